This design comes from an exercise in tuning for small area on the open sky130 flow, not from production work.
Only simulation tests tie the RTL to the original design; equivalence was not proved.
The runs stand in the order in which they began. Some may have run side by side, so a run need not build on the results above it, and the first need not be the original design.
The series may have gaps, and a smaller design here may also do less where the tests do not look.
No driver is modelled on the clock port, so clocking that relies on it looks cheaper here than on a real chip.
Power is estimated from default activity; no workload was simulated.

`flow/run.sh`:
```
#!/bin/bash
# synth_recipe.tcl (not shown) runs the flow's synth.tcl, then flattens the netlist and writes it again
# the make line also repeats each setting of config.mk as NAME=value (left out here)
make -C /OpenROAD-flow-scripts/flow DESIGN_CONFIG=/design/flow/config.mk WORK_HOME=/design/flow/orfs CLKGATE_MAP_FILE= SYNTH_SCRIPT=/design/flow/synth_recipe.tcl finish
```
`flow/config.mk`:
```
export PLATFORM = sky130hd
export DESIGN_NAME = kairo_csr_hpm
export DESIGN_NICKNAME = kairo_csr_hpm
export VERILOG_FILES = /design/flow/design.v
export SDC_FILE = /design/flow/constraint.sdc
export NUM_CORES = 4
export LEC_CHECK = 0
export CAP_MARGIN = 20
export CORE_MARGIN = 2
export CORE_UTILIZATION = 30
export PLACE_DENSITY = 0.5
export SLEW_MARGIN = 20
```
`flow/constraint.sdc`:
```
create_clock -name core_clock -period 7.0 [get_ports {clk_i}]
set_input_delay 1.4000 -clock core_clock [delete_from_list [all_inputs] [get_ports {clk_i}]]
set_output_delay 1.4000 -clock core_clock [all_outputs]
set_load 0.01 [all_outputs]
```
`flow/design.v`:
```
module kairo_csr_hpm #(
  parameter int NUM_HPM    = 13,
  parameter int CNT_WIDTH  = 64,
  parameter int NUM_EVENTS = 16
) (
  input  logic                  clk_i,
  input  logic                  rst_i,
  input  logic [11:0]           csr_addr_i,
  input  logic                  csr_we_i,
  input  logic [31:0]           csr_wdata_i,
  input  logic [31:0]           csr_wmask_i,
  output logic [31:0]           csr_rdata_o,
  output logic                  csr_hit_o,
  input  logic                  retire_i,
  input  logic [NUM_EVENTS-1:0] events_i,
  output logic                  ovf_irq_o
);
  localparam int HPM_ARR = (NUM_HPM > 0) ? NUM_HPM : 1;
  logic [4:0] idx;
  logic       selCntLo, selCntHi, selEvt;
  assign idx      = csr_addr_i[4:0];
  assign selCntLo = (csr_addr_i[11:5] == 7'h58);
  assign selCntHi = (csr_addr_i[11:5] == 7'h5C);
  assign selEvt   = (csr_addr_i[11:5] == 7'h19);
  logic [63:0] mcycle_q, minstret_q;
  logic [63:0] mcycle_d, minstret_d;
  logic [HPM_ARR-1:0][63:0] hpmCnt_q;
  logic [HPM_ARR-1:0][63:0] hpmCnt_d;
  logic [HPM_ARR-1:0][NUM_EVENTS-1:0] hpmEvt_q;
  logic [HPM_ARR-1:0][NUM_EVENTS-1:0] hpmEvt_d;
  logic [HPM_ARR-1:0] hpmOf_q, hpmOf_d;
  logic [31:0] inhibit_q, inhibit_d;
  logic [31:0] rdata_q, rdata_d;
  logic        hit_q, hit_d;
  logic        ovfIrq_q, ovfIrq_d;
  logic [31:0] inhMask;
  always_comb begin
    inhMask = 32'h0000_0005;
    for (int i = 0; i < NUM_HPM; i++) inhMask[3+i] = 1'b1;
  end
  always_comb begin
    mcycle_d = mcycle_q;
    if (csr_we_i && selCntLo && idx == 5'd0)
      mcycle_d[31:0] = (mcycle_q[31:0] & ~csr_wmask_i) | (csr_wdata_i & csr_wmask_i);
    if (csr_we_i && selCntHi && idx == 5'd0)
      mcycle_d[63:32] = (mcycle_q[63:32] & ~csr_wmask_i) | (csr_wdata_i & csr_wmask_i);
    if (!(csr_we_i && (selCntLo || selCntHi) && idx == 5'd0) && !inhibit_q[0])
      mcycle_d = mcycle_q + 64'd1;
    if (CNT_WIDTH < 64) mcycle_d = mcycle_d & ((64'd1 << CNT_WIDTH) - 64'd1);
    minstret_d = minstret_q;
    if (csr_we_i && selCntLo && idx == 5'd2)
      minstret_d[31:0] = (minstret_q[31:0] & ~csr_wmask_i) | (csr_wdata_i & csr_wmask_i);
    if (csr_we_i && selCntHi && idx == 5'd2)
      minstret_d[63:32] = (minstret_q[63:32] & ~csr_wmask_i) | (csr_wdata_i & csr_wmask_i);
    if (!(csr_we_i && (selCntLo || selCntHi) && idx == 5'd2) && retire_i && !inhibit_q[2])
      minstret_d = minstret_q + 64'd1;
    if (CNT_WIDTH < 64) minstret_d = minstret_d & ((64'd1 << CNT_WIDTH) - 64'd1);
    inhibit_d = inhibit_q;
    if (csr_we_i && selEvt && idx == 5'd0)
      inhibit_d = ((inhibit_q & ~csr_wmask_i) | (csr_wdata_i & csr_wmask_i)) & inhMask;
  end
  genvar g;
  generate
    for (g = 0; g < NUM_HPM; g++) begin : gHpm
      logic wrLo, wrHi, wrEvt, inc;
      assign wrLo  = csr_we_i && selCntLo && idx == (g + 3);
      assign wrHi  = csr_we_i && selCntHi && idx == (g + 3);
      assign wrEvt = csr_we_i && selEvt && idx == (g + 3);
      assign inc   = (|(events_i & hpmEvt_q[g])) && !inhibit_q[g+3];
      always_comb begin
        hpmCnt_d[g] = hpmCnt_q[g];
        if (wrLo)
          hpmCnt_d[g][31:0] = (hpmCnt_q[g][31:0] & ~csr_wmask_i) | (csr_wdata_i & csr_wmask_i);
        if (wrHi)
          hpmCnt_d[g][63:32] = (hpmCnt_q[g][63:32] & ~csr_wmask_i) | (csr_wdata_i & csr_wmask_i);
        if (!wrLo && !wrHi && inc)
          hpmCnt_d[g] = hpmCnt_q[g] + 64'd1;
        if (CNT_WIDTH < 64) hpmCnt_d[g] = hpmCnt_d[g] & ((64'd1 << CNT_WIDTH) - 64'd1);
        hpmEvt_d[g] = hpmEvt_q[g];
        if (wrEvt)
          hpmEvt_d[g] = (hpmEvt_q[g] & ~csr_wmask_i[NUM_EVENTS-1:0]) |
                        (csr_wdata_i[NUM_EVENTS-1:0] & csr_wmask_i[NUM_EVENTS-1:0]);
        hpmOf_d[g] = hpmOf_q[g];
        if (wrEvt && csr_wmask_i[31]) hpmOf_d[g] = csr_wdata_i[31];
        if (inc && !wrLo && !wrHi &&
            hpmCnt_q[g] == ((CNT_WIDTH < 64) ? ((64'd1 << CNT_WIDTH) - 64'd1) : ~64'd0))
          hpmOf_d[g] = 1'b1;
      end
      always_ff @(posedge clk_i or posedge rst_i) begin
        if (rst_i) begin
          hpmCnt_q[g] <= '0;
          hpmEvt_q[g] <= '0;
          hpmOf_q[g]  <= 1'b0;
        end else begin
          hpmCnt_q[g] <= hpmCnt_d[g];
          hpmEvt_q[g] <= hpmEvt_d[g];
          hpmOf_q[g]  <= hpmOf_d[g];
        end
      end
    end
  endgenerate
  always_comb begin
    rdata_d  = '0;
    hit_d    = 1'b0;
    ovfIrq_d = 1'b0;
    for (int i = 0; i < NUM_HPM; i++) ovfIrq_d = ovfIrq_d | hpmOf_q[i];
    if (selCntLo || selCntHi) begin
      if (idx == 5'd0) begin
        hit_d   = 1'b1;
        rdata_d = selCntHi ? mcycle_q[63:32] : mcycle_q[31:0];
      end else if (idx == 5'd2) begin
        hit_d   = 1'b1;
        rdata_d = selCntHi ? minstret_q[63:32] : minstret_q[31:0];
      end else if (idx >= 5'd3) begin
        hit_d = 1'b1;
        for (int i = 0; i < NUM_HPM; i++)
          if (idx == i + 3) rdata_d = selCntHi ? hpmCnt_q[i][63:32] : hpmCnt_q[i][31:0];
      end
    end else if (selEvt) begin
      if (idx == 5'd0) begin
        hit_d   = 1'b1;
        rdata_d = inhibit_q;
      end else if (idx >= 5'd3) begin
        hit_d = 1'b1;
        for (int i = 0; i < NUM_HPM; i++) begin
          if (idx == i + 3) begin
            rdata_d[NUM_EVENTS-1:0] = hpmEvt_q[i];
            rdata_d[31] = hpmOf_q[i];
          end
        end
      end
    end
  end
  always_ff @(posedge clk_i or posedge rst_i) begin
    if (rst_i) begin
      mcycle_q   <= '0;
      minstret_q <= '0;
      inhibit_q  <= '0;
      rdata_q    <= '0;
      hit_q      <= 1'b0;
      ovfIrq_q   <= 1'b0;
    end else begin
      mcycle_q   <= mcycle_d;
      minstret_q <= minstret_d;
      inhibit_q  <= inhibit_d;
      rdata_q    <= rdata_d;
      hit_q      <= hit_d;
      ovfIrq_q   <= ovfIrq_d;
    end
  end
  assign csr_rdata_o = rdata_q;
  assign csr_hit_o   = hit_q;
  assign ovf_irq_o   = ovfIrq_q;
endmodule
```
==> reports/summary.txt, run 1 <==
status -> complete, no violations
largest net degree at the start of global routing -> 134
P_sw -> 5420 uW
final net count -> 9040
initial antenna violation count -> 71
simple-gate share of the synthesized area -> 21.6%
clock skew -> 0.0626 ns
largest family of logic cells by synthesized area -> compound AO/OA/AOI/OAI gates
die footprint -> 264000 um^2
initial core utilization -> 30.1%
TNS Setup -> 0 ns
layout cell share with drive strength beyond 1 -> 12.4%
number of buffers created by CTS -> 154
routability cong. -> 1.08
initial drt markers -> 14230
Fin. Hold Viols -> 0
Worst Path Arrival -> 6.40 ns
Async S/R FF share, synth -> 100%
WL final -> 501000 um
WS Path Type -> input port to flop
pwr dens -> 200 nW/um^2
mux share of post-synthesis cell area -> 6.74%
Adder-Cell Fraction of Synth Area -> 0.241%
area leader, netlist -> dfrtp_1
Comb pwr share -> 10.4%
placed cell area -> 83600 um^2
number of flops mapped to enable cells by yosys -> 0
io pins -> 130
Pint -> 12400 uW
Seq/Total Area, Yosys -> 39.5%
Post-Syn Area -> 77900 um^2
flop2flop setup slack -> 2.90 ns
CP startpoint kind -> input port
Post-Place Cells -> 12174
synthesized instance count -> 9069
design area -> 88900 um^2
depth of the CTS H-tree -> 4
first-pass GRT wire length -> 676000 um
clock sinks -> 1230
WP data required -> 7.73 ns
Area Growth Syn to Fin -> 14.1%
worst reg2reg path depth -> 8
worst skew pair latency -> 0.88 ns
most frequent cells in the layout -> nand2_1, dfrtp_1, a221oi_1, a21oi_1, nor2_1
crit path time final -> 5.67 ns
Slew Viols, Final -> 0
switching share of power -> 30.5%
# DRC -> 0
DRT Pass-1 Iters -> 13
via/cell ratio -> 7.05
RSZ-0062 raised after global routing -> false
# Post-CTS Setup Buffers -> 0
Core ar. -> 259000 um^2
max-cap violation count -> 0
vias -> 88063
CTS tree -> built
CTS resizes -> 0
Tcrit/Tclk final -> 81.0%
post-DP HPWL -> 357000 um
Die X -> 514 um
synth top area cells -> dfrtp_1, a221oi_1, nand2_1
final std cells w/o fill -> 12491
final setup violation count -> 0
worst-margin pin slew -> 1.37 ns
Ys Warns -> 1
clock network power share -> 47.6%
port bufs -> 129
crit path capture type -> flop
worst hold slack -> 0.506 ns
Mapped Avg Cell Area -> 8.59 um^2
Peak VDD IR -> 305 uV
post-synthesis xor/xnor area fraction -> 0.101%
Compound-Gate Fraction of Synth Area -> 27.1%
CTS Hold Buffers Added -> 0
Primary FF master, synth -> dfrtp_1
fmax -> 176 MHz
power share of the sequential group -> 42.0%
worst-path fanout max -> 20
CTS root buffer -> clkbuf_16
Detail Route Antenna Nets -> 0
GR Util All Layers -> 36.4%
Hold WC Path Type -> flop to flop
Die Span Y -> 514 um
routed wire length per instance -> 40.1 um
library cells used by synthesis -> 94
global route overflow -> 0
post-synth top area share -> 39.5%
Synth Register Bits -> 1230
vias in the first global route -> 80195
clk slew on worst S/H paths -> 0.06 ns
Pleak -> 0.0358 uW
most common cell after layout, fill and taps aside -> nand2_1
final core occ -> 34.3%
Hold Path Cell Cnt -> 1
row count -> 187
Rel. slew slack -> 6.18%
worst-case clock buffer depth -> 3
[worst max-delay path, cell delays in order]
cell	delay [ns]
clkdlybuf4s50_1	0.59
buf_4	0.32
nor4b_2	1.09
nand2_1	1.02
nor2_4	0.59
nor3_1	0.10
buf_4	0.21
and4_1	0.41
nand4_1	0.36
o211ai_1	0.14
o311ai_0	0.12
[final cells by class]
class,count,area [um^2]
repair buffers,506,4180
flip-flops and latches,1230,30800
clock inverters,39,613
clock buffers,225,4480
diodes,52,130
multi-input cells,6923,44000
inverters,114,432
well taps,3402,4260
fillers,26678,170000
[cells in the mapped netlist (140+ instances only)]
cell and number:
nand2_1 1417, dfrtp_1 1230, a221oi_1 666, a21oi_1 613
nor2_1 553, clkbuf_1 546, nand3_1 423, o21ai_0 284
and3_1 272, mux2_2 269, a211oi_1 232, mux2i_1 222
a31oi_1 185, o22ai_1 168, and2_1 142, buf_2 140
nand4_1 140
[layer usage]
layer  track usage [%]  share of wire, %  wire [um]  up-vias
met5                 0             0.077        384        -
met4              26.1               8.6      43100       48
met3              12.3                13      65800     1947
met2              52.5                41     207000     7206
met1              45.3                37     185000    44237
li1                  -                 -          -    34625
[power by group through the flow]
stage                     logic [uW]  registers, uW  clock network, uW
after floorplan                  758           7510                  0
after global placement          1720           7590                  0
after detailed placement        1730           7590                  0
after CTS                       1730           7460               8500
after global routing            1850           7490               8760
final                           1850           7480               8470
[through the flow]
| stage | total power [uW] | setup WS, ns |
|---|---|---|
| 4_1_cts | 17700 | 1.60 |
| 3_5_place_dp | 9320 | 0.709 |
| 3_3_place_gp | 9310 | 0.252 |
| 6_report | 17800 | 1.33 |
| 5_1_grt | 18100 | 1.44 |
| 2_1_floorplan | 8270 | -11.40 |
[logic make-up (layout without fill, tap and decap cells)]
group	count (synthesis)	after routing
AND/OR/NAND/NOR	3459	3459
adder cells (fa/ha/maj)	15	15
flip-flops	1230	1230
other	0	52
AO/OA/AOI/OAI	2949	2949
multiplexers	491	491
XOR/XNOR	9	9
buffers and inverters	916	884
[worst max-delay path by stage]
stage	from	endpoint	slack (ns)
6_report	csr_addr_i[1]	flop	1.33
5_1_grt	csr_addr_i[1]	flop	1.44
4_1_cts	csr_addr_i[1]	flop	1.60
3_5_place_dp	csr_addr_i[1]	flop	0.71
3_3_place_gp	csr_addr_i[1]	rdata_q[2]$_DFF_PP0_	0.25
2_1_floorplan	rst_i	asynchronous set/reset pin	-11.40
==> run 2: changes to the inputs <==
==> flow/design.v (replaced) <==
module kairo_csr_hpm #(
  parameter int NUM_HPM    = 13,
  parameter int CNT_WIDTH  = 64,
  parameter int NUM_EVENTS = 16
) (
  input  logic                  clk_i,
  input  logic                  rst_i,
  input  logic [11:0]           csr_addr_i,
  input  logic                  csr_we_i,
  input  logic [31:0]           csr_wdata_i,
  input  logic [31:0]           csr_wmask_i,
  output logic [31:0]           csr_rdata_o,
  output logic                  csr_hit_o,
  input  logic                  retire_i,
  input  logic [NUM_EVENTS-1:0] events_i,
  output logic                  ovf_irq_o
);
  localparam int NCNT = NUM_HPM + 2;    
  logic [NCNT-1:0][63:0]              cnt_q;
  logic [NUM_HPM-1:0][NUM_EVENTS-1:0] evt_q;
  logic [NUM_HPM-1:0]                 ovf_q;
  logic [NUM_HPM+2:0]                 inh_q;    
  logic [31:0]                        rdata_q;
  logic                               hit_q, ovfIrq_q;
  logic [NCNT-1:0]    sLo, sHi, wLo, wHi, dCnt;
  logic               weLo, weHi;
  logic [NUM_HPM-1:0] sEvt, wEvt;
  logic               sInh, wInh, hit;
  hpm_dec #(.NCNT(NCNT), .NHPM(NUM_HPM)) uDec (
    .addr(csr_addr_i), .we(csr_we_i), .sLo(sLo), .sHi(sHi), .wLo(wLo), .wHi(wHi),
    .dCnt(dCnt), .weLo(weLo), .weHi(weHi),
    .sEvt(sEvt), .wEvt(wEvt), .sInh(sInh), .wInh(wInh), .hit(hit)
  );
  logic [31:0] rd;
  logic [31:0] inhRd;
  always_comb begin
    inhRd = '0;
    inhRd[NUM_HPM+2:0] = inh_q;
    inhRd[1] = 1'b0;
  end
  hpm_rdmux #(.NCNT(NCNT), .NHPM(NUM_HPM), .NEV(NUM_EVENTS)) uRd (
    .cnt(cnt_q), .sLo(sLo), .sHi(sHi), .evt(evt_q), .ovf(ovf_q), .sEvt(sEvt),
    .inh(inhRd), .sInh(sInh), .rd(rd)
  );
  logic [31:0] wv, wvn;
  assign wv  = (rd & ~csr_wmask_i) | (csr_wdata_i & csr_wmask_i);
  assign wvn = ~wv;
  logic [NCNT-1:0] incEn;
  logic [NCNT-1:0] wrap;
  always_comb begin
    incEn[0] = !inh_q[0];
    incEn[1] = retire_i && !inh_q[2];
    for (int i = 0; i < NUM_HPM; i++)
      incEn[i+2] = (|(events_i & evt_q[i])) && !inh_q[i+3];
  end
  genvar s;
  generate
    for (s = 0; s < NCNT; s++) begin : gCnt
      logic [63:0] cnt_d;
      hpm_cnt64 uC (.q(cnt_q[s]), .inc(incEn[s]), .wLo(wLo[s]), .wHi(wHi[s]), .dCnt(dCnt[s]),
                    .weLo(weLo), .weHi(weHi), .vn(wvn), .d(cnt_d), .wrap(wrap[s]));
      always_ff @(posedge clk_i or posedge rst_i) begin
        if (rst_i) cnt_q[s] <= '0;
        else       cnt_q[s] <= cnt_d;
      end
    end
    for (s = 0; s < NUM_HPM; s++) begin : gEvt
      logic [NUM_EVENTS-1:0] evt_d;
      hpm_hold #(.W(NUM_EVENTS)) uE (.q(evt_q[s]), .w(wEvt[s]), .v(wv[NUM_EVENTS-1:0]),
                                     .d(evt_d));
      always_ff @(posedge clk_i or posedge rst_i) begin
        if (rst_i) begin
          evt_q[s] <= '0;
          ovf_q[s] <= 1'b0;
        end else begin
          evt_q[s] <= evt_d;
          ovf_q[s] <= wrap[s+2] | (wEvt[s] ? wv[31] : ovf_q[s]);
        end
      end
    end
  endgenerate
  always_ff @(posedge clk_i or posedge rst_i) begin
    if (rst_i) begin
      inh_q    <= '0;
      rdata_q  <= '0;
      hit_q    <= 1'b0;
      ovfIrq_q <= 1'b0;
    end else begin
      if (wInh) begin
        inh_q    <= wv[NUM_HPM+2:0];
        inh_q[1] <= 1'b0;
      end
      rdata_q  <= rd;
      hit_q    <= hit;
      ovfIrq_q <= |ovf_q;
    end
  end
  assign csr_rdata_o = rdata_q;
  assign csr_hit_o   = hit_q;
  assign ovf_irq_o   = ovfIrq_q;
endmodule
module hpm_dec #(
  parameter int NCNT = 15,
  parameter int NHPM = 13
) (
  input  logic [11:0]     addr,
  input  logic            we,
  output logic [NCNT-1:0] sLo,
  output logic [NCNT-1:0] sHi,
  output logic [NCNT-1:0] wLo,
  output logic [NCNT-1:0] wHi,
  output logic [NCNT-1:0] dCnt,
  output logic            weLo,
  output logic            weHi,
  output logic [NHPM-1:0] sEvt,
  output logic [NHPM-1:0] wEvt,
  output logic            sInh,
  output logic            wInh,
  output logic            hit
);
  logic [3:0]  p10, p32;
  logic [1:0]  p4;
  logic [31:0] dec;
  logic selCnt, selLo, selHi, selEvt;
  assign selCnt = addr[11] & ~addr[10] & addr[9] & addr[8] & ~addr[6] & ~addr[5];
  assign selLo  = selCnt & ~addr[7];
  assign selHi  = selCnt & addr[7];
  assign selEvt = ~addr[11] & ~addr[10] & addr[9] & addr[8] & ~addr[7] & ~addr[6] & addr[5];
  always_comb begin
    for (int i = 0; i < 4; i++) begin
      p10[i] = (addr[1:0] == 2'(i));
      p32[i] = (addr[3:2] == 2'(i));
    end
    p4[0] = ~addr[4];
    p4[1] = addr[4];
    for (int i = 0; i < 32; i++) dec[i] = p10[i % 4] & p32[(i / 4) % 4] & p4[i / 16];
    for (int s = 0; s < NCNT; s++) begin
      dCnt[s] = dec[(s == 0) ? 0 : s + 1];
      sLo[s]  = selLo & dCnt[s];
      sHi[s]  = selHi & dCnt[s];
      wLo[s]  = we & sLo[s];
      wHi[s]  = we & sHi[s];
    end
    for (int i = 0; i < NHPM; i++) begin
      sEvt[i] = selEvt & dec[i + 3];
      wEvt[i] = we & sEvt[i];
    end
    sInh = selEvt & dec[0];
    wInh = we & sInh;
    weLo = we & selLo;
    weHi = we & selHi;
    hit  = (selCnt & ~dec[1]) | (selEvt & ~dec[1] & ~dec[2]);
  end
endmodule
module hpm_rdmux #(
  parameter int NCNT = 15,
  parameter int NHPM = 13,
  parameter int NEV  = 16
) (
  input  logic [NCNT-1:0][63:0]    cnt,
  input  logic [NCNT-1:0]          sLo,
  input  logic [NCNT-1:0]          sHi,
  input  logic [NHPM-1:0][NEV-1:0] evt,
  input  logic [NHPM-1:0]          ovf,
  input  logic [NHPM-1:0]          sEvt,
  input  logic [31:0]              inh,
  input  logic                     sInh,
  output logic [31:0]              rd
);
  for (genvar b = 0; b < 32; b++) begin : gBit
    localparam int NIN = 2*NCNT + ((b < NEV || b == 31) ? NHPM : 0) + ((b <= NHPM + 2) ? 1 : 0);
    localparam int NG  = (NIN + 2) / 3;
    logic [3*NG-1:0] dat, sel;
    logic [NG-1:0]   grpN;
    always_comb begin
      dat = '0;
      sel = '0;
      for (int s = 0; s < NCNT; s++) begin
        dat[2*s]   = cnt[s][b];
        sel[2*s]   = sLo[s];
        dat[2*s+1] = cnt[s][32+b];
        sel[2*s+1] = sHi[s];
      end
      if (b < NEV || b == 31)
        for (int i = 0; i < NHPM; i++) begin
          dat[2*NCNT+i] = (b == 31) ? ovf[i] : evt[i][b % NEV];
          sel[2*NCNT+i] = sEvt[i];
        end
      if (b <= NHPM + 2) begin
        dat[NIN-1] = inh[b];
        sel[NIN-1] = sInh;
      end
    end
    for (genvar g = 0; g < NG; g++) begin : gGrp
      hpm_ao222n uG (.a0(dat[3*g]), .s0(sel[3*g]), .a1(dat[3*g+1]), .s1(sel[3*g+1]),
                     .a2(dat[3*g+2]), .s2(sel[3*g+2]), .yn(grpN[g]));
    end
    assign rd[b] = ~&grpN;
  end
endmodule
module hpm_ao222n (
  input  logic a0, s0, a1, s1, a2, s2,
  output logic yn
);
  assign yn = ~((a0 & s0) | (a1 & s1) | (a2 & s2));
endmodule
module hpm_cnt64 (
  input  logic [63:0] q,
  input  logic        inc,
  input  logic        wLo,     
  input  logic        wHi,
  input  logic        dCnt,    
  input  logic        weLo,    
  input  logic        weHi,
  input  logic [31:0] vn,
  output logic [63:0] d,
  output logic        wrap
);
  logic wLoN, wHiN;
  assign wLoN = ~wLo;
  assign wHiN = ~wHi;
  logic cLo, cHi;
  assign cLo = inc & ~(weHi & dCnt);
  assign cHi = inc & ~((weHi | weLo) & dCnt);
  logic [3:0] a16;
  for (genvar k = 0; k < 4; k++) begin : gAll
    assign a16[k] = &q[16*k+15:16*k];
  end
  logic [3:0]  cs;        
  assign cs[0] = cLo;
  assign cs[1] = cLo & a16[0];
  assign cs[2] = cHi & a16[0] & a16[1];
  assign cs[3] = cHi & a16[0] & a16[1] & a16[2];
  logic [16:0] cg;        
  for (genvar g = 0; g < 16; g++) begin : gGrp
    if (g % 4 == 0) begin : gFirst
      assign cg[g] = cs[g / 4];
    end
    if (g % 4 != 3 || g == 15) begin : gCo
      hpm_cgrp4 uG (.q(q[4*g+3:4*g]), .c(cg[g]), .w(g < 8 ? wLo : wHi), .wn(g < 8 ? wLoN : wHiN),
                    .vn(vn[(4*g+3)%32:(4*g)%32]), .d(d[4*g+3:4*g]), .co(cg[g+1]));
    end else begin : gNoCo
      hpm_cgrp4n uG (.q(q[4*g+3:4*g]), .c(cg[g]), .w(g < 8 ? wLo : wHi), .wn(g < 8 ? wLoN : wHiN),
                     .vn(vn[(4*g+3)%32:(4*g)%32]), .d(d[4*g+3:4*g]));
    end
  end
  assign wrap = cg[16];
endmodule
module hpm_cgrp4 (
  input  logic [3:0] q,
  input  logic       c,
  input  logic       w,
  input  logic       wn,
  input  logic [3:0] vn,
  output logic [3:0] d,
  output logic       co
);
  logic cn1, cn2, cn3, pn23;
  logic [3:0] yn;    
  hpm_nand2 uN1 (.a(c), .b(q[0]), .y(cn1));
  hpm_nand3 uN2 (.a(c), .b(q[0]), .c(q[1]), .y(cn2));
  hpm_nand4 uN3 (.a(c), .b(q[0]), .c(q[1]), .e(q[2]), .y(cn3));
  hpm_nand2 uP  (.a(q[2]), .b(q[3]), .y(pn23));
  hpm_nor2  uCo (.a(cn2), .b(pn23), .y(co));
  hpm_xnor2 uX0 (.a(q[0]), .b(c),   .y(yn[0]));
  hpm_xor2  uX1 (.a(q[1]), .b(cn1), .y(yn[1]));
  hpm_xor2  uX2 (.a(q[2]), .b(cn2), .y(yn[2]));
  hpm_xor2  uX3 (.a(q[3]), .b(cn3), .y(yn[3]));
  for (genvar i = 0; i < 4; i++) begin : gSel
    hpm_oai22 uO (.a(yn[i]), .b(w), .c(vn[i]), .e(wn), .y(d[i]));
  end
endmodule
module hpm_cgrp4n (
  input  logic [3:0] q,
  input  logic       c,
  input  logic       w,
  input  logic       wn,
  input  logic [3:0] vn,
  output logic [3:0] d
);
  logic cn1, cn2, cn3;
  logic [3:0] yn;
  hpm_nand2 uN1 (.a(c), .b(q[0]), .y(cn1));
  hpm_nand3 uN2 (.a(c), .b(q[0]), .c(q[1]), .y(cn2));
  hpm_nand4 uN3 (.a(c), .b(q[0]), .c(q[1]), .e(q[2]), .y(cn3));
  hpm_xnor2 uX0 (.a(q[0]), .b(c),   .y(yn[0]));
  hpm_xor2  uX1 (.a(q[1]), .b(cn1), .y(yn[1]));
  hpm_xor2  uX2 (.a(q[2]), .b(cn2), .y(yn[2]));
  hpm_xor2  uX3 (.a(q[3]), .b(cn3), .y(yn[3]));
  for (genvar i = 0; i < 4; i++) begin : gSel
    hpm_oai22 uO (.a(yn[i]), .b(w), .c(vn[i]), .e(wn), .y(d[i]));
  end
endmodule
module hpm_nand2 (input logic a, b, output logic y);
  assign y = ~(a & b);
endmodule
module hpm_nand3 (input logic a, b, c, output logic y);
  assign y = ~(a & b & c);
endmodule
module hpm_nand4 (input logic a, b, c, e, output logic y);
  assign y = ~(a & b & c & e);
endmodule
module hpm_nor2 (input logic a, b, output logic y);
  assign y = ~(a | b);
endmodule
module hpm_xor2 (input logic a, b, output logic y);
  assign y = a ^ b;
endmodule
module hpm_xnor2 (input logic a, b, output logic y);
  assign y = ~(a ^ b);
endmodule
module hpm_oai22 (input logic a, b, c, e, output logic y);
  assign y = ~((a | b) & (c | e));
endmodule
module hpm_hold #(
  parameter int W = 16
) (
  input  logic [W-1:0] q,
  input  logic         w,
  input  logic [W-1:0] v,
  output logic [W-1:0] d
);
  logic wn;
  assign wn = ~w;
  for (genvar i = 0; i < W; i++) begin : gBit
    hpm_hbit uB (.q(q[i]), .w(w), .wn(wn), .v(v[i]), .d(d[i]));
  end
endmodule
module hpm_hbit (
  input  logic q, w, wn, v,
  output logic d
);
  assign d = (q & wn) | (v & w);
endmodule
--- a/flow/config.mk
+++ b/flow/config.mk
@@ -8,5 +8,6 @@
 export CAP_MARGIN = 20
 export CORE_MARGIN = 2
-export CORE_UTILIZATION = 30
-export PLACE_DENSITY = 0.5
+export CORE_UTILIZATION = 55
+export PLACE_DENSITY = 0.65
 export SLEW_MARGIN = 20
+export SYNTH_HIERARCHICAL = 1
==> run 2 against run 1 <==
Effect of this change: critical path type unchanged; sequential power barely moved; non-clock buffer count fell by 119; wire length fell by 48%; die area fell by 56%; setup slack got worse by 0.79 ns; critical path depth did not move; global-route usage rose by 7.8 points; via count fell by 33%; clock-buffer cell count fell by 12; area after synthesis fell by 20%; still clean on timing, DRC and antenna; total power fell by 11%; first-iteration DRC count fell by 28%.
==> reports/summary.txt, run 2 <==
CTS root buffer -> clkbuf_16
CP startpoint kind -> input port
most frequent cells in the layout -> dfrtp_1, o22ai_1, xor2_1, nand4_1, nand2_1
CTS resizes -> 0 (unchanged)
Fin. Hold Viols -> 0 (unchanged)
GR Util All Layers -> 44.2% (+7.8 points)
Mapped Avg Cell Area -> 10.7 um^2 (+25%)
# Post-CTS Setup Buffers -> 0 (unchanged)
WL final -> 261000 um (-48%)
fmax -> 155 MHz (-12%)
worst-margin pin slew -> 1.29 ns (-0.0776 ns)
clk slew on worst S/H paths -> 0.06 ns (about the same)
first-pass GRT wire length -> 381000 um (-44%)
Die X -> 340 um (-34%)
row count -> 123 (-34%)
final setup violation count -> 0 (unchanged)
global route overflow -> 0 (unchanged)
Post-Syn Area -> 62100 um^2 (-20%)
depth of the CTS H-tree -> 4 (unchanged)
Peak VDD IR -> 230 uV (-25%)
crit path capture type -> flop
worst-path fanout max -> 25 (+25%)
crit path time final -> 6.46 ns (+0.793 ns)
Worst Path Arrival -> 7.03 ns (+0.63 ns)
initial core utilization -> 55.3% (+25 points)
pwr dens -> 218 nW/um^2 (+8.9%)
Core ar. -> 112000 um^2 (-57%)
max-cap violation count -> 0 (unchanged)
Hold WC Path Type -> flop to flop
io pins -> 130 (unchanged)
Pint -> 11900 uW (-4.0%)
vias -> 59415 (-33%)
Slew Viols, Final -> 0 (unchanged)
P_sw -> 3970 uW (-27%)
Ys Warns -> 9 (+8)
Top Registers -> cnt_q (960), evt_q (208), rdata_q (32)
WS Path Type -> input port to flop
vias in the first global route -> 55231 (-31%)
clock sinks -> 1230 (unchanged)
status -> complete, no violations
Detail Route Antenna Nets -> 0 (unchanged)
clock network power share -> 46.6% (-1.0 points)
Pleak -> 0.0276 uW (-23%)
CTS tree -> built
RSZ-0062 raised after global routing -> false
clock skew -> 0.0294 ns (-0.0332 ns)
synthesized instance count -> 5803 (-36%)
Area Growth Syn to Fin -> 17.1%
post-DP HPWL -> 179000 um (-50%)
port bufs -> 129 (unchanged)
initial antenna violation count -> 23 (-68%)
# DRC -> 0 (unchanged)
TNS Setup -> 0 ns (unchanged)
routed wire length per instance -> 32.8 um (-18%)
Post-Place Cells -> 7687 (-37%)
Largest Register -> cnt_q
largest net degree at the start of global routing -> 140 (+4.5%)
DRT Pass-1 Iters -> 22 (+9)
final std cells w/o fill -> 7954 (-36%)
final net count -> 6434 (-29%)
via/cell ratio -> 7.47 (+6.0%)
max reg flops -> 960
switching share of power -> 25.1% (-5.4 points)
CTS Hold Buffers Added -> 0 (unchanged)
most common cell after layout, fill and taps aside -> dfrtp_1
Rel. slew slack -> 14.0% (+7.8 points)
layout cell share with drive strength beyond 1 -> 9.83% (-2.6 points)
power share of the sequential group -> 47.0% (+5.0 points)
worst skew pair latency -> 0.77 ns (-0.11 ns)
number of buffers created by CTS -> 140 (-9.1%)
worst-case clock buffer depth -> 3 (unchanged)
Comb pwr share -> 6.4% (-4.0 points)
Tcrit/Tclk final -> 92.3% (+11 points)
WP data required -> 7.57 ns (-0.16 ns)
initial drt markers -> 10245 (-28%)
Die Span Y -> 340 um (-34%)
die footprint -> 116000 um^2 (-56%)
routability cong. -> 1.03 (-4.5%)
## run 2: worst max-delay path, stage by stage
cell and delay [ns]:
clkdlybuf4s50_1 0.82, and2b_1 0.29, nand3_1 0.44, nor2_2 0.38, buf_4 0.28, a222oi_1 0.97
nand4_1 0.57, or4_1 0.82, mux2i_4 0.32, buf_4 0.54, o22ai_1 0.14
## run 2: layout make-up
| class | count | area [um^2] |
|---|---|---|
| inverter | 79 | 300 |
| antenna | 13 | 32.5 |
| multi-input combinational | 4500 | 31500 |
| timing repair buffer | 387 | 3660 |
| fill | 9037 | 39500 |
| clock buffer | 213 | 4220 |
| clock inverter | 32 | 319 |
| tap | 1500 | 1880 |
| sequential | 1230 | 30800 |
## run 2: final timing paths
kind | startpoint | endpoint | slack [ns] | depth (start not counted)
hold / removal | evt_q[155]$_DFF_PP0_ | evt_q[155]$_DFF_PP0_ | 0.54 | 1
setup / recovery | csr_addr_i[1] | cnt_q[256]$_DFF_PP0_ | 0.54 | 11
hold reg to reg | evt_q[155]$_DFF_PP0_ | evt_q[155]$_DFF_PP0_ | 0.54 | 1
min in group asynchronous | rst_i | cnt_q[59]$_DFF_PP0_ | 1.24 | 2
max in group asynchronous | rst_i | rdata_q[7]$_DFF_PP0_ | 4.20 | 4
setup reg to reg | evt_q[38]$_DFF_PP0_ | cnt_q[287]$_DFF_PP0_ | 2.03 | 16
## run 2: power by group through the flow
stage / registers (uW) / logic (uW) / clock network [uW]
final: 7450 / 1010 / 7400
after detailed placement: 7560 / 980 / 0
after floorplan: 7520 / 476 / 0
after CTS: 7440 / 983 / 7420
after global placement: 7560 / 963 / 0
after global routing: 7470 / 1050 / 7720
## run 2: routing by layer
layer | share of wire [%] | up-vias | wire, um | track usage [%]
li1 | - | 24512 | - | -
met1 | 38 | 29897 | 98500 | 60.4
met2 | 41 | 4197 | 108000 | 61.6
met3 | 13 | 793 | 34700 | 12.8
met4 | 7.6 | 16 | 19700 | 28.0
met5 | 0.042 | - | 110 | 0
## run 2: per-stage QoR
step / utilization [%] / cell area [um^2] / setup WS, ns / total power [uW] / hold WS [ns]
6_report: 64.8 / 72700 / 0.540 / 15900 / 0.540
5_1_grt: 64.8 / 72600 / 0.756 / 16200 / 0.553
4_1_cts: 64.6 / 72500 / 0.910 / 15800 / 0.539
3_3_place_gp: 60.5 / 67900 / 0.190 / 8530 / 0.519
3_5_place_dp: 60.6 / 68000 / 0.146 / 8540 / 0.526
2_1_floorplan: - / 62200 / -11.40 / 8000 / 0.456
==> run 3: changes to the inputs <==
==> flow/flow/run.sh (new file) <==
#!/bin/bash
# The standard layout (standard.sh, unchanged synthesis), with two knobs ORFS reads
# from the environment:
#  * clock tree: larger sink clusters and no dummy loads;
#  * port buffers: the smallest buffer cell (every port still gets its buffer).
set -e
export CTS_ARGS="-sink_clustering_enable -repair_clock_nets -dont_use_dummy_load -sink_clustering_size 30 -sink_clustering_max_diameter 60"
export BUFFER_PORTS_ARGS="-buffer_cell sky130_fd_sc_hd__buf_1"
bash standard.sh > standard.log 2>&1
==> flow/standard.sh (new file) <==
#!/bin/bash
# synth_recipe.tcl (not shown) runs the flow's synth.tcl, then flattens the netlist and writes it again
# the make line also repeats each setting of config.mk as NAME=value (left out here)
make -C /OpenROAD-flow-scripts/flow DESIGN_CONFIG=/design/flow/config.mk WORK_HOME=/design/flow/orfs CLKGATE_MAP_FILE= SYNTH_SCRIPT=/design/flow/synth_recipe.tcl "${@:-finish}"
removed: flow/run.sh
==> run 3 against run 2 <==
Effect of this change: still clean on timing, DRC and antenna; first-iteration DRC count grew 4.0%; global-route usage shrank 0.90 points; sequential share of layout area grew 1.7 points; clock skew grew 0.023 ns; fmax grew 12%; critical path type unchanged; largest power group unchanged; highest routed layer unchanged.
==> reports/summary.txt, run 3 <==
PnR worst setup slack -> 1.23 ns (+0.692 ns)
# Post-CTS Setup Buffers -> 0 (unchanged)
Top Registers -> cnt_q (960), evt_q (208), rdata_q (32)
dpl ws -> 0.884 ns (+0.737 ns)
clk slew on worst S/H paths -> 0.06 ns (about the same)
CTS Hold Buffers Added -> 0 (unchanged)
first-pass GRT wire length -> 375000 um (-1.7%)
crit path capture type -> flop
switching share of power -> 25.6% (+0.59 points)
routed wire length per instance -> 32.8 um (about the same)
Fin. Hold Viols -> 0 (unchanged)
power share of the sequential group -> 54.0% (+7.0 points)
die footprint -> 116000 um^2 (unchanged)
clock network power share -> 39.2% (-7.4 points)
vias in the first global route -> 54355 (-1.6%)
clock sinks -> 1230 (unchanged)
Die X -> 340 um (unchanged)
max reg flops -> 960 (unchanged)
WS Path Type -> input port to flop
WP data required -> 7.55 ns (-0.02 ns)
worst-path fanout max -> 30 (+20%)
Slew Viols, Final -> 0 (unchanged)
Largest Register -> cnt_q
Ys Warns -> 9 (unchanged)
via/cell ratio -> 7.53 (+0.75%)
post-DP HPWL -> 175000 um (-2.5%)
GR Util All Layers -> 43.3% (-0.90 points)
Worst Path Arrival -> 6.32 ns (-0.71 ns)
CTS tree -> built
global route overflow -> 0 (unchanged)
synthesized instance count -> 5803 (unchanged)
flop2flop setup slack -> 2.01 ns (-0.02 ns)
vias -> 58717 (-1.2%)
Area Growth Syn to Fin -> 12.7%
RSZ-0062 raised after global routing -> false
initial drt markers -> 10650 (+4.0%)
routability cong. -> 1.04 (+0.65%)
Tcrit/Tclk final -> 82.4% (-9.9 points)
port bufs -> 129 (unchanged)
row count -> 123 (unchanged)
Rel. slew slack -> 17.8% (+3.9 points)
crit path time final -> 5.77 ns (-0.692 ns)
CTS root buffer -> clkbuf_16
Mapped Avg Cell Area -> 10.7 um^2 (unchanged)
final std cells w/o fill -> 7802 (-1.9%)
depth of the CTS H-tree -> 3 (-1)
DRT Pass-1 Iters -> 14 (-36%)
Comb pwr share -> 6.8% (+0.4 points)
max-cap violation count -> 0 (unchanged)
Detail Route Antenna Nets -> 0 (unchanged)
clock skew -> 0.0529 ns (+0.0235 ns)
worst-margin pin slew -> 1.23 ns (-0.0583 ns)
TNS Setup -> 0 ns (unchanged)
most frequent cells in the layout -> dfrtp_1, o22ai_1, xor2_1, nand4_1, nand2_1
final setup violation count -> 0 (unchanged)
Pint -> 10300 uW (-14%)
initial antenna violation count -> 30 (+30%)
final net count -> 6378 (-0.87%)
Post-Place Cells -> 7662 (-0.33%)
worst skew pair latency -> 0.75 ns (-0.02 ns)
initial core utilization -> 55.3% (unchanged)
Die Span Y -> 340 um (unchanged)
# DRC -> 0 (unchanged)
most common cell after layout, fill and taps aside -> dfrtp_1
largest net degree at the start of global routing -> 159 (+14%)
Peak VDD IR -> 223 uV (-3.1%)
worst-case clock buffer depth -> 3 (unchanged)
P_sw -> 3540 uW (-11%)
CTS resizes -> 0 (unchanged)
io pins -> 130 (unchanged)
CP startpoint kind -> input port
fmax -> 173 MHz (+12%)
WL final -> 256000 um (-1.8%)
status -> complete, no violations
Pleak -> 0.0262 uW (-4.9%)
pwr dens -> 197 nW/um^2 (-9.5%)
Hold WC Path Type -> flop to flop
layout cell share with drive strength beyond 1 -> 8.18% (-1.6 points)
Post-Syn Area -> 62100 um^2 (unchanged)
Core ar. -> 112000 um^2 (unchanged)
number of buffers created by CTS -> 111 (-21%)
run 3: worst paths after layout:
kind / startpoint / to / cells past startpoint
max: csr_addr_i[1] / cnt_q[211]$_DFF_PP0_ / 11
min: evt_q[147]$_DFF_PP0_ / evt_q[147]$_DFF_PP0_ / 1
max reg2reg: evt_q[54]$_DFF_PP0_ / ovf_q[3]$_DFF_PP0_ / 16
min reg2reg: evt_q[147]$_DFF_PP0_ / evt_q[147]$_DFF_PP0_ / 1
max in group asynchronous: rst_i / cnt_q[836]$_DFF_PP0_ / 4
min in group asynchronous: rst_i / cnt_q[91]$_DFF_PP0_ / 2
run 3: cell type report:
class	instances	area, um^2
fillers	9240	42300
well taps	1500	1880
flip-flops and latches	1230	30800
diodes	22	55.1
multi-input cells	4500	31500
repair buffers	360	2620
inverters	79	300
clock buffers	111	2780
run 3: per-layer routing:
| layer | part of all wire [%] | vias to the layer above | wire [um] | track usage (%) |
|---|---|---|---|---|
| met5 | 0.057 | - | 146 | 0.123 |
| met4 | 7.5 | 20 | 19100 | 26.4 |
| met3 | 14 | 784 | 35200 | 14.2 |
| met2 | 41 | 4216 | 105000 | 59.3 |
| met1 | 38 | 29399 | 96600 | 59.3 |
| li1 | - | 24298 | - | - |
run 3: through the flow:
stage / hold WS [ns] / cell area [um^2] / util [%] / total power (uW)
finish: 0.541 / 69900 / 62.3 / 13800
global route: 0.552 / 69900 / 62.3 / 14100
CTS: 0.538 / 69700 / 62.1 / 13800
detailed placement: 0.520 / 66900 / 59.6 / 8480
global placement: 0.517 / 66800 / 59.5 / 8470
floorplan: 0.456 / 62200 / - / 8000
run 3: worst max-delay path: stages:
cell,delay (ns)
buf_1,0.38
and2b_1,0.28
nand3_1,0.48
nor2_2,0.37
buf_4,0.30
a222oi_1,0.72
nand4_1,0.77
or3_1,0.64
mux2i_4,0.14
buf_4,0.63
o22ai_1,0.16
run 3: power by group through the flow:
stage	sequential [uW]	combinational (uW)	clock, uW
after CTS	7440	906	5440
after global routing	7470	975	5700
after floorplan	7520	476	0
final	7460	934	5410
after detailed placement	7570	903	0
after global placement	7580	890	0
==> run 4: changes to the inputs <==
==> flow/run.sh (new file) <==
#!/bin/bash
# synth_recipe.tcl (not shown) runs the flow's synth.tcl, then flattens the netlist and writes it again
# the make line also repeats each setting of config.mk as NAME=value (left out here)
make -C /OpenROAD-flow-scripts/flow DESIGN_CONFIG=/design/flow/config.mk WORK_HOME=/design/flow/orfs CLKGATE_MAP_FILE= SYNTH_SCRIPT=/design/flow/synth_recipe.tcl finish
--- a/flow/config.mk
+++ b/flow/config.mk
@@ -9,4 +9,6 @@
 export CORE_MARGIN = 2
 export CORE_UTILIZATION = 55
+export CTS_CLUSTER_DIAMETER = 100
+export CTS_CLUSTER_SIZE = 25
 export PLACE_DENSITY = 0.65
 export SLEW_MARGIN = 20
removed: flow/flow/run.sh
removed: flow/standard.sh
==> run 4 against run 3 <==
Effect of this change: still clean; first-iteration DRC count shrank 8.6%; via count shrank 0.61%; critical path depth is the same; sequential share of layout area grew 0.20 points; utilization shrank 0.28 points; clock skew shrank 0.023 ns; worst hold slack gained 0.0091 ns; area after synthesis is the same; setup slack lost 0.62 ns; synthesized cell count is the same; critical endpoint is now cnt_q[256]$_DFF_PP0_.
==> reports/summary.txt, run 4 <==
via/cell ratio -> 7.52 (-0.11%)
WL final -> 257000 um (+0.58%)
WS Path Type -> input port to flop
depth of the CTS H-tree -> 2 (-1)
status -> complete, no violations
number of buffers created by CTS -> 55 (-50%)
design area -> 69600 um^2 (-0.45%)
Hold Startpoint -> evt_q[2]$_DFF_PP0_
Mapped Avg Cell Area -> 10.7 um^2 (unchanged)
Slowest cell on crit path -> a222oi_1
max reg flops -> 960 (unchanged)
worst reg2reg path depth -> 16 (unchanged)
Hold Path Cell Cnt -> 1 (unchanged)
row count -> 123 (unchanged)
first-pass GRT wire length -> 376000 um (+0.22%)
CTS root buffer -> clkbuf_16
layout cell share with drive strength beyond 1 -> 7.77% (-0.42 points)
Detail Route Antenna Nets -> 0 (unchanged)
DRT Pass-1 Iters -> 17 (+3)
WP data required -> 7.56 ns (about the same)
final std cells w/o fill -> 7763 (-0.50%)
most frequent cells in the layout -> dfrtp_1, o22ai_1, xor2_1, nand4_1, nand2_1
slowest stage delay, CP -> 0.92 ns (+0.15 ns)
clock network power share -> 31.6% (-7.6 points)
Pint -> 9050 uW (-12%)
area of the multi-input gates -> 31500 um^2 (about the same)
Filler cells -> 9363 (+1.3%)
register area -> 30800 um^2 (unchanged)
Hold EP -> evt_q[2]$_DFF_PP0_
max-cap violation count -> 0 (unchanged)
synthesized instance count -> 5803 (unchanged)
# DRC -> 0 (unchanged)
CP startpoint kind -> input port
Most Frequent Cell on Critical Path -> buf_4
worst skew pair latency -> 0.74 ns (about the same)
clock sinks -> 1230 (unchanged)
clock skew -> 0.0295 ns (-0.0233 ns)
Area Growth Syn to Fin -> 12.1%
initial antenna violation count -> 22 (-27%)
most common cell after layout, fill and taps aside -> dfrtp_1
RSZ-0062 raised after global routing -> false
Pleak -> 0.0261 uW (-0.58%)
Post-Syn Area -> 62100 um^2 (unchanged)
Largest Register -> cnt_q
final setup violation count -> 0 (unchanged)
worst-path fanout max -> 25 (-17%)
final net count -> 6348 (-0.47%)
Fin. Hold Viols -> 0 (unchanged)
routability cong. -> 1.03 (-0.65%)
PnR worst setup slack -> 0.613 ns (-0.619 ns)
P_sw -> 3300 uW (-6.8%)
fmax -> 157 MHz (-9.7%)
post-DP HPWL -> 179000 um (+2.5%)
Top Registers -> cnt_q (960), evt_q (208), rdata_q (32)
# Post-CTS Setup Buffers -> 0 (unchanged)
CTS Hold Buffers Added -> 0 (unchanged)
Comb pwr share -> 8.1% (+1.3 points)
GR Util All Layers -> 43.4% (+0.14 points)
dpl ws -> 0.146 ns (-0.737 ns)
global route overflow -> 0 (unchanged)
Slew Viols, Final -> 0 (unchanged)
port bufs -> 129 (unchanged)
Rel. slew slack -> 9.32% (-8.5 points)
worst r2r dst -> cnt_q[287]$_DFF_PP0_
pwr dens -> 177 nW/um^2 (-10%)
initial core utilization -> 55.3% (unchanged)
worst-case clock buffer depth -> 3 (unchanged)
io pins -> 130 (unchanged)
crit path time final -> 6.39 ns (+0.619 ns)
Ys Warns -> 9 (unchanged)
largest net degree at the start of global routing -> 140 (-12%)
crit path cell chain -> clkdlybuf4s50_1, and2b_1, nand3_1, nor2_2, buf_4, a222oi_1, nand4_1, or4_1, mux2i_4, buf_4, o22ai_1
Post-Place Cells -> 7687 (+0.33%)
CP Buf/Inv Count -> 3 (unchanged)
Worst Path Arrival -> 6.95 ns (+0.63 ns)
power share of the sequential group -> 60.2% (+6.2 points)
Die Span Y -> 340 um (unchanged)
worst-margin pin slew -> 1.36 ns (+0.128 ns)
Tcrit/Tclk final -> 91.2% (+8.8 points)
routed wire length per instance -> 33.2 um (+1.1%)
CTS tree -> built
CTS resizes -> 0 (unchanged)
Die X -> 340 um (unchanged)
Core ar. -> 112000 um^2 (unchanged)
switching share of power -> 26.7% (+1.1 points)
initial drt markers -> 9730 (-8.6%)
vias -> 58357 (-0.61%)
die footprint -> 116000 um^2 (unchanged)
vias in the first global route -> 54100 (-0.47%)
clk slew on worst S/H paths -> 0.11 ns (+0.05 ns)
Crit Reg-Reg Startpoint -> evt_q[38]$_DFF_PP0_
final core occ -> 62.0% (-0.28 points)
crit path capture type -> flop
placed cell area -> 68000 um^2 (+1.6%)
flop2flop setup slack -> 2.04 ns (+0.03 ns)
Peak VDD IR -> 261 uV (+17%)
Worst path top cell family by delay -> simple AND/OR/NAND/NOR gates
TNS Setup -> 0 ns (unchanged)
Hold WC Path Type -> flop to flop
[run 4: worst reg2reg max path, stage by stage, from the launching register on]
cell,delay (ns)
dfrtp_1,0.42
a22o_1,0.18
a221oi_2,0.05
and3_1,0.24
a31oi_1,0.64
buf_4,0.25
a21boi_0,0.93
and2_2,0.38
nand3_1,0.12
nor2_1,0.28
nand3_1,0.16
nor2_1,0.27
nand3_1,0.17
nor2_1,0.30
nand4_1,0.16
xor2_1,0.18
o22ai_1,0.08
[run 4: worst max-delay path by stage]
stage                  startpoint                    to  slack, ns  cells after the start
finish              csr_addr_i[1]  cnt_q[256]$_DFF_PP0_       0.61                     11
global route          events_i[6]  cnt_q[287]$_DFF_PP0_       0.70                     17
CTS                 csr_addr_i[1]  cnt_q[352]$_DFF_PP0_       0.90                     11
detailed placement  csr_addr_i[1]   cnt_q[96]$_DFF_PP0_       0.15                     11
global placement    csr_addr_i[6]   cnt_q[32]$_DFF_PP0_       0.19                     11
floorplan                   rst_i    cnt_q[0]$_DFF_PP0_     -11.40                      1
[run 4: layout make-up]
| cell class | instances | area share, % |
|---|---|---|
| diodes | 6 | 0.0216 |
| clock buffers | 58 | 2.05 |
| clock inverters | 4 | 0.0755 |
| inverters | 79 | 0.431 |
| multi-input cells | 4500 | 45.2 |
| flip-flops and latches | 1230 | 44.2 |
| well taps | 1500 | 2.70 |
| repair buffers | 386 | 5.26 |
[run 4: layer usage]
layer | GRT usage [%] | routed length [um]
met1 | 59.9 | 97800
met2 | 60.3 | 105000
met3 | 12.1 | 34000
met4 | 27.5 | 19900
met5 | 0 | 173
[run 4: power by group through the flow]
stage               combinational, uW  clock, uW  sequential (uW)
CTS                               981       3930             7430
global placement                  963          0             7560
global route                     1040       4160             7460
floorplan                         476          0             7520
detailed placement                980          0             7560
finish                           1010       3900             7440
[run 4: through the flow]
stage	power (uW)	hold WS, ns
after CTS	12300	0.551
after floorplan	8000	0.456
after global routing	12700	0.565
after global placement	8530	0.519
after detailed placement	8540	0.526
final	12300	0.550
==> run 5: changes to the inputs <==
--- a/flow/design.v
+++ b/flow/design.v
@@ -169,8 +169,10 @@
 );
   for (genvar b = 0; b < 32; b++) begin : gBit
-    localparam int NIN = 2*NCNT + ((b < NEV || b == 31) ? NHPM : 0) + ((b <= NHPM + 2) ? 1 : 0);
-    localparam int NG  = (NIN + 2) / 3;
-    logic [3*NG-1:0] dat, sel;
-    logic [NG-1:0]   grpN;
+    localparam int NIN = 2*NCNT + ((b < NEV || b == 31) ? NHPM : 0) +
+                         ((b <= NHPM + 2 && b != 1) ? 1 : 0);
+    localparam int NG  = NIN / 3;         
+    localparam int NR  = NIN % 3;         
+    logic [NIN-1:0] dat, sel;
+    logic [NG-1:0]  grpN;
     always_comb begin
       dat = '0;
@@ -187,5 +189,5 @@
           sel[2*NCNT+i] = sEvt[i];
         end
-      if (b <= NHPM + 2) begin
+      if (b <= NHPM + 2 && b != 1) begin
         dat[NIN-1] = inh[b];
         sel[NIN-1] = sInh;
@@ -196,5 +198,10 @@
                      .a2(dat[3*g+2]), .s2(sel[3*g+2]), .yn(grpN[g]));
     end
-    assign rd[b] = ~&grpN;
+    logic [NR:0] remN;    
+    assign remN[NR] = 1'b1;
+    for (genvar r = 0; r < NR; r++) begin : gRem
+      hpm_nand2 uR (.a(dat[3*NG+r]), .b(sel[3*NG+r]), .y(remN[r]));
+    end
+    assign rd[b] = ~&{grpN, remN};
   end
 endmodule
==> flow/flow/run.sh (new file) <==
#!/bin/bash
# The standard layout (standard.sh, unchanged synthesis), with knobs ORFS reads from
# the environment:
#  * clock tree: sink clusters of up to 25 flip-flops within 100 um, no dummy loads;
#  * port buffers: the smallest buffer cell (every port still gets its buffer);
#  * after clock tree synthesis, cells on paths with slack are sized down
#    (flow/post_cts.tcl).
set -e
export CTS_ARGS="-sink_clustering_enable -repair_clock_nets -dont_use_dummy_load -sink_clustering_size 25 -sink_clustering_max_diameter 100"
export BUFFER_PORTS_ARGS="-buffer_cell sky130_fd_sc_hd__buf_1"
export POST_CTS_TCL="$PWD/flow/post_cts.tcl"
bash standard.sh > standard.log 2>&1
==> flow/flow/post_cts.tcl (new file) <==
# Size down cells that have setup slack to spare, then legalize again.
estimate_parasitics -placement
repair_timing -recover_power 100
detailed_placement
check_placement -verbose
estimate_parasitics -placement
==> flow/standard.sh (new file) <==
#!/bin/bash
# synth_recipe.tcl (not shown) runs the flow's synth.tcl, then flattens the netlist and writes it again
# the make line also repeats each setting of config.mk as NAME=value (left out here)
make -C /OpenROAD-flow-scripts/flow DESIGN_CONFIG=/design/flow/config.mk WORK_HOME=/design/flow/orfs CLKGATE_MAP_FILE= SYNTH_SCRIPT=/design/flow/synth_recipe.tcl "${@:-finish}"
--- a/flow/config.mk
+++ b/flow/config.mk
@@ -9,6 +9,4 @@
 export CORE_MARGIN = 2
 export CORE_UTILIZATION = 55
-export CTS_CLUSTER_DIAMETER = 100
-export CTS_CLUSTER_SIZE = 25
 export PLACE_DENSITY = 0.65
 export SLEW_MARGIN = 20
removed: flow/run.sh
==> run 5 against run 4 <==
Effect of this change: worst hold slack better by 0.0015 ns; die area is essentially flat; global-route usage shrank 0.89 points; area after synthesis about the same; sequential power is 0.7% lower; final area is 2.0% lower; largest cell class unchanged; non-clock buffer count decreased by 7; clock-buffer cell count fell by 2; total power decreased by 3.4%; setup slack worse by 0.011 ns; via count shrank 0.70%.
==> reports/summary.txt, run 5 <==
WP data required -> 7.54 ns (-0.02 ns)
Filler cells -> 9448 (+0.91%)
synthesized instance count -> 5816 (+0.22%)
post-DP HPWL -> 178000 um (-0.70%)
most frequent cells in the layout -> dfrtp_1, o22ai_1, xor2_1, nand4_1, nand2_1
port bufs -> 129 (unchanged)
Tcrit/Tclk final -> 91.4% (+0.16 points)
WS Path Type -> input port to flop
Detail Route Antenna Nets -> 0 (unchanged)
Top Registers -> cnt_q (960), evt_q (208), rdata_q (32)
fmax -> 156 MHz (-0.17%)
Area Growth Syn to Fin -> 9.99%
worst reg2reg path depth -> 17 (+1)
worst-margin pin slew -> 1.23 ns (-0.132 ns)
Hold WC Path Type -> flop to flop
final setup violation count -> 0 (unchanged)
crit path capture type -> flop
Die Span Y -> 340 um (about the same)
Largest Register -> cnt_q
Peak VDD IR -> 199 uV (-24%)
Slew Viols, Final -> 0 (unchanged)
Fin. Hold Viols -> 0 (unchanged)
io pins -> 130 (unchanged)
pwr dens -> 175 nW/um^2 (-1.4%)
Pleak -> 0.0254 uW (-2.5%)
clock sinks -> 1230 (unchanged)
max reg flops -> 960 (unchanged)
GR Util All Layers -> 42.5% (-0.89 points)
clock skew -> 0.0817 ns (+0.0521 ns)
Post-Syn Area -> 62000 um^2 (about the same)
die footprint -> 115000 um^2 (about the same)
Rel. slew slack -> 18.1% (+8.8 points)
WL final -> 251000 um (-2.3%)
layout cell share with drive strength beyond 1 -> 7.36% (-0.41 points)
largest net degree at the start of global routing -> 149 (+6.4%)
status -> complete, no violations
initial core utilization -> 55.3% (about the same)
vias -> 57950 (-0.70%)
Mapped Avg Cell Area -> 10.7 um^2 (-0.29%)
CTS tree -> built
worst-path fanout max -> 24 (-4.0%)
vias in the first global route -> 53623 (-0.88%)
Hold Path Cell Cnt -> 1 (unchanged)
crit path time final -> 6.40 ns (+0.0109 ns)
Core ar. -> 112000 um^2 (unchanged)
final core occ -> 60.8% (-1.2 points)
row count -> 123 (unchanged)
initial antenna violation count -> 24 (+9.1%)
Ys Warns -> 9 (unchanged)
Worst Path Arrival -> 6.94 ns (about the same)
worst hold slack -> 0.552 ns (+0.00150 ns)
routed wire length per instance -> 32.5 um (-1.9%)
initial drt markers -> 11077 (+14%)
TNS Setup -> 0 ns (unchanged)
Die X -> 340 um (about the same)
CP startpoint kind -> input port
# DRC -> 0 (unchanged)
final net count -> 6320 (-0.44%)
clk slew on worst S/H paths -> 0.10 ns (about the same)
via/cell ratio -> 7.49 (-0.33%)
RSZ-0062 raised after global routing -> false
worst skew pair latency -> 0.76 ns (+0.02 ns)
most common cell after layout, fill and taps aside -> dfrtp_1
first-pass GRT wire length -> 369000 um (-1.7%)
routability cong. -> 1.03 (+0.28%)
DRT Pass-1 Iters -> 17 (unchanged)
global route overflow -> 0 (unchanged)
max-cap violation count -> 0 (unchanged)
run 5: final cells by class:
class	count	area, um^2	area share, %
clock buffers	56	1400	2.05
diodes	12	30.0	0.0440
flip-flops and latches	1230	30800	45.1
multi-input cells	4478	31200	45.7
well taps	1500	1880	2.75
inverters	79	300	0.440
repair buffers	379	2640	3.87
run 5: through the flow:
step,worst slack [ns],cells,power (uW),instance area (um^2)
final,0.602,7734,11900,68200
after global routing,0.817,7723,12200,68200
after detailed placement,0.812,7653,8260,66800
after global placement,0.857,7649,8250,66700
after floorplan,-11.40,5816,7890,62000
run 5: metal layers:
metal | up-vias | part of all wire, % | track usage (%)
li1 | 24168 | - | -
met1 | 29154 | 39 | 60.7
met2 | 3920 | 41 | 59.2
met3 | 680 | 13 | 11.3
met4 | 28 | 6.4 | 22.5
met5 | - | 0.079 | 0
run 5: path summary, 6_finish.rpt:
path                                       from                    to  slack [ns]
max                               csr_addr_i[9]  cnt_q[307]$_DFF_PP0_        0.60
min                         evt_q[80]$_DFF_PP0_   evt_q[80]$_DFF_PP0_        0.55
max reg2reg                evt_q[182]$_DFF_PP0_   ovf_q[11]$_DFF_PP0_        2.18
min reg2reg                 evt_q[80]$_DFF_PP0_   evt_q[80]$_DFF_PP0_        0.55
max in group asynchronous                 rst_i  rdata_q[7]$_DFF_PP0_        4.35
min in group asynchronous                 rst_i  cnt_q[297]$_DFF_PP0_        0.76
run 5: power by group:
part           leakage (uW)  switching [uW]  internal [uW]  total (uW)
sequential           0.0171             189           7200        7390
clock              0.000690            2360           1430        3790
combinational       0.00759             538            216         753
run 5: critical path, cell delays in order:
cell and delay [ns]:
clkbuf_1 0.26, and4bb_1 0.50, nand3_4 0.52, nor2_2 0.30, a222oi_1 0.78, nand4_1 0.68
or3_1 0.63, mux2i_1 0.78, clkbuf_2 0.88, o22ai_1 0.15
==> run 6: changes to the inputs <==
--- a/flow/config.mk
+++ b/flow/config.mk
@@ -6,8 +6,8 @@
 export NUM_CORES = 4
 export LEC_CHECK = 0
-export CAP_MARGIN = 20
+export CAP_MARGIN = 5
 export CORE_MARGIN = 2
 export CORE_UTILIZATION = 55
 export PLACE_DENSITY = 0.65
-export SLEW_MARGIN = 20
+export SLEW_MARGIN = 5
 export SYNTH_HIERARCHICAL = 1
==> run 6 against run 5 <==
Effect of this change: now fails the layout checks on max-capacitance violations, max-slew violations; final cell count shrank 0.10%; clock skew shrank 0.050 ns; setup slack lost 0.38 ns; sequential share of layout area grew 0.15 points; non-clock buffer count shrank 8; synthesized cell count is the same; clock power shrank 1%; critical endpoint is now cnt_q[638]$_DFF_PP0_.
==> reports/summary.txt, run 6 <==
status -> failed layout checks
Failed Checks -> max-capacitance violations, max-slew violations
CTS tree -> built
Core ar. -> 112000 um^2 (unchanged)
row count -> 123 (unchanged)
global route overflow -> 0 (unchanged)
final net count -> 6311 (-0.14%)
post-DP HPWL -> 178000 um (-0.26%)
most frequent cells in the layout -> dfrtp_1, o22ai_1, xor2_1, nand4_1, nand2_1
clock sinks -> 1230 (unchanged)
final setup violation count -> 0 (unchanged)
Detail Route Antenna Nets -> 0 (unchanged)
Pleak -> 0.0253 uW (-0.51%)
RSZ-0062 raised after global routing -> false
Slew Viols, Final -> 31 (+31)
Post-Syn Area -> 62000 um^2 (unchanged)
routed wire length per instance -> 32.5 um (about the same)
Largest Register -> cnt_q
WP data required -> 7.52 ns (-0.02 ns)
# DRC -> 0 (unchanged)
Rel. slew slack -> -2.47% (-21 points)
initial drt markers -> 11180 (+0.93%)
CP startpoint kind -> input port
clock network power share -> 31.5% (-0.2 points)
io pins -> 130 (unchanged)
worst-path fanout max -> 19 (-21%)
WL final -> 251000 um (-0.11%)
WS Path Type -> input port to flop
TNS Setup -> 0 ns (unchanged)
Tcrit/Tclk final -> 96.8% (+5.4 points)
register area -> 30800 um^2 (unchanged)
Area Growth Syn to Fin -> 9.61%
most common cell after layout, fill and taps aside -> dfrtp_1
worst skew pair latency -> 0.73 ns (-0.03 ns)
Die Span Y -> 340 um (unchanged)
vias in the first global route -> 53387 (-0.44%)
vias -> 58012 (+0.11%)
CP Buf/Inv Count -> 4 (+2)
Top Registers -> cnt_q (960), evt_q (208), rdata_q (32)
via/cell ratio -> 7.51 (+0.21%)
crit path time final -> 6.77 ns (+0.376 ns)
initial antenna violation count -> 27 (+13%)
Design Power -> 11900 uW (-0.24%)
clk slew on worst S/H paths -> 0.10 ns (about the same)
first-pass GRT wire length -> 370000 um (+0.11%)
Slowest cell on crit path -> clkbuf_1
power share of the sequential group -> 62.1% (about the same)
fmax -> 148 MHz (-5.5%)
Worst Path Arrival -> 7.29 ns (+0.35 ns)
final core occ -> 60.6% (-0.21 points)
Filler cells -> 9560 (+1.2%)
pwr dens -> 175 nW/um^2 (+0.10%)
DRT Pass-1 Iters -> 15 (-2)
largest net degree at the start of global routing -> 149 (unchanged)
max reg flops -> 960 (unchanged)
slowest stage delay, CP -> 1.06 ns (+0.18 ns)
GR Util All Layers -> 42.6% (about the same)
P_sw -> 3080 uW (-0.19%)
initial core utilization -> 55.3% (unchanged)
area of the multi-input gates -> 31200 um^2 (about the same)
routability cong. -> 1.03 (unchanged)
switching share of power -> 25.9% (about the same)
synthesized instance count -> 5816 (unchanged)
Peak VDD IR -> 198 uV (-0.30%)
Fin. Hold Viols -> 0 (unchanged)
Comb pwr share -> 6.4% (about the same)
Mapped Avg Cell Area -> 10.7 um^2 (unchanged)
port bufs -> 129 (unchanged)
Pint -> 8830 uW (-0.26%)
die footprint -> 115000 um^2 (unchanged)
Hold WC Path Type -> flop to flop
crit path capture type -> flop
crit path cell chain -> clkbuf_1, and4bb_1, nand3b_4, buf_4, nor2_2, buf_4, a222oi_1, nand4_1, or3_1, mux2i_4, clkbuf_1, o22ai_1
worst-margin pin slew -> 1.54 ns (+0.308 ns)
Ys Warns -> 9 (unchanged)
layout cell share with drive strength beyond 1 -> 7.02% (-0.34 points)
max-cap violation count -> 1 (+1)
Die X -> 340 um (unchanged)
Worst path top cell family by delay -> simple AND/OR/NAND/NOR gates
clock skew -> 0.0322 ns (-0.0495 ns)
[run 6: stage by stage]
step	instance area, um^2	hold WS [ns]	worst slack, ns	cells
floorplan	62000	0.456	-11.40	5816
global route	68000	0.565	0.548	7714
finish	68000	0.547	0.226	7726
global placement	66700	0.518	0.857	7649
detailed placement	66700	0.525	0.786	7649
[run 6: layout make-up]
type	instances	share of cell area, %
antenna	13	0.0478
inverter	79	0.442
timing repair buffer	371	3.57
multi-input combinational	4478	45.9
sequential	1230	45.3
tap	1500	2.76
clock buffer	55	2.02
[run 6: path summary, 6_finish.rpt]
kind / cells past startpoint / slack, ns / from / to
max: 12 / 0.23 / csr_addr_i[9] / cnt_q[638]$_DFF_PP0_
min: 1 / 0.55 / evt_q[194]$_DFF_PP0_ / evt_q[194]$_DFF_PP0_
max reg2reg: 17 / 2.13 / evt_q[182]$_DFF_PP0_ / cnt_q[879]$_DFF_PP0_
min reg2reg: 1 / 0.55 / evt_q[194]$_DFF_PP0_ / evt_q[194]$_DFF_PP0_
max in group asynchronous: 4 / 3.97 / rst_i / evt_q[205]$_DFF_PP0_
min in group asynchronous: 2 / 0.78 / rst_i / cnt_q[329]$_DFF_PP0_
[run 6: metal layers]
| metal | global-route usage (%) | vias to the layer above | wire length, um |
|---|---|---|---|
| met2 | 59.4 | 4036 | 103000 |
| met1 | 60.7 | 29112 | 97000 |
| met4 | 21.6 | 28 | 15300 |
| met5 | 0 | - | 172 |
| met3 | 11.9 | 667 | 35200 |
| li1 | - | 24169 | - |
[run 6: power groups by stage]
stage	combinational, uW	sequential (uW)	clock, uW
6_report	757	7390	3750
5_1_grt	797	7410	4010
3_5_place_dp	744	7520	0
3_3_place_gp	732	7520	0
2_1_floorplan	411	7480	0
==> run 7: changes to the inputs <==
--- a/flow/config.mk
+++ b/flow/config.mk
@@ -6,8 +6,8 @@
 export NUM_CORES = 4
 export LEC_CHECK = 0
-export CAP_MARGIN = 5
+export CAP_MARGIN = 20
 export CORE_MARGIN = 2
-export CORE_UTILIZATION = 55
-export PLACE_DENSITY = 0.65
-export SLEW_MARGIN = 5
+export CORE_UTILIZATION = 60
+export PLACE_DENSITY = 0.7
+export SLEW_MARGIN = 20
 export SYNTH_HIERARCHICAL = 1
==> run 7 against run 6 <==
Effect of this change: the run now finishes clean; first-iteration DRC count grew 4.0%; sequential power is essentially flat; sequential share of layout area is essentially flat; final area is essentially flat; via count grew 0.81%; non-clock buffer count shrank 8; setup slack gained 0.28 ns; flip-flop and latch count is the same.
==> reports/summary.txt, run 7 <==
Die Span Y -> 326 um (-4.2%)
Pleak -> 0.0254 uW (+0.38%)
vias in the first global route -> 53565 (+0.33%)
clock skew -> 0.0366 ns (+0.00445 ns)
port bufs -> 129 (unchanged)
Crit Reg-Reg Startpoint -> evt_q[86]$_DFF_PP0_
worst-path fanout max -> 28 (+9)
CTS tree -> built
worst skew pair latency -> 0.74 ns (about the same)
final setup violation count -> 0 (unchanged)
met2 Use GR -> 62.8% (+3.4 points)
global route overflow -> 0 (unchanged)
synthesized instance count -> 5816 (unchanged)
clock sinks -> 1230 (unchanged)
Slew Viols, Final -> 0 (-100%)
WL final -> 247000 um (-1.6%)
max-cap violation count -> 0 (-1)
Peak VDD IR -> 238 uV (+20%)
post-DP HPWL -> 173000 um (-2.8%)
Filler cells -> 8336 (-13%)
Ys Warns -> 9 (unchanged)
max reg flops -> 960 (unchanged)
worst reg2reg path depth -> 18 (+1)
CP startpoint kind -> input port
worst r2r dst -> ovf_q[5]$_DFF_PP0_
TNS Setup -> 0 ns (unchanged)
initial drt markers -> 11630 (+4.0%)
most frequent cells in the layout -> dfrtp_1, o22ai_1, xor2_1, nand4_1, nand2_1
Tcrit/Tclk final -> 92.7% (-4.1 points)
Worst Path Arrival -> 7.04 ns (-0.25 ns)
Critical path origin -> csr_addr_i[6]
DRT Pass-1 Iters -> 17 (+2)
crit path capture type -> flop
GR Util All Layers -> 45.3% (+2.7 points)
RSZ-0062 raised after global routing -> false
Die X -> 326 um (-4.2%)
flop2flop setup slack -> 1.87 ns (-0.26 ns)
final core occ -> 66.6% (+6.0 points)
clk slew on worst S/H paths -> 0.10 ns (about the same)
Setup crit end -> cnt_q[159]$_DFF_PP0_
met1 usage -> 63.0% (+2.3 points)
Largest Register -> cnt_q
most common cell after layout, fill and taps aside -> dfrtp_1
Hold WC Path Type -> flop to flop
io pins -> 130 (unchanged)
initial core utilization -> 60.7% (+5.4 points)
busiest grt layer -> met1
WP data required -> 7.55 ns (+0.03 ns)
WS Path Type -> input port to flop
final std cells w/o fill -> 7582 (-1.9%)
fmax -> 154 MHz (+4.4%)
routability cong. -> 1.04 (+0.93%)
final net count -> 6303 (-0.13%)
routed wire length per instance -> 32.6 um (+0.24%)
Mapped Avg Cell Area -> 10.7 um^2 (unchanged)
Post-Syn Area -> 62000 um^2 (unchanged)
Post-Place Cells -> 7493 (-2.0%)
vias -> 58481 (+0.81%)
pwr dens -> 174 nW/um^2 (-0.40%)
# DRC -> 0 (unchanged)
Fin. Hold Viols -> 0 (unchanged)
Core ar. -> 102000 um^2 (-8.9%)
via/cell ratio -> 7.71 (+2.7%)
initial antenna violation count -> 26 (-3.7%)
worst-margin pin slew -> 1.31 ns (-0.224 ns)
largest net degree at the start of global routing -> 143 (-4.0%)
row count -> 117 (-4.9%)
layout cell share with drive strength beyond 1 -> 7.24% (+0.22 points)
Top Registers -> cnt_q (960), evt_q (208), rdata_q (32)
die footprint -> 106000 um^2 (-8.2%)
status -> complete, no violations
Detail Route Antenna Nets -> 0 (unchanged)
met3 global-route usage -> 13.4% (+1.5 points)
crit path time final -> 6.49 ns (-0.284 ns)
Rel. slew slack -> 12.5% (+15 points)
first-pass GRT wire length -> 362000 um (-2.0%)
Area Growth Syn to Fin -> 9.71% (about the same)
-- run 7: worst min-delay path by stage --
| stage | from | end | depth (start not counted) |
|---|---|---|---|
| floorplan | ovf_q[5]$_DFF_PP0_ | ovfIrq_q$_DFF_PP0_ | 2 |
| global placement | evt_q[129]$_DFF_PP0_ | evt_q[129]$_DFF_PP0_ | 1 |
| detailed placement | evt_q[69]$_DFF_PP0_ | evt_q[69]$_DFF_PP0_ | 1 |
| global route | evt_q[129]$_DFF_PP0_ | evt_q[129]$_DFF_PP0_ | 1 |
| finish | evt_q[69]$_DFF_PP0_ | evt_q[69]$_DFF_PP0_ | 1 |
-- run 7: cell type report --
| type | count | area (um^2) | share of cell area, % |
|---|---|---|---|
| antenna | 9 | 22.5 | 0.0331 |
| multi-input combinational | 4478 | 31200 | 45.9 |
| timing repair buffer | 363 | 2660 | 3.91 |
| tap | 1368 | 1710 | 2.52 |
| clock buffer | 55 | 1380 | 2.02 |
| inverter | 79 | 300 | 0.441 |
| sequential | 1230 | 30800 | 45.2 |
-- run 7: where the power goes --
group / leakage [uW] / internal [uW] / total, uW / switching, uW
clock: 0.000678 / 1410 / 3730 / 2320
combinational: 0.00757 / 228 / 754 / 526
sequential: 0.0171 / 7200 / 7380 / 181
-- run 7: per-stage QoR --
step	setup WS, ns	hold WS [ns]	area (um^2)	power, uW
after floorplan	-11.40	0.456	62000	7890
final	0.510	0.546	68100	11900
after global placement	0.520	0.517	66300	8220
after global routing	0.588	0.557	68000	12200
after detailed placement	0.508	0.525	66400	8240
-- run 7: per-layer routing --
layer,routed length [um],share of wire [%],vias to the layer above
met5,168,0.068,-
li1,-,-,24132
met3,34900,14,814
met4,17900,7.3,24
met2,102000,41,4334
met1,92100,37,29177
-- run 7: critical path, stage by stage --
cell      delay [ns]
buf_1           0.06
and4bb_1        0.41
nand3_4         0.51
nor2_2          0.13
buf_4           0.27
a222oi_1        0.99
nand4_1         0.73
or4_1           0.84
mux2_1          0.64
inv_1           0.62
buf_12          0.28
o22ai_1         0.10
==> run 8: changes to the inputs <==
--- a/flow/config.mk
+++ b/flow/config.mk
@@ -8,6 +8,6 @@
 export CAP_MARGIN = 20
 export CORE_MARGIN = 2
-export CORE_UTILIZATION = 60
-export PLACE_DENSITY = 0.7
+export CORE_UTILIZATION = 50
+export PLACE_DENSITY = 0.6
 export SLEW_MARGIN = 20
 export SYNTH_HIERARCHICAL = 1
==> run 8 against run 7 <==
Effect of this change: still clean on timing, DRC and antenna; clock power increased by 2%; total power increased by 0.98%; final area increased by 0.79%; non-clock buffer count increased by 29; sequential power about the same; combinational power increased by 3.6%; clock-buffer cell count increased by 1; clock skew about the same; sequential share of layout area decreased by 0.36 points; first-iteration DRC count decreased by 12%; wire length increased by 3.8%; global-route usage decreased by 5.9 points; highest routed layer unchanged.
==> reports/summary.txt, run 8 <==
Core ar. -> 123000 um^2 (+21%)
Hold EP -> evt_q[29]$_DFF_PP0_
crit path capture type -> flop
worst reg2reg path depth -> 16 (-2)
Hold Path Cell Cnt -> 1 (unchanged)
row count -> 129 (+10%)
Hold WC Path Type -> flop to flop
TNS Setup -> 0 ns (unchanged)
Fin. Hold Viols -> 0 (unchanged)
global route overflow -> 0 (unchanged)
initial drt markers -> 10193 (-12%)
final core occ -> 55.6% (-11 points)
io pins -> 130 (unchanged)
clk slew on worst S/H paths -> 0.10 ns (about the same)
crit path time final -> 6.37 ns (-0.117 ns)
final setup violation count -> 0 (unchanged)
WP data required -> 7.60 ns (+0.05 ns)
RSZ-0062 raised after global routing -> false
Peak VDD IR -> 217 uV (-8.9%)
Post-Syn Area -> 62000 um^2 (unchanged)
Die Span Y -> 356 um (+9.4%)
Pint -> 8870 uW (+0.34%)
Pleak -> 0.0255 uW (+0.24%)
Largest Register -> cnt_q
pwr dens -> 175 nW/um^2 (+0.19%)
Die X -> 356 um (+9.4%)
initial core utilization -> 50.2% (-10 points)
clock sinks -> 1230 (unchanged)
max-cap violation count -> 0 (unchanged)
Slowest cell on crit path -> or4_1
Detail Route Antenna Nets -> 0 (unchanged)
Worst path top cell family by delay -> simple AND/OR/NAND/NOR gates
crit path cell chain -> clkbuf_1, nor3_1, nand2_1, nor2_2, buf_6, clkbuf_1, a222oi_1, nand4_1, or4_1, mux2i_4, clkbuf_1, inv_1, a22o_1
Hold Startpoint -> evt_q[29]$_DFF_PP0_
worst skew pair latency -> 0.73 ns (about the same)
largest net degree at the start of global routing -> 156 (+9.1%)
Top Registers -> cnt_q (960), evt_q (208), rdata_q (32)
first-pass GRT wire length -> 373000 um (+2.9%)
DRT Pass-1 Iters -> 15 (-2)
synthesized instance count -> 5816 (unchanged)
CP Buf/Inv Count -> 5 (+1)
Crit Reg-Reg Startpoint -> evt_q[202]$_DFF_PP0_
GR Util All Layers -> 39.4% (-5.9 points)
P_sw -> 3120 uW (+2.9%)
Worst Path Arrival -> 6.98 ns (-0.06 ns)
post-DP HPWL -> 178000 um (+3.1%)
Slew Viols, Final -> 0 (unchanged)
Most Frequent Cell on Critical Path -> clkbuf_1
Ys Warns -> 9 (unchanged)
worst r2r dst -> ovf_q[12]$_DFF_PP0_
clock skew -> 0.0368 ns (+0.000231 ns)
via/cell ratio -> 7.31 (-5.2%)
switching share of power -> 26.0% (+0.48 points)
CP startpoint kind -> input port
Mapped Avg Cell Area -> 10.7 um^2 (unchanged)
power share of the sequential group -> 61.6% (-0.6 points)
worst-path fanout max -> 17 (-39%)
fmax -> 157 MHz (+1.8%)
most frequent cells in the layout -> dfrtp_1, o22ai_1, xor2_1, nand4_1, nand2_1
slowest stage delay, CP -> 0.79 ns (-0.20 ns)
Area Growth Syn to Fin -> 10.6%
clock network power share -> 31.8% (+0.4 points)
WL final -> 256000 um (+3.8%)
most common cell after layout, fill and taps aside -> dfrtp_1
routed wire length per instance -> 32.5 um (-0.17%)
status -> complete, no violations
port bufs -> 129 (unchanged)
Comb pwr share -> 6.5% (about the same)
WS Path Type -> input port to flop
vias in the first global route -> 53075 (-0.91%)
die footprint -> 127000 um^2 (+20%)
initial antenna violation count -> 39 (+50%)
Tcrit/Tclk final -> 91.0% (-1.7 points)
Rel. slew slack -> 14.8% (+2.4 points)
worst-margin pin slew -> 1.28 ns (-0.0358 ns)
# DRC -> 0 (unchanged)
routability cong. -> 1.03 (-1.5%)
final net count -> 6333 (+0.48%)
CTS tree -> built
flop2flop setup slack -> 2.24 ns (+0.37 ns)
layout cell share with drive strength beyond 1 -> 6.88% (-0.36 points)
max reg flops -> 960 (unchanged)
vias -> 57650 (-1.4%)
-- run 8: worst max-delay path by stage --
stage	from	endpoint	slack [ns]	cells after the start
global route	csr_addr_i[9]	evt_q[2]$_DFF_PP0_	0.83	12
global placement	csr_addr_i[1]	evt_q[160]$_DFF_PP0_	0.69	11
floorplan	rst_i	cnt_q[0]$_DFF_PP0_	-11.40	1
detailed placement	csr_addr_i[1]	evt_q[145]$_DFF_PP0_	0.78	11
finish	csr_addr_i[1]	evt_q[114]$_DFF_PP0_	0.63	13
-- run 8: final cells by class --
cell class              instances  area (um^2)
repair buffers                392         2850
flip-flops and latches       1230        30800
diodes                         11         27.5
fillers                     11112        54900
well taps                    1637         2050
clock buffers                  56         1400
multi-input cells            4478        31200
inverters                      79          300
-- run 8: power groups by stage --
stage	combinational [uW]	clock [uW]	sequential [uW]
after floorplan	411	0	7480
after global placement	757	0	7520
after detailed placement	769	0	7520
after global routing	823	4080	7410
final	781	3820	7390
-- run 8: worst reg2reg max path: stages, from the launching register on --
cell      delay (ns)
dfrtp_1         0.43
a22o_1          0.15
a221oi_1        0.04
and3_1          0.20
a31oi_1         0.56
nand4_1         0.17
nor4b_1         0.60
and4_1          0.38
nand3_1         0.14
nor2_1          0.30
nand3_1         0.18
nor2_1          0.35
nand3_1         0.19
nor2_1          0.30
nand3_1         0.18
nor2_1          0.39
a211o_1         0.15
-- run 8: through the flow --
step | hold WS [ns] | cells | power [uW] | instance area (um^2) | setup slack, ns
2_1_floorplan | 0.456 | 5816 | 7890 | 62000 | -11.40
3_3_place_gp | 0.521 | 7783 | 8270 | 67000 | 0.692
3_5_place_dp | 0.522 | 7789 | 8290 | 67100 | 0.780
5_1_grt | 0.565 | 7876 | 12300 | 68600 | 0.835
6_report | 0.547 | 7883 | 12000 | 68600 | 0.627
-- run 8: per-layer routing --
metal | vias to the layer above | share of wire (%) | GRT usage (%)
met5 | - | 0.20 | 1.33
met4 | 40 | 6.3 | 20.7
met3 | 577 | 12 | 10.9
met2 | 3631 | 43 | 56.7
met1 | 29212 | 39 | 54.0
li1 | 24190 | - | -
==> run 9: changes to the inputs <==
--- a/flow/design.v
+++ b/flow/design.v
@@ -23,10 +23,10 @@
   logic [31:0]                        rdata_q;
   logic                               hit_q, ovfIrq_q;
-  logic [NCNT-1:0]    sLo, sHi, wLo, wHi, dCnt;
+  logic [NCNT-1:0]    sLo, sHi, dCnt;
   logic               weLo, weHi;
   logic [NUM_HPM-1:0] sEvt, wEvt;
   logic               sInh, wInh, hit;
   hpm_dec #(.NCNT(NCNT), .NHPM(NUM_HPM)) uDec (
-    .addr(csr_addr_i), .we(csr_we_i), .sLo(sLo), .sHi(sHi), .wLo(wLo), .wHi(wHi),
+    .addr(csr_addr_i), .we(csr_we_i), .sLo(sLo), .sHi(sHi),
     .dCnt(dCnt), .weLo(weLo), .weHi(weHi),
     .sEvt(sEvt), .wEvt(wEvt), .sInh(sInh), .wInh(wInh), .hit(hit)
@@ -58,5 +58,5 @@
     for (s = 0; s < NCNT; s++) begin : gCnt
       logic [63:0] cnt_d;
-      hpm_cnt64 uC (.q(cnt_q[s]), .inc(incEn[s]), .wLo(wLo[s]), .wHi(wHi[s]), .dCnt(dCnt[s]),
+      hpm_cnt64 uC (.q(cnt_q[s]), .inc(incEn[s]), .dCnt(dCnt[s]),
                     .weLo(weLo), .weHi(weHi), .vn(wvn), .d(cnt_d), .wrap(wrap[s]));
       always_ff @(posedge clk_i or posedge rst_i) begin
@@ -108,6 +108,4 @@
   output logic [NCNT-1:0] sLo,
   output logic [NCNT-1:0] sHi,
-  output logic [NCNT-1:0] wLo,
-  output logic [NCNT-1:0] wHi,
   output logic [NCNT-1:0] dCnt,
   output logic            weLo,
@@ -139,6 +137,4 @@
       sLo[s]  = selLo & dCnt[s];
       sHi[s]  = selHi & dCnt[s];
-      wLo[s]  = we & sLo[s];
-      wHi[s]  = we & sHi[s];
     end
     for (int i = 0; i < NHPM; i++) begin
@@ -215,6 +211,4 @@
   input  logic [63:0] q,
   input  logic        inc,
-  input  logic        wLo,     
-  input  logic        wHi,
   input  logic        dCnt,    
   input  logic        weLo,    
@@ -224,7 +218,9 @@
   output logic        wrap
 );
-  logic wLoN, wHiN;
-  assign wLoN = ~wLo;
-  assign wHiN = ~wHi;
+  logic [3:0] wS, wSn;
+  for (genvar k = 0; k < 4; k++) begin : gWr
+    hpm_and2  uW  (.a(k < 2 ? weLo : weHi), .b(dCnt), .y(wS[k]));
+    hpm_nand2 uWn (.a(k < 2 ? weLo : weHi), .b(dCnt), .y(wSn[k]));
+  end
   logic cLo, cHi;
   assign cLo = inc & ~(weHi & dCnt);
@@ -245,8 +241,8 @@
     end
     if (g % 4 != 3 || g == 15) begin : gCo
-      hpm_cgrp4 uG (.q(q[4*g+3:4*g]), .c(cg[g]), .w(g < 8 ? wLo : wHi), .wn(g < 8 ? wLoN : wHiN),
+      hpm_cgrp4 uG (.q(q[4*g+3:4*g]), .c(cg[g]), .w(wS[g / 4]), .wn(wSn[g / 4]),
                     .vn(vn[(4*g+3)%32:(4*g)%32]), .d(d[4*g+3:4*g]), .co(cg[g+1]));
     end else begin : gNoCo
-      hpm_cgrp4n uG (.q(q[4*g+3:4*g]), .c(cg[g]), .w(g < 8 ? wLo : wHi), .wn(g < 8 ? wLoN : wHiN),
+      hpm_cgrp4n uG (.q(q[4*g+3:4*g]), .c(cg[g]), .w(wS[g / 4]), .wn(wSn[g / 4]),
                      .vn(vn[(4*g+3)%32:(4*g)%32]), .d(d[4*g+3:4*g]));
     end
@@ -299,4 +295,7 @@
   end
 endmodule
+module hpm_and2 (input logic a, b, output logic y);
+  assign y = a & b;
+endmodule
 module hpm_nand2 (input logic a, b, output logic y);
   assign y = ~(a & b);
--- a/flow/config.mk
+++ b/flow/config.mk
@@ -8,6 +8,6 @@
 export CAP_MARGIN = 20
 export CORE_MARGIN = 2
-export CORE_UTILIZATION = 50
-export PLACE_DENSITY = 0.6
+export CORE_UTILIZATION = 55
+export PLACE_DENSITY = 0.65
 export SLEW_MARGIN = 20
 export SYNTH_HIERARCHICAL = 1
==> run 9 against run 8 <==
Effect of this change: largest cell class unchanged; wire length is 3.4% lower; global-route usage is 2.1 points higher; total power is 0.61% lower; final area is 1.3% lower.
==> reports/summary.txt, run 9 <==
status -> complete, no violations
max reg flops -> 960 (unchanged)
Pleak -> 0.0250 uW (-1.7%)
clock skew -> 0.0458 ns (+0.00894 ns)
vias in the first global route -> 53240 (+0.31%)
Worst Path Arrival -> 7.08 ns (+0.10 ns)
first-pass GRT wire length -> 363000 um (-2.6%)
Filler cells -> 9626 (-13%)
GR Util All Layers -> 41.5% (+2.1 points)
Slowest cell on crit path -> clkbuf_1
Tcrit/Tclk final -> 92.0% (+0.97 points)
clock sinks -> 1230 (unchanged)
most common cell after layout, fill and taps aside -> dfrtp_1
initial antenna violation count -> 22 (-44%)
busiest grt layer -> met1
DRT Pass-1 Iters -> 17 (+2)
WL final -> 248000 um (-3.4%)
die footprint -> 116000 um^2 (-8.5%)
Slew Viols, Final -> 0 (unchanged)
row count -> 123 (-4.7%)
Die X -> 341 um (-4.4%)
initial drt markers -> 11222 (+10%)
final std cells w/o fill -> 7699 (-2.3%)
# DRC -> 0 (unchanged)
WP data required -> 7.64 ns (+0.04 ns)
Area Growth Syn to Fin -> 8.60%
vias -> 58175 (+0.91%)
port bufs -> 129 (unchanged)
initial core utilization -> 55.4% (+5.2 points)
Rel. slew slack -> 9.67% (-5.2 points)
most frequent cells in the layout -> dfrtp_1, o22ai_1, xor2_1, nand2_1, nand4_1
Peak VDD IR -> 198 uV (-8.6%)
Pint -> 8830 uW (-0.44%)
met1 usage -> 60.4% (+6.4 points)
CP startpoint kind -> input port
P_sw -> 3080 uW (-1.1%)
Fin. Hold Viols -> 0 (unchanged)
routability cong. -> 1.01 (-1.8%)
max-cap violation count -> 0 (unchanged)
synthesized instance count -> 5872 (+0.96%)
crit path cell chain -> clkbuf_1, nor2_1, nand3_1, nor2_1, a222oi_1, nand4_1, or4_1, mux2i_4, clkbuf_1, inv_1, a22o_1
Die Span Y -> 341 um (-4.4%)
met2 Use GR -> 57.7% (+0.98 points)
Post-Place Cells -> 7620 (-2.2%)
clk slew on worst S/H paths -> 0.10 ns (about the same)
fmax -> 155 MHz (-1.1%)
via/cell ratio -> 7.56 (+3.3%)
worst skew pair latency -> 0.74 ns (about the same)
dpl ws -> 0.684 ns (-0.0969 ns)
pwr dens -> 176 nW/um^2 (+0.67%)
post-DP HPWL -> 171000 um (-3.8%)
largest net degree at the start of global routing -> 161 (+3.2%)
Hold WC Path Type -> flop to flop
Mapped Avg Cell Area -> 10.6 um^2 (-0.43%)
worst-margin pin slew -> 1.34 ns (+0.0651 ns)
switching share of power -> 25.9% (-0.13 points)
io pins -> 130 (unchanged)
final setup violation count -> 0 (unchanged)
PnR worst setup slack -> 0.558 ns (-0.0682 ns)
met3 global-route usage -> 11.1% (+0.19 points)
power share of the sequential group -> 62.0% (+0.4 points)
clock network power share -> 31.7% (about the same)
WS Path Type -> input port to flop
global route overflow -> 0 (unchanged)
final net count -> 6284 (-0.77%)
Ys Warns -> 9 (unchanged)
Post-Syn Area -> 62400 um^2 (+0.53%)
TNS Setup -> 0 ns (unchanged)
RSZ-0062 raised after global routing -> false
crit path capture type -> flop
Detail Route Antenna Nets -> 0 (unchanged)
Largest Register -> cnt_q
Top Registers -> cnt_q (960), evt_q (208), rdata_q (32)
slowest stage delay, CP -> 0.91 ns (+0.12 ns)
crit path time final -> 6.44 ns (+0.0682 ns)
worst-path fanout max -> 17 (unchanged)
routed wire length per instance -> 32.2 um (-1.1%)
CTS tree -> built
Core ar. -> 112000 um^2 (-8.9%)
Comb pwr share -> 6.3% (-0.2 points)
layout cell share with drive strength beyond 1 -> 5.22% (-1.7 points)
run 9: cell count changes in the layout (fill, tap and decap cells not counted), sizes merged, moves of 8 or more:
| cell | previous run | this run |
|---|---|---|
| and2 | 15 | 75 |
| buf | 329 | 263 |
| clkbuf | 119 | 77 |
| clkinv | 8 | 0 |
| inv | 70 | 47 |
| nand2 | 502 | 562 |
| nor2 | 314 | 286 |
run 9: area by class of cell:
| type | count | area, um^2 | share of cell area, % |
|---|---|---|---|
| Sequential cell | 1230 | 30800 | 45.5 |
| Tap cell | 1500 | 1880 | 2.77 |
| Timing Repair Buffer | 285 | 1850 | 2.74 |
| Inverter | 48 | 184 | 0.272 |
| Clock buffer | 55 | 1380 | 2.03 |
| Multi-Input combinational cell | 4568 | 31600 | 46.7 |
| Antenna cell | 13 | 32.5 | 0.0480 |
run 9: final timing paths:
| check | startpoint | endpoint | slack [ns] | cells past startpoint |
|---|---|---|---|---|
| hold reg to reg | evt_q[203]$_DFF_PP0_ | evt_q[203]$_DFF_PP0_ | 0.55 | 1 |
| max in group asynchronous | rst_i | cnt_q[903]$_DFF_PP0_ | 4.19 | 5 |
| setup / recovery | csr_addr_i[3] | evt_q[188]$_DFF_PP0_ | 0.56 | 11 |
| min in group asynchronous | rst_i | cnt_q[91]$_DFF_PP0_ | 0.78 | 2 |
| setup reg to reg | evt_q[86]$_DFF_PP0_ | cnt_q[510]$_DFF_PP0_ | 2.15 | 16 |
| hold / removal | evt_q[203]$_DFF_PP0_ | evt_q[203]$_DFF_PP0_ | 0.55 | 1 |
run 9: layer usage:
layer | wire [um] | vias to the layer above
met2 | 102000 | 4230
met3 | 35600 | 606
li1 | - | 24224
met4 | 13600 | 12
met1 | 96700 | 29103
met5 | 71 | -
run 9: critical path: cells and delay by family:
family | cells | cell delay (ns)
AO/OA/AOI/OAI | 2 | 1.17
multiplexers | 1 | 0.20
buffers and inverters | 3 | 1.86
AND/OR/NAND/NOR | 5 | 2.42
run 9: through the flow:
stage	utilization (%)	total power [uW]	area, um^2	hold WS, ns
detailed placement	58.9	8250	66300	0.521
finish	60.2	11900	67700	0.545
floorplan	-	7890	62400	0.456
global placement	58.9	8230	66300	0.517
global route	60.2	12200	67700	0.557
run 9: power by group through the flow:
stage	Sequential, uW	Combinational [uW]	Clock (uW)
after floorplan	7480	411	0
after global placement	7510	720	0
after detailed placement	7510	733	0
after global routing	7400	791	4020
final	7380	753	3770

## static timing again, ports no longer ideal
How much do the figures lean on ideal ports? The routed layouts below were timed once more, with nothing changed but the port constraints.
Step 1: set_driving_cell puts a clkbuf_16 on clk_i and a buf_2 on each other input, an assumption about the parent block.
Step 2 moves the port delays by t, midway between the first and last clock arrival at a register: inputs arrive t later, outputs are due t later. That takes back most of the time a late clock gives input paths.
Slacks: no drivers / after step 1 / after step 2; pairs: no drivers / after step 1.
run	t, ns	slack for setup (ns)	latest minus earliest clock arrival (ns)
run 1	0.941	1.333 / 1.345 / 0.404	0.063 / 0.064
run 2	0.831	0.540 / 0.598 / -0.234	0.030 / 0.031
run 3	0.804	1.232 / 1.201 / 0.397	0.053 / 0.053
run 4	0.804	0.613 / 0.670 / -0.134	0.030 / 0.030
run 5	0.803	0.602 / 0.659 / -0.144	0.082 / 0.082
run 6	0.794	0.226 / 0.281 / -0.513	0.033 / 0.033
run 7	0.796	0.510 / 0.532 / -0.264	0.038 / 0.038
run 8	0.794	0.627 / 0.639 / -0.155	0.040 / 0.039
run 9	0.803	0.558 / 0.613 / -0.190	0.047 / 0.046
For run 1, which loses most, drivers alone change the setup slack by +0.012 ns; drivers and shift together by -0.929 ns.
